Background: an optimization exercise with open tools, aiming at small area. Do not read the settings as production practice.
In this exercise RTL edits were held to simulation tests only and were not proved equivalent to the original.
The runs stand in the order in which they began. Some may have run side by side, so a run need not build on the results above it, and the first need not be the original design.
Some runs may be left out. An edit can pass the tests and still lose a function that they never use.
Power figures rest on the tool's default switching activity, not on a simulated workload.

**flow/run.sh**
```bash
#!/bin/bash
# synth_recipe.tcl (not shown) runs the flow's synth.tcl, then flattens the netlist and writes it again
# the make line also repeats each setting of config.mk as NAME=value (left out here)
make -C /OpenROAD-flow-scripts/flow DESIGN_CONFIG=/design/flow/config.mk WORK_HOME=/design/flow/orfs CLKGATE_MAP_FILE= SYNTH_SCRIPT=/design/flow/synth_recipe.tcl finish
```
**flow/config.mk**
```make
export PLATFORM = sky130hd
export DESIGN_NAME = mem_moc_responder
export DESIGN_NICKNAME = mem_moc_responder
export VERILOG_FILES = /design/flow/design.v
export SDC_FILE = /design/flow/constraint.sdc
export NUM_CORES = 4
export LEC_CHECK = 0
export CAP_MARGIN = 20
export CORE_MARGIN = 2
export CORE_UTILIZATION = 30
export PLACE_DENSITY = 0.45
export SLEW_MARGIN = 20
```
**flow/design.v**
```verilog
package mem_pkg;
    localparam logic [1:0] DT_BYTE = 2'b00;
    localparam logic [1:0] DT_HALF = 2'b01;
    localparam logic [1:0] DT_WORD = 2'b10;
    localparam logic [1:0] DT_RSVD = 2'b11;
    typedef enum logic [1:0] {
        StIdle = 2'd0,
        StBusy = 2'd1,
        StDone = 2'd2
    } state_t;
    function automatic logic [3:0] lane_mask(input logic [1:0] dt);
        logic [3:0] m;
        case (dt)
            DT_BYTE: m = 4'b0001;
            DT_HALF: m = 4'b0011;
            DT_WORD: m = 4'b1111;
            default: m = 4'b0000;
        endcase
        lane_mask = m;
    endfunction
    function automatic logic [31:0] extend_rd(input logic [31:0] raw, input logic [1:0] dt,
                                              input logic sext);
        logic [31:0] r;
        case (dt)
            DT_BYTE: r = {{24{sext & raw[7]}}, raw[7:0]};
            DT_HALF: r = {{16{sext & raw[15]}}, raw[15:0]};
            default: r = raw;
        endcase
        extend_rd = r;
    endfunction
endpackage
module mem_byte_array #(
    parameter int unsigned DEPTH = 256
) (
    input  logic                     Clk,
    input  logic [3:0]               we,
    input  logic [$clog2(DEPTH)-1:0] addr,
    input  logic [31:0]              wdata,
    output logic [31:0]              rdata
);
    localparam int unsigned AW = $clog2(DEPTH);
    logic [7:0]    mem [DEPTH];
    logic [AW-1:0] lane_addr [4];
    always_comb begin
        for (int k = 0; k < 4; k++) begin
            lane_addr[k] = addr + AW'(k);
        end
    end
    always_ff @(posedge Clk) begin
        for (int k = 0; k < 4; k++) begin
            if (we[k]) mem[lane_addr[k]] <= wdata[8*k +: 8];
        end
    end
    always_comb begin
        rdata = 32'd0;
        for (int k = 0; k < 4; k++) begin
            rdata[8*k +: 8] = mem[lane_addr[k]];
        end
    end
endmodule
module mem_moc_responder #(
    parameter int unsigned LATENCY = 2,
    parameter int unsigned DEPTH   = 64
) (
    input  logic                     Clk,
    input  logic                     Reset_n,
    input  logic                     MFA,
    input  logic                     RW,
    input  logic [1:0]               DataType,
    input  logic                     SignExt,
    input  logic [$clog2(DEPTH)-1:0] Address,
    input  logic [31:0]              DataIn,
    output logic [31:0]              DataOut,
    output logic                     MOC,
    output logic                     Err
);
    localparam int unsigned AW       = $clog2(DEPTH);
    localparam bit          ZeroLat  = (LATENCY == 0);
    localparam logic [3:0]  CntInit  = ZeroLat ? 4'd0 : 4'(LATENCY - 1);
    mem_pkg::state_t state_q;
    logic [3:0]    cnt_q;
    logic          rw_q, sext_q, flt_q;
    logic [1:0]    dt_q;
    logic [AW-1:0] addr_q;
    logic [31:0]   wdata_q;
    logic          moc_q, err_q;
    logic [31:0]   dout_q;
    logic          op_rw, op_sext, in_idle, access_go, fault, misaligned;
    logic [1:0]    op_dt;
    logic [AW-1:0] op_addr;
    logic [31:0]   op_wdata, rdata;
    logic [3:0]    we;
    always_comb begin
        in_idle  = (state_q == mem_pkg::StIdle);
        op_rw    = in_idle ? RW       : rw_q;
        op_dt    = in_idle ? DataType : dt_q;
        op_sext  = in_idle ? SignExt  : sext_q;
        op_addr  = in_idle ? Address  : addr_q;
        op_wdata = in_idle ? DataIn   : wdata_q;
        misaligned = 1'b0;
        fault     = (op_dt == mem_pkg::DT_RSVD) || misaligned;
        access_go = Reset_n && MFA &&
                    ((in_idle && ZeroLat) || ((state_q == mem_pkg::StBusy) && (cnt_q == 4'd0)));
        we        = (access_go && !op_rw && !fault) ? mem_pkg::lane_mask(op_dt) : 4'b0000;
    end
    mem_byte_array #(
        .DEPTH (DEPTH)
    ) u_array (
        .Clk   (Clk),
        .we    (we),
        .addr  (op_addr),
        .wdata (op_wdata),
        .rdata (rdata)
    );
    always_ff @(posedge Clk or negedge Reset_n) begin
        if (!Reset_n) begin
            state_q <= mem_pkg::StIdle;
            cnt_q   <= 4'd0;
            rw_q    <= 1'b0;
            dt_q    <= mem_pkg::DT_BYTE;
            sext_q  <= 1'b0;
            addr_q  <= '0;
            wdata_q <= 32'd0;
            flt_q   <= 1'b0;
            moc_q   <= 1'b0;
            err_q   <= 1'b0;
            dout_q  <= 32'd0;
        end else begin
            moc_q <= (state_q == mem_pkg::StDone) && MFA;
            err_q <= (state_q == mem_pkg::StDone) && MFA && flt_q;
            if (access_go && op_rw && !fault) dout_q <= mem_pkg::extend_rd(rdata, op_dt, op_sext);
            case (state_q)
                mem_pkg::StIdle: begin
                    if (MFA) begin
                        rw_q    <= RW;
                        dt_q    <= DataType;
                        sext_q  <= SignExt;
                        addr_q  <= Address;
                        wdata_q <= DataIn;
                        flt_q   <= fault;
                        cnt_q   <= CntInit;
                        state_q <= ZeroLat ? mem_pkg::StDone : mem_pkg::StBusy;
                    end
                end
                mem_pkg::StBusy: begin
                    if (!MFA) begin
                        state_q <= mem_pkg::StIdle;
                        cnt_q   <= 4'd0;
                    end else if (cnt_q == 4'd0) begin
                        state_q <= mem_pkg::StDone;
                    end else begin
                        cnt_q <= cnt_q - 4'd1;
                    end
                end
                mem_pkg::StDone: begin
                    if (!MFA) state_q <= mem_pkg::StIdle;
                end
                default: state_q <= mem_pkg::StIdle;
            endcase
        end
    end
    assign DataOut = dout_q;
    assign MOC     = moc_q;
    assign Err     = err_q;
endmodule
```
**flow/constraint.sdc**
```tcl
create_clock -name core_clock -period 10.0 [get_ports {Clk}]
set_input_delay 2.0000 -clock core_clock [delete_from_list [all_inputs] [get_ports {Clk}]]
set_output_delay 2.0000 -clock core_clock [all_outputs]
set_load 0.01 [all_outputs]
```
==> run summary, run 1 <==
- Clock Latency Late Sink: 770 ps
- Max Freq: 134 MHz
- VDD IR max: 0.000252 V
- Status: no timing/DRC/antenna violations
- Synthesized area: 52,700 µm²
- Final Power: 21,700 µW
- Synth cell types: 92
- Fillers: 18,089
- Initial Util: 0.302
- Setup TNS: 0 ps
- PD cells: 368 nW/µm²
- Unrepaired setup endpoints after global routing: no
- Synth Area per Inst: 8.28 µm²
- Slew Limit Fails: 0
- Area growth syn-to-layout: 11.9%
- Clk network pwr share: 0.143
- CTS root buffer: clkbuf_16
- Routed WL: 356,000 µm
- Initial antenna violation count: 33
- Grt ovf: 0
- I/O pin cnt: 79
- Nets: 6,104
- EDFF count, synth: 512
- Crit path DAT: 8100 ps
- Post-CTS setup buffers: 0
- H-tree depth: 3
- CTS resizes: 0
- Int Power: 9050 µW
- GPL Wtd Cong: 1.10
- Post-synthesis xor/xnor area fraction: 0.00195
- Slew @ Worst Pin: 1300 ps
- Flop pwr share: 0.154
- Antenna Nets Post-Route: 0
- Largest family of logic cells by synthesized area: compound AO/OA/AOI/OAI gates
- CTS Buffer Depth: 3
- YS warnings: 3
- Vias/cell: 7.00
- DRC: 0
- DIE HEIGHT: 423 µm
- CP required: 10,640 ps
- Adder-Cell Fraction of Synth Area: 0.00214
- Critical path class: input port to flop
- Endpoints failing setup: 0
- Logic pwr share: 0.703
- Total Routing Usage GR: 0.383
- Global-route wire length before repair: 472,000 µm
- TritonCTS clock tree: built
- Fraction of registers with async set/reset: 0.139
- Number of synthesized register bits: 595
- Cells after synthesis: 6,364
- Switching share of power: 0.583
- CTS sink count: 595
- P_leak: 0.0215 µW
- Routed via count: 59,180
- Placeable Area: 174,000 µm²
- First-pass iteration count of the detailed router: 6
- Syn Nets: 6,418
- Mux share of post-synthesis cell area: 0.157
- Skew final: 45.6 ps
- Worst-path clk slew: 50 ps
- Port Buffers: 78
- Die width: 423 µm
- Largest net degree at the start of global routing: 128
- Ys flop type: edfxtp_1
- Simple-gate share of the synthesized area: 0.172
- Psw: 12,600 µW
- Post-synthesis sequential area ratio: 0.331
- Hpwl dp: 243,000 µm
- Row Count: 153
- CTS Buf Count: 81
- Min Tclk post-route: 7460 ps
- Final Util: 0.338
- CP max FO: 53
- WL/cell: 42.1 µm
- Final period util: 0.746
- Share of cells above drive strength 1: 0.116
- Hold-fix buffers, CTS: 0
- Hold WC Path Type: flop to flop
- Final hold vios: 0
- Slew HR: 0.129
- Worst Setup End Kind: flop
- Die ar.: 179,000 µm²
- Initial DRC Count: 10,620
- Number of global-route vias before repair: 52,071
- Compound-gate portion of the synthesized area: 0.279
- # Max-Cap Violations: 0
- Worst setup SP type: input port
## worst paths after layout
kind	to	start	slack, ps	cells after the start
min reg2reg	err_q	flt_q	480	1
max in group asynchronous	dout_q[31]	Reset_n	7480	2
min in group asynchronous	wdata_q[9]	Reset_n	1310	1
min	err_q	flt_q	480	1
max	dout_q[20]	Address[0]	2540	13
max reg2reg	u_array.mem[9][2]	state_q[0]	2980	12
## Yosys cell counts (31+ instances only)
cell type,n,share of area
nand2_1,865,0.062
nor2_1,784,0.056
a21oi_1,731,0.069
a211oi_1,617,0.088
clkbuf_1,531,0.038
edfxtp_1,512,0.29
mux2i_1,500,0.095
nand3_1,169,0.016
o22ai_1,154,0.018
nor3_1,133,0.013
buf_2,119,0.011
mux4_2,119,0.051
a221oi_1,98,0.016
o21ai_0,95,0.0090
o211ai_1,85,0.012
dfrtp_1,83,0.039
a31oi_1,75,0.0089
and3_1,74,0.0088
mux2_2,51,0.011
o2111ai_1,48,0.0080
a311oi_1,47,0.0078
buf_1,44,0.0031
o211a_1,31,0.0059
## cells in the final DEF, fill, tap and decap left out, types with 18 or more instances in the layout
cell	count
inv_1	18
nand3_1	164
diode_2	21
buf_4	235
a21oi_1	730
edfxtp_1	512
mux2i_1	468
o221ai_1	20
nor3_1	125
nand4_1	27
a211oi_1	617
a221oi_1	98
dfrtp_1	83
o22ai_1	153
clkbuf_16	86
a311oi_1	46
o21ai_0	92
a31oi_1	75
nor2_2	33
o211ai_1	85
clkdlybuf4s50_1	77
mux2_2	51
nand2_1	843
o211a_1	31
mux4_2	119
mux2i_4	27
nor2_1	747
and3_1	72
a22oi_1	25
o2111ai_1	47
## state kept, by name, summed over array words and instances (netlist names), 2 cells and up
signal       cells
wdata_q         32
addr_q           6
state_q          2
u_array.mem    512
dt_q             2
cnt_q            4
dout_q          32
## area by class of cell
type	count	area, µm²	share of cell area
Antenna cell	21	52.6	0.000891
Clock buffer	105	2250	0.0382
Clock inverter	42	452	0.00766
Inverter	26	110	0.00187
Multi-Input combinational cell	5028	33100	0.561
Sequential cell	595	17500	0.296
Tap cell	2325	2910	0.0493
Timing Repair Buffer	318	2660	0.0451
## logic make-up (layout without fill, tap and decap cells)
| group | Yosys count | after routing |
|---|---|---|
| simple gates | 2140 | 2140 |
| buf+inv | 741 | 491 |
| fa+ha+maj | 9 | 9 |
| compound gates | 2199 | 2199 |
| flops | 595 | 595 |
| mux | 670 | 670 |
| xor+xnor | 10 | 10 |
| other cells | 0 | 21 |
## power by group through the flow
stage | combinational (µW) | clock, µW | sequential, µW
after floorplan | 7670 | 0 | 3290
after global placement | 14300 | 0 | 3380
after detailed placement | 14300 | 0 | 3380
after CTS | 14400 | 3120 | 3330
after global routing | 15200 | 3190 | 3350
final | 15300 | 3100 | 3330
## critical path, stage by stage
cell and delay [ps]:
clkdlybuf4s50_1 610, nor3b_2 310, nor2_4 260, buf_4 680, buf_4 710, buf_4 740
mux2i_1 220, a2111oi_0 610, o32a_1 280, o2111ai_1 430, o21a_1 500, o21a_1 390
a31oi_1 250
## per-layer routing
layer  GRT usage  part of all wire  vias up  wire length [µm]
li1            -                 -    23779                 -
met1       0.501              0.39    29457            137000
met2       0.532              0.40     4772            143000
met3       0.129              0.14     1140             48300
met4       0.249             0.077       32             27500
met5           0            0.0010        -               369
## per-stage QoR
| step | worst slack, ps | area, µm² | cells | hold slack (ps) |
|---|---|---|---|---|
| global placement | 2040 | 56100 | 8290 | 465 |
| finish | 2540 | 59000 | 8460 | 475 |
| detailed placement | 2060 | 56100 | 8290 | 479 |
| CTS | 2830 | 58800 | 8437 | 483 |
| floorplan | 3290 | 52700 | 6364 | 449 |
| global route | 2550 | 58900 | 8440 | 508 |
==> inputs of run 2 (changes only) <==
==> flow/design.v (replaced) <==
package mem_pkg;
    localparam logic [1:0] DT_BYTE = 2'b00;
    localparam logic [1:0] DT_HALF = 2'b01;
    localparam logic [1:0] DT_WORD = 2'b10;
    localparam logic [1:0] DT_RSVD = 2'b11;
    typedef enum logic [1:0] {
        StIdle  = 2'd0,
        StBusy1 = 2'd1,
        StBusy2 = 2'd2,
        StDone  = 2'd3
    } state_t;
endpackage
module mem_byte_array (
    input  logic        Clk,
    input  logic [31:0] we,      
    input  logic [31:0] wdata,   
    input  logic [31:0] rsel,    
    output logic [31:0] rdata    
);
    for (genvar j = 0; j < 4; j++) begin : g_lane
        logic [63:0] ring_a, ring_b;   
        logic [71:0] rd;                
        for (genvar g = 0; g < 8; g++) begin : g_ring
            always_ff @(posedge Clk) begin
                ring_a[8*g +: 8] <= we[8*j+g] ? wdata[8*j +: 8] : ring_b[8*g +: 8];
                ring_b[8*g +: 8] <= ring_a[8*g +: 8];
            end
        end
        assign rd[7:0] = 8'd0;
        for (genvar g = 0; g < 8; g++) begin : g_tap
            assign rd[8*(g+1) +: 8] = rd[8*g +: 8] | (ring_a[8*g +: 8] & {8{rsel[8*j+g]}});
        end
        assign rdata[8*j +: 8] = rd[64 +: 8];
    end
endmodule
module mem_moc_responder #(
    parameter int unsigned LATENCY = 2,
    parameter int unsigned DEPTH   = 64
) (
    input  logic        Clk,
    input  logic        Reset_n,
    input  logic        MFA,
    input  logic        RW,
    input  logic [1:0]  DataType,
    input  logic        SignExt,
    input  logic [5:0]  Address,
    input  logic [31:0] DataIn,
    output logic [31:0] DataOut,
    output logic        MOC,
    output logic        Err
);
    mem_pkg::state_t state_q;
    logic            moc_q;
    logic [31:0]     dout_q;
    logic            rw_q, sext_q;
    logic [1:0]      dt_q;
    logic [5:0]      addr_q;
    logic [31:0]     data_q;
    logic            phase_q;   
    logic            wpend_q;   
    logic            in_idle, in_busy1, in_busy2, in_done, fault;
    logic            do_write, do_read, commit;
    logic [1:0]      rot;
    logic [31:0]     rot_in, rot_out, tap, rd_word;
    logic [31:0]     we, rsel;
    logic [3:0]      lane_en, lane_late, out_late;
    assign in_idle  = (state_q == mem_pkg::StIdle);
    assign in_busy1 = (state_q == mem_pkg::StBusy1);
    assign in_busy2 = (state_q == mem_pkg::StBusy2);
    assign in_done  = (state_q == mem_pkg::StDone);
    assign fault    = (dt_q == mem_pkg::DT_RSVD);
    assign do_write = in_busy2 && MFA && !rw_q && !fault;
    assign do_read  = in_busy2 && MFA &&  rw_q && !fault;
    assign commit   = do_write || wpend_q;
    for (genvar j = 0; j < 4; j++) begin : g_lane
        logic [3:0] row;
        logic [1:0] k;
        assign row = addr_q[5:2] + {3'd0, (addr_q[1:0] > 2'(j))};
        assign k   = 2'(j) - addr_q[1:0];
        assign lane_en[j] = (dt_q == mem_pkg::DT_WORD) ||
                            ((dt_q == mem_pkg::DT_HALF) && !k[1]) ||
                            ((dt_q == mem_pkg::DT_BYTE) && (k == 2'd0));
        assign lane_late[j] = row[0] ^ phase_q;
        for (genvar g = 0; g < 8; g++) begin : g_ring
            assign rsel[8*j+g] = !in_idle && (row[3:1] == 3'(g));
            assign we[8*j+g]   = commit && lane_en[j] && lane_late[j] && (row[3:1] == 3'(g));
        end
    end
    assign rot    = in_idle ? (2'd0 - Address[1:0]) : addr_q[1:0];
    assign rot_in = ({32{in_idle}} & DataIn) | tap;
    always_comb begin
        case (rot)
            2'd0:    rot_out = rot_in;
            2'd1:    rot_out = {rot_in[7:0],  rot_in[31:8]};
            2'd2:    rot_out = {rot_in[15:0], rot_in[31:16]};
            default: rot_out = {rot_in[23:0], rot_in[31:24]};
        endcase
        case (addr_q[1:0])
            2'd0:    out_late = lane_late;
            2'd1:    out_late = {lane_late[0],   lane_late[3:1]};
            2'd2:    out_late = {lane_late[1:0], lane_late[3:2]};
            default: out_late = {lane_late[2:0], lane_late[3]};
        endcase
    end
    for (genvar m = 0; m < 4; m++) begin : g_out
        assign rd_word[8*m +: 8] = out_late[m] ? data_q[8*m +: 8] : rot_out[8*m +: 8];
    end
    mem_byte_array u_array (
        .Clk   (Clk),
        .we    (we),
        .wdata (data_q),
        .rsel  (rsel),
        .rdata (tap)
    );
    always_ff @(posedge Clk) begin
        phase_q <= !phase_q;
        wpend_q <= do_write;
        if (in_idle) begin
            rw_q   <= RW;
            dt_q   <= DataType;
            sext_q <= SignExt;
            addr_q <= Address;
        end
        if (in_idle || (in_busy1 && rw_q)) data_q <= rot_out;
    end
    always_ff @(posedge Clk or negedge Reset_n) begin
        if (!Reset_n) begin
            state_q <= mem_pkg::StIdle;
            moc_q   <= 1'b0;
            dout_q  <= 32'd0;
        end else begin
            moc_q <= in_done && MFA;
            if (do_read) begin
                case (dt_q)
                    mem_pkg::DT_BYTE: dout_q <= {{24{sext_q & rd_word[7]}}, rd_word[7:0]};
                    mem_pkg::DT_HALF: dout_q <= {{16{sext_q & rd_word[15]}}, rd_word[15:0]};
                    default:          dout_q <= rd_word;
                endcase
            end
            case (state_q)
                mem_pkg::StIdle:  if (MFA) state_q <= mem_pkg::StBusy1;
                mem_pkg::StBusy1: state_q <= MFA ? mem_pkg::StBusy2 : mem_pkg::StIdle;
                mem_pkg::StBusy2: state_q <= MFA ? mem_pkg::StDone  : mem_pkg::StIdle;
                default:          if (!MFA) state_q <= mem_pkg::StIdle;
            endcase
        end
    end
    assign DataOut = dout_q;
    assign MOC     = moc_q;
    assign Err     = moc_q && fault;
endmodule
==> flow/flow/run.sh (new file) <==
#!/bin/bash
# Own layout flow: the standard synthesis, then an area-oriented re-mapping of
# the combinational logic only (every register keeps its name and cell type),
# then the standard floorplan-to-finish steps with small port buffers and a
# lighter clock tree. Each tool writes its full output to a log_*.log here.
set -euo pipefail
HERE=$(pwd)
FLOWDIR=$HERE/flow
RES=$HERE/orfs/results/$FLOW_PLATFORM/mem_moc_responder/base
LIB=$FLOW_HOME/platforms/sky130hd/lib/sky130_fd_sc_hd__tt_025C_1v80.lib

# 1. Standard synthesis.
bash standard.sh synth > $HERE/log_1_synth.log 2>&1
cp $RES/1_2_yosys.v $HERE/1_2_yosys.std.v

# 2. Re-map the combinational cells with ABC's area mapper, trying a few
#    scripts and keeping the smallest result. Registers are blackboxed so they
#    pass through untouched.
SCRIPTS=(
  "strash;dch -f;amap -F 5 -A 5"
  "strash;dc2;dch -f;amap -F 5 -A 5"
  "strash;&get -n;&deepsyn -T 150;&put;dch -f;amap -F 5 -A 5"
  "strash;dc2;&get -n;&deepsyn -T 150;&put;dc2;dch -f;amap -F 5 -A 5"
)
remap() {
  local i=$1 scr=$2
  echo "$scr" | tr ';' '\n' > $HERE/remap_$i.abc
  cat > $HERE/remap_$i.ys <<EOT
read_liberty -ignore_miss_func $LIB
blackbox $(cat $FLOWDIR/seq_cells.txt)
read_verilog $HERE/1_2_yosys.std.v
hierarchy -top $FLOW_TOP
flatten
rename -hide w:*.*
opt -purge
abc -liberty $LIB -dont_use *probe* -dont_use *lpflow* -dont_use *__conb* -script $HERE/remap_$i.abc
opt_clean -purge
hilomap -singleton -hicell sky130_fd_sc_hd__conb_1 HI -locell sky130_fd_sc_hd__conb_1 LO
splitnets
insbuf -buf sky130_fd_sc_hd__buf_4 A X
opt_clean -purge
stat -liberty $LIB
write_verilog -noattr -noexpr -nohex -nodec $HERE/remap_$i.v
EOT
  yosys -l $HERE/log_2_remap_$i.log $HERE/remap_$i.ys > /dev/null 2>&1 || true
}
for i in "${!SCRIPTS[@]}"; do remap $i "${SCRIPTS[$i]}" & done
wait
best=""; besta=""
for i in "${!SCRIPTS[@]}"; do
  a=$(grep -h "Chip area for module" $HERE/log_2_remap_$i.log 2>/dev/null | tail -1 | awk '{print $NF}')
  [[ -n "$a" && -s $HERE/remap_$i.v ]] || continue
  if [[ -z "$besta" ]] || awk "BEGIN{exit !($a < $besta)}"; then best=$i; besta=$a; fi
done
echo "remap: picked script $best, area $besta" > $HERE/log_2_remap_pick.log
cp $HERE/remap_$best.v $RES/1_2_yosys.v
rm -f $RES/1_synth.odb $RES/1_synth.sdc
bash standard.sh synth > $HERE/log_3_synth_odb.log 2>&1

# 3. Standard layout steps with smaller port buffers and clock tree settings.
bash standard.sh \
  "BUFFER_PORTS_ARGS=-buffer_cell sky130_fd_sc_hd__buf_1" \
  "CTS_ARGS=-sink_clustering_enable -repair_clock_nets -buf_list sky130_fd_sc_hd__clkbuf_4 -sink_clustering_size 10 -sink_clustering_max_diameter 50 -dont_use_dummy_load" \
  finish > $HERE/log_4_layout.log 2>&1
==> flow/flow/seq_cells.txt (new file) <==
sky130_fd_sc_hd__dfbbn_1 sky130_fd_sc_hd__dfbbn_2 sky130_fd_sc_hd__dfbbp_1 sky130_fd_sc_hd__dfrbp_1 sky130_fd_sc_hd__dfrbp_2 sky130_fd_sc_hd__dfrtn_1 sky130_fd_sc_hd__dfrtp_1 sky130_fd_sc_hd__dfrtp_2 sky130_fd_sc_hd__dfrtp_4 sky130_fd_sc_hd__dfsbp_1 sky130_fd_sc_hd__dfsbp_2 sky130_fd_sc_hd__dfstp_1 sky130_fd_sc_hd__dfstp_2 sky130_fd_sc_hd__dfstp_4 sky130_fd_sc_hd__dfxbp_1 sky130_fd_sc_hd__dfxbp_2 sky130_fd_sc_hd__dfxtp_1 sky130_fd_sc_hd__dfxtp_2 sky130_fd_sc_hd__dfxtp_4 sky130_fd_sc_hd__dlclkp_1 sky130_fd_sc_hd__dlclkp_2 sky130_fd_sc_hd__dlclkp_4 sky130_fd_sc_hd__dlrbn_1 sky130_fd_sc_hd__dlrbn_2 sky130_fd_sc_hd__dlrbp_1 sky130_fd_sc_hd__dlrbp_2 sky130_fd_sc_hd__dlrtn_1 sky130_fd_sc_hd__dlrtn_2 sky130_fd_sc_hd__dlrtn_4 sky130_fd_sc_hd__dlrtp_1 sky130_fd_sc_hd__dlrtp_2 sky130_fd_sc_hd__dlrtp_4 sky130_fd_sc_hd__dlxbn_1 sky130_fd_sc_hd__dlxbn_2 sky130_fd_sc_hd__dlxbp_1 sky130_fd_sc_hd__dlxtn_1 sky130_fd_sc_hd__dlxtn_2 sky130_fd_sc_hd__dlxtn_4 sky130_fd_sc_hd__dlxtp_1 sky130_fd_sc_hd__edfxbp_1 sky130_fd_sc_hd__edfxtp_1 sky130_fd_sc_hd__lpflow_inputisolatch_1 sky130_fd_sc_hd__sdfbbn_1 sky130_fd_sc_hd__sdfbbn_2 sky130_fd_sc_hd__sdfbbp_1 sky130_fd_sc_hd__sdfrbp_1 sky130_fd_sc_hd__sdfrbp_2 sky130_fd_sc_hd__sdfrtn_1 sky130_fd_sc_hd__sdfrtp_1 sky130_fd_sc_hd__sdfrtp_2 sky130_fd_sc_hd__sdfrtp_4 sky130_fd_sc_hd__sdfsbp_1 sky130_fd_sc_hd__sdfsbp_2 sky130_fd_sc_hd__sdfstp_1 sky130_fd_sc_hd__sdfstp_2 sky130_fd_sc_hd__sdfstp_4 sky130_fd_sc_hd__sdfxbp_1 sky130_fd_sc_hd__sdfxbp_2 sky130_fd_sc_hd__sdfxtp_1 sky130_fd_sc_hd__sdfxtp_2 sky130_fd_sc_hd__sdfxtp_4 sky130_fd_sc_hd__sdlclkp_1 sky130_fd_sc_hd__sdlclkp_2 sky130_fd_sc_hd__sdlclkp_4 sky130_fd_sc_hd__sedfxbp_1 sky130_fd_sc_hd__sedfxbp_2 sky130_fd_sc_hd__sedfxtp_1 sky130_fd_sc_hd__sedfxtp_2 sky130_fd_sc_hd__sedfxtp_4
==> flow/standard.sh (new file) <==
#!/bin/bash
# synth_recipe.tcl (not shown) runs the flow's synth.tcl, then flattens the netlist and writes it again
# the make line also repeats each setting of config.mk as NAME=value (left out here)
make -C /OpenROAD-flow-scripts/flow DESIGN_CONFIG=/design/flow/config.mk WORK_HOME=/design/flow/orfs CLKGATE_MAP_FILE= SYNTH_SCRIPT=/design/flow/synth_recipe.tcl "${@:-finish}"
--- a/flow/config.mk
+++ b/flow/config.mk
@@ -5,8 +5,10 @@
 export SDC_FILE = /design/flow/constraint.sdc
 export NUM_CORES = 4
 export LEC_CHECK = 0
+export ABC_AREA = 1
 export CAP_MARGIN = 20
 export CORE_MARGIN = 2
-export CORE_UTILIZATION = 30
-export PLACE_DENSITY = 0.45
+export CORE_UTILIZATION = 65
+export GPL_TIMING_DRIVEN = 0
+export PLACE_DENSITY = 0.75
 export SLEW_MARGIN = 20
removed: flow/run.sh
==> run 2 against run 1 <==
Against the previous run:
- still clean
- combinational power fell by 95%
- largest cell class is now sequential cells
- global-route usage fell by 6.4 points
- via count fell by 78%
- synthesized area fell by 66%
- worst setup slack improved by 570 ps
- cell count fell by 75%
- non-clock buffer count fell by 234
==> run summary, run 2 <==
- Status: no timing/DRC/antenna violations
- Met1 Track Usage GR: 0.465
- Met2 Track Usage GR: 0.483
- Hold WC Path Type: flop to flop
- CP required: 10,630 ps
- Final hold vios: 0
- TritonCTS clock tree: built
- H-tree depth: 3
- P_leak: 0.00733 µW
- I/O pin cnt: 79
- Unrepaired setup endpoints after global routing: no
- Antenna Nets Post-Route: 0
- Number of global-route vias before repair: 12,618
- Final period util: 0.689
- Largest net degree at the start of global routing: 33
- Most common cell after layout, fill and taps aside: dfxtp_1
- YS warnings: 2
- PD cells: 257 nW/µm²
- Final Power: 4940 µW
- First-pass iteration count of the detailed router: 6
- Worst-path clk slew: 110 ps
- Synthesized area: 17,700 µm²
- Port Buffers: 78
- Most Used Layer, Global Route: met2
- # Max-Cap Violations: 0
- GPL Wtd Cong: 0.993
- Max Freq: 145 MHz
- Row Count: 60
- Commonest non-fill, non-tap cells in the layout: 514 x dfxtp_1, 333 x nor2_1, 273 x a21oi_1, 82 x a222oi_1, 77 x buf_1
- Nets: 1,820
- Routed WL: 45,400 µm
- Worst setup SP type: flop
- Endpoints failing setup: 0
- Initial DRC Count: 1,633
- CP startpoint: addr_q[5]
- Bufs and invs on worst path: 2
- Vias/cell: 6.20
- Synth Area per Inst: 10.9 µm²
- CTS Buffer Depth: 3
- Cells after synthesis: 1,620
- Total Routing Usage GR: 0.319
- Grt ovf: 0
- Critical path class: flop to flop
- Worst path most repeated cell: nor2_1
- Die ar.: 28,600 µm²
- DIE HEIGHT: 169 µm
- Die width: 169 µm
- Slew Limit Fails: 0
- DRC: 0
- Placed inst area: 18,600 µm²
- Critical Path, Cell by Cell: clkinv_1, nor2_1, clkinv_1, nor2_1, nor2_1, nor2_1, a222oi_1, nand3_1, o22a_1, nor2_1, a21oi_1, nor2_1, a21oi_1, o21a_1, or2_0, o22a_1, o21a_1, o22a_1
- CP max FO: 16
- Initial Util: 0.660
- CTS Buf Count: 69
- Hold-fix buffers, CTS: 0
- CTS resizes: 0
- WL/cell: 21.5 µm
- Area growth syn-to-layout: 8.31%
- Met3 usage: 0.0541
- Placeable Area: 26,900 µm²
- Critical Path Max Stage Delay: 830 ps
- Design Area, Final: 19,200 µm²
- Hold path startpoint: u_array.g_lane[1].ring_a[13]
- Global-route wire length before repair: 70,000 µm
- Slew @ Worst Pin: 1070 ps
- CTS root buffer: clkbuf_4
- Min Tclk post-route: 6890 ps
- Clock Latency Late Sink: 730 ps
- Slowest library cell on the worst path: nor2_1
- VDD IR max: 0.000170 V
- Routed via count: 13,120
- Syn Nets: 1,665
- Top delay family on crit path: simple AND/OR/NAND/NOR gates
- Share of cells above drive strength 1: 0.0632
- Crit path DAT: 7520 ps
- Post-CTS setup buffers: 0
- Initial antenna violation count: 1
- Slew HR: 0.282
- Hpwl dp: 30,100 µm
- Fillers: 2,041
- RR Startpoint: addr_q[5]
- Worst Setup End Kind: flop
- CTS sink count: 591
- Skew final: 70.2 ps
[run 2: cell type report]
type / count / area, µm² / area share
sequential: 591 / 12400 / 0.647
antenna: 1 / 2.50 / 0.000130
tap: 341 / 427 / 0.0222
timing repair buffer: 84 / 419 / 0.0218
clock buffer: 69 / 518 / 0.0270
multi-input combinational: 953 / 5120 / 0.267
inverter: 76 / 285 / 0.0149
[run 2: metal layers]
layer	vias up	wire, µm
li1	6167	-
met1	6219	19300
met2	629	20200
met3	105	4550
met4	0	1430
met5	-	0
[run 2: worst paths after layout]
kind	end	slack (ps)	depth (start not counted)
max	dout_q[19]	3110	18
min	u_array.g_lane[1].ring_b[13]	290	0
max in group asynchronous	dout_q[23]	8440	2
min in group asynchronous	dout_q[4]	1090	1
max reg2reg	dout_q[19]	3110	18
min reg2reg	u_array.g_lane[1].ring_b[13]	290	0
[run 2: where the power goes]
| group | switching (µW) | internal, µW |
|---|---|---|
| Combinational | 506 | 282 |
| Clock | 701 | 320 |
| Sequential | 228 | 2910 |
[run 2: worst reg2reg max path, delay by kind of cell, from the launching register on]
kind            cells  cell delay [ps]
simple gates        8             2790
buf+inv             2              950
compound gates      8             2430
flops               1              640
[run 2: through the flow]
stage                     instances  setup TNS (ps)   util  hold slack [ps]  setup slack, ps
after global routing           2115               0  0.714              288             2940
final                          2115               0  0.714              290             3110
after floorplan                1620               0      -              326             3290
after CTS                      2114               0  0.713              291             3520
after global placement         2039            -107  0.686              332            -8.83
after detailed placement       2045               0  0.694              333             3570
==> inputs of run 3 (changes only) <==
==> flow/run.sh (new file) <==
#!/bin/bash
# synth_recipe.tcl (not shown) runs the flow's synth.tcl, then flattens the netlist and writes it again
# the make line also repeats each setting of config.mk as NAME=value (left out here)
make -C /OpenROAD-flow-scripts/flow DESIGN_CONFIG=/design/flow/config.mk WORK_HOME=/design/flow/orfs CLKGATE_MAP_FILE= SYNTH_SCRIPT=/design/flow/synth_recipe.tcl finish
--- a/flow/config.mk
+++ b/flow/config.mk
@@ -9,6 +9,8 @@
 export CAP_MARGIN = 20
 export CORE_MARGIN = 2
 export CORE_UTILIZATION = 65
-export GPL_TIMING_DRIVEN = 0
+export CTS_BUF_LIST = sky130_fd_sc_hd__clkbuf_4
+export CTS_CLUSTER_DIAMETER = 40
+export CTS_CLUSTER_SIZE = 8
 export PLACE_DENSITY = 0.75
 export SLEW_MARGIN = 20
removed: flow/flow/run.sh
removed: flow/flow/seq_cells.txt
removed: flow/standard.sh
==> run 3 against run 2 <==
Against the previous run:
- combinational power grew to 2.8 times the previous value
- global-route usage grew 1.7 points
- clock power grew about 30%
- synthesized cell count grew 51%
- non-clock buffer count grew 2
- sequential power shrank 3%
- sequential cell count is the same
- die area grew 18%
- sequential share of layout area shrank 10 points
- power grew 32%
- critical endpoint is now dout_q[9]
==> run summary, run 3 <==
- Multi-input logic area: 7440 µm²
- Synth Area per Inst: 8.55 µm²
- Worst-path clk slew: 100 ps
- P_leak: 0.00940 µW
- DIE HEIGHT: 183 µm
- Post-synth top cells: 717 x nand2_1, 514 x dfxtp_1, 301 x o21ai_0
- Slew @ Worst Pin: 1040 ps
- Min Tclk post-route: 5020 ps
- Post-synth top area share: 0.492
- Storage element area: 12,400 µm²
- Vias/cell: 5.68
- Slew HR: 0.306
- CP max FO: 73
- CTS Buf Count: 85
- Worst setup SP type: flop
- Synthesized area: 20,900 µm²
- Port Buffers: 78
- Area leader, netlist: dfxtp_1
- DRC: 0
- CTS root buffer: clkbuf_4
- Wire length on met2: 25,800 µm
- Routed length on met1: 24,600 µm
- Area growth syn-to-layout: 8.74%
- Initial Util: 0.662
- RR Startpoint: state_q[0]
- CP required: 10,680 ps
- Total Routing Usage GR: 0.336
- Fillers: 2,515
- WL/cell: 18.9 µm
- Final hold vios: 0
- PD cells: 287 nW/µm²
- Status: no timing/DRC/antenna violations
- Synth cell types: 41
- Antenna Nets Post-Route: 0
- Clock Latency Late Sink: 770 ps
- Routed via count: 16,857
- Hold path startpoint: u_array.g_lane[0].ring_a[19]
- Nets: 2,598
- Worst Setup End Kind: flop
- Hold EP: u_array.g_lane[0].ring_b[19]
- Grt ovf: 0
- Post-synthesis sequential area ratio: 0.594
- H-tree depth: 3
- Placed inst area: 21,900 µm²
- Most common cell after layout, fill and taps aside: nand2_1
- Number of synthesized register bits: 591
- Critical path class: flop to flop
- Initial antenna violation count: 1
- Non-Filler Instances: 2,968
- Initial DRC Count: 1,782
- Hold depth: 0
- RR Endpoint: dout_q[9]
- CTS Buffer Depth: 3
- Hold WC Path Type: flop to flop
- Synth top area cells: dfxtp_1 49%, nand2_1 13%, o21ai_0 7.2%
- Routed WL: 56,100 µm
- Cells after synthesis: 2,449
- Share of cells above drive strength 1: 0.0827
- GPL Wtd Cong: 0.973
- Flop-to-flop setup slack: 4980 ps
- Unrepaired setup endpoints after global routing: no
- CTS sink count: 591
- Die ar.: 33,700 µm²
- Endpoints failing setup: 0
- First-pass iteration count of the detailed router: 8
- R2R cell count: 17
- # Max-Cap Violations: 0
- Routed met3 length: 3790 µm
- Ys flop type: dfxtp_1
- TritonCTS clock tree: built
- Final Util: 0.720
- Max Used Layer: met4
- I/O pin cnt: 79
- Min Hold Slack: 329 ps
- VDD IR max: 0.000193 V
- Final period util: 0.502
- Hpwl dp: 38,400 µm
- Top-count cell post-synth: nand2_1
- Post-CTS setup buffers: 0
- Commonest non-fill, non-tap cells in the layout: 716 x nand2_1, 514 x dfxtp_1, 301 x o21ai_0, 185 x nor2_1, 164 x inv_1
- Syn Nets: 2,512
- Max Freq: 199 MHz
- YS warnings: 2
- EDFF count, synth: 42
- Die width: 183 µm
- Global-route wire length before repair: 87,900 µm
- Number of global-route vias before repair: 16,288
- Crit path DAT: 5710 ps
- Hold-fix buffers, CTS: 0
- Fraction of registers with async set/reset: 0.0592
- CTS resizes: 0
- Row Count: 65
- Setup TNS: 0 ps
- Design Area, Final: 22,800 µm²
- Placeable Area: 31,600 µm²
- Slew Limit Fails: 0
- Largest net degree at the start of global routing: 74
- Skew final: 43.8 ps
- Cell count after placement: 2,850
run 3: layer usage:
| layer | global-route usage | up-vias |
|---|---|---|
| met3 | 0.0503 | 122 |
| li1 | - | 8141 |
| met4 | 0.140 | 0 |
| met2 | 0.544 | 674 |
| met5 | 0 | - |
| met1 | 0.454 | 7920 |
run 3: layout make-up:
cell class	instances	area share
flip-flops and latches	591	0.546
multi-input cells	1600	0.327
repair buffers	86	0.0367
clock buffers	106	0.0350
inverters	171	0.0283
well taps	402	0.0221
clock inverters	11	0.00484
diodes	1	0.000110
run 3: cell families after synthesis:
group	Yosys count	share of synthesized area
simple gates	1228	0.257
compound gates	354	0.0870
buf+inv	258	0.0513
flops	591	0.594
fa+ha+maj	18	0.0108
run 3: worst max-delay path, stage by stage, from the launching register on:
cell,delay [ps]
dfrtp_1,450
inv_1,120
ha_2,170
buf_4,700
inv_4,500
or2_0,360
o21ai_1,440
inv_2,230
nor2_2,690
buf_4,330
nand2_1,70
nand2_1,70
inv_2,50
nand4_4,70
nand3_4,250
nand2_2,230
nor2_1,70
nor2_1,90
run 3: worst max path at each step:
stage               start    endpoint  cells past startpoint
2_1_floorplan  Address[0]  dout_q[22]                     12
3_3_place_gp   Address[0]  dout_q[13]                     14
3_5_place_dp   Address[0]  dout_q[12]                     14
4_1_cts        state_q[0]   dout_q[9]                     17
5_1_grt        state_q[0]   dout_q[8]                     15
6_report       state_q[0]   dout_q[9]                     17
run 3: report_power, final:
group          switching, µW  total [µW]  internal (µW)
logic                   1590        2170            577
registers                231        3040           2810
clock network            787        1330            540
total                   2610        6540           3930
run 3: metrics by stage:
| step | power (µW) | worst slack (ps) |
|---|---|---|
| after floorplan | 4380 | 6480 |
| after global placement | 5160 | 4780 |
| after detailed placement | 5200 | 4700 |
| after CTS | 6500 | 5060 |
| after global routing | 6860 | 4590 |
| final | 6540 | 4980 |
==> inputs of run 4 (changes only) <==
==> flow/flow/run.sh (new file) <==
#!/bin/bash
# Own layout flow: the standard synthesis, then an area-oriented re-mapping of
# the combinational logic only (every register keeps its name and cell type),
# then the standard floorplan-to-finish steps with small port buffers and a
# lighter clock tree. Each tool writes its full output to a log_*.log here.
set -euo pipefail
HERE=$(pwd)
FLOWDIR=$HERE/flow
RES=$HERE/orfs/results/$FLOW_PLATFORM/mem_moc_responder/base
LIB=$FLOW_HOME/platforms/sky130hd/lib/sky130_fd_sc_hd__tt_025C_1v80.lib

# 1. Standard synthesis.
bash standard.sh synth > $HERE/log_1_synth.log 2>&1
cp $RES/1_2_yosys.v $HERE/1_2_yosys.std.v

# 2. Re-map the combinational cells with ABC's area mapper, trying a few
#    scripts and keeping the smallest result. Registers are blackboxed so they
#    pass through untouched.
SCRIPTS=(
  "strash;dc2;&get -n;&deepsyn -T 150;&put;dc2;dch -f;amap -F 5 -A 5"
  "strash;&get -n;&deepsyn -T 150;&put;dch -f;amap -F 5 -A 5"
  "strash;dc2;&get -n;&deepsyn -T 150 -S 11;&put;dc2;dch -f;amap -F 5 -A 5"
  "strash;dc2;dch -f;amap -F 5 -A 5"
)
remap() {
  local i=$1 scr=$2
  echo "$scr" | tr ';' '\n' > $HERE/remap_$i.abc
  cat > $HERE/remap_$i.ys <<EOT
read_liberty -ignore_miss_func $LIB
blackbox $(cat $FLOWDIR/seq_cells.txt)
read_verilog $HERE/1_2_yosys.std.v
hierarchy -top $FLOW_TOP
flatten
rename -hide w:*.*
opt -purge
abc -liberty $LIB -dont_use *probe* -dont_use *lpflow* -dont_use *__conb* -script $HERE/remap_$i.abc
opt_clean -purge
hilomap -singleton -hicell sky130_fd_sc_hd__conb_1 HI -locell sky130_fd_sc_hd__conb_1 LO
splitnets
insbuf -buf sky130_fd_sc_hd__buf_4 A X
opt_clean -purge
stat -liberty $LIB
write_verilog -noattr -noexpr -nohex -nodec $HERE/remap_$i.v
EOT
  yosys -l $HERE/log_2_remap_$i.log $HERE/remap_$i.ys > /dev/null 2>&1 || true
}
for i in "${!SCRIPTS[@]}"; do remap $i "${SCRIPTS[$i]}" & done
wait
best=""; besta=""
for i in "${!SCRIPTS[@]}"; do
  a=$(grep -h "Chip area for module" $HERE/log_2_remap_$i.log 2>/dev/null | tail -1 | awk '{print $NF}')
  [[ -n "$a" && -s $HERE/remap_$i.v ]] || continue
  if [[ -z "$besta" ]] || awk "BEGIN{exit !($a < $besta)}"; then best=$i; besta=$a; fi
done
echo "remap: picked script $best, area $besta" > $HERE/log_2_remap_pick.log
cp $HERE/remap_$best.v $RES/1_2_yosys.v
rm -f $RES/1_synth.odb $RES/1_synth.sdc
bash standard.sh synth > $HERE/log_3_synth_odb.log 2>&1

# 3. Standard layout steps with smaller port buffers and clock tree settings.
bash standard.sh \
  "BUFFER_PORTS_ARGS=-buffer_cell sky130_fd_sc_hd__buf_1" \
  "CTS_ARGS=-sink_clustering_enable -repair_clock_nets -buf_list sky130_fd_sc_hd__clkbuf_4 -sink_clustering_size 9 -sink_clustering_max_diameter 45 -dont_use_dummy_load" \
  finish > $HERE/log_4_layout.log 2>&1
==> flow/flow/seq_cells.txt (new file) <==
sky130_fd_sc_hd__dfbbn_1 sky130_fd_sc_hd__dfbbn_2 sky130_fd_sc_hd__dfbbp_1 sky130_fd_sc_hd__dfrbp_1 sky130_fd_sc_hd__dfrbp_2 sky130_fd_sc_hd__dfrtn_1 sky130_fd_sc_hd__dfrtp_1 sky130_fd_sc_hd__dfrtp_2 sky130_fd_sc_hd__dfrtp_4 sky130_fd_sc_hd__dfsbp_1 sky130_fd_sc_hd__dfsbp_2 sky130_fd_sc_hd__dfstp_1 sky130_fd_sc_hd__dfstp_2 sky130_fd_sc_hd__dfstp_4 sky130_fd_sc_hd__dfxbp_1 sky130_fd_sc_hd__dfxbp_2 sky130_fd_sc_hd__dfxtp_1 sky130_fd_sc_hd__dfxtp_2 sky130_fd_sc_hd__dfxtp_4 sky130_fd_sc_hd__dlclkp_1 sky130_fd_sc_hd__dlclkp_2 sky130_fd_sc_hd__dlclkp_4 sky130_fd_sc_hd__dlrbn_1 sky130_fd_sc_hd__dlrbn_2 sky130_fd_sc_hd__dlrbp_1 sky130_fd_sc_hd__dlrbp_2 sky130_fd_sc_hd__dlrtn_1 sky130_fd_sc_hd__dlrtn_2 sky130_fd_sc_hd__dlrtn_4 sky130_fd_sc_hd__dlrtp_1 sky130_fd_sc_hd__dlrtp_2 sky130_fd_sc_hd__dlrtp_4 sky130_fd_sc_hd__dlxbn_1 sky130_fd_sc_hd__dlxbn_2 sky130_fd_sc_hd__dlxbp_1 sky130_fd_sc_hd__dlxtn_1 sky130_fd_sc_hd__dlxtn_2 sky130_fd_sc_hd__dlxtn_4 sky130_fd_sc_hd__dlxtp_1 sky130_fd_sc_hd__edfxbp_1 sky130_fd_sc_hd__edfxtp_1 sky130_fd_sc_hd__lpflow_inputisolatch_1 sky130_fd_sc_hd__sdfbbn_1 sky130_fd_sc_hd__sdfbbn_2 sky130_fd_sc_hd__sdfbbp_1 sky130_fd_sc_hd__sdfrbp_1 sky130_fd_sc_hd__sdfrbp_2 sky130_fd_sc_hd__sdfrtn_1 sky130_fd_sc_hd__sdfrtp_1 sky130_fd_sc_hd__sdfrtp_2 sky130_fd_sc_hd__sdfrtp_4 sky130_fd_sc_hd__sdfsbp_1 sky130_fd_sc_hd__sdfsbp_2 sky130_fd_sc_hd__sdfstp_1 sky130_fd_sc_hd__sdfstp_2 sky130_fd_sc_hd__sdfstp_4 sky130_fd_sc_hd__sdfxbp_1 sky130_fd_sc_hd__sdfxbp_2 sky130_fd_sc_hd__sdfxtp_1 sky130_fd_sc_hd__sdfxtp_2 sky130_fd_sc_hd__sdfxtp_4 sky130_fd_sc_hd__sdlclkp_1 sky130_fd_sc_hd__sdlclkp_2 sky130_fd_sc_hd__sdlclkp_4 sky130_fd_sc_hd__sedfxbp_1 sky130_fd_sc_hd__sedfxbp_2 sky130_fd_sc_hd__sedfxtp_1 sky130_fd_sc_hd__sedfxtp_2 sky130_fd_sc_hd__sedfxtp_4
==> flow/standard.sh (new file) <==
#!/bin/bash
# synth_recipe.tcl (not shown) runs the flow's synth.tcl, then flattens the netlist and writes it again
# the make line also repeats each setting of config.mk as NAME=value (left out here)
make -C /OpenROAD-flow-scripts/flow DESIGN_CONFIG=/design/flow/config.mk WORK_HOME=/design/flow/orfs CLKGATE_MAP_FILE= SYNTH_SCRIPT=/design/flow/synth_recipe.tcl "${@:-finish}"
==> flow/config.mk (replaced) <==
export PLATFORM = sky130hd
export DESIGN_NAME = mem_moc_responder
export DESIGN_NICKNAME = mem_moc_responder
export VERILOG_FILES = /design/flow/design.v
export SDC_FILE = /design/flow/constraint.sdc
export NUM_CORES = 4
export LEC_CHECK = 0
export ABC_AREA = 1
export CAP_MARGIN = 10
export CORE_MARGIN = 2
export CORE_UTILIZATION = 65
export GPL_TIMING_DRIVEN = 0
export PLACE_DENSITY = 0.75
export SLEW_MARGIN = 10
removed: flow/run.sh
==> run 4 against run 3 <==
Against the previous run:
- wire length shrank 19%
- non-clock buffer count decreased by 1
- clock power fell by about 20%
- power decreased by 24%
- worst setup slack got worse by 1800 ps
- critical path type unchanged
- first-iteration DRC count decreased by 2.7%
- critical path depth is 1 higher
- cell area shrank 16%
- highest routed layer unchanged
- cell count down 29%
==> run summary, run 4 <==
- Status: no timing/DRC/antenna violations
- Min Tclk post-route: 6780 ps
- Placed inst area: 18,600 µm²
- Critical path class: flop to flop
- Placeable Area: 26,900 µm²
- Initial DRC Count: 1,733
- Area growth syn-to-layout: 8.38%
- Global-route wire length before repair: 70,200 µm
- Critical Path Max Stage Delay: 860 ps
- Bufs and invs on worst path: 2
- Cell count after placement: 2,046
- CTS Buf Count: 75
- YS warnings: 2
- DIE HEIGHT: 169 µm
- Number of global-route vias before repair: 12,696
- Design Area, Final: 19,200 µm²
- Largest net degree at the start of global routing: 33
- CP required: 10,590 ps
- Min Hold Slack: 292 ps
- Hold depth: 0
- Grt ovf: 0
- H-tree depth: 3
- Synthesized area: 17,700 µm²
- Worst setup SP type: flop
- Port Buffers: 78
- WL/cell: 21.5 µm
- PD cells: 259 nW/µm²
- Hpwl dp: 30,100 µm
- P_leak: 0.00736 µW
- Die ar.: 28,600 µm²
- Clock Latency Late Sink: 720 ps
- Worst-path clk slew: 100 ps
- Slew Limit Fails: 0
- TritonCTS clock tree: built
- Total Routing Usage GR: 0.320
- CTS resizes: 0
- VDD IR max: 0.000172 V
- I/O pin cnt: 79
- Die width: 169 µm
- Max Freq: 147 MHz
- CTS root buffer: clkbuf_4
- Critical Path, Cell by Cell: clkinv_1, nor2_1, clkinv_1, nor2_1, nor2_1, nor2_1, a222oi_1, nand3_1, o22a_1, nor2_1, a21oi_1, nor2_1, a21oi_1, o21a_1, or2_0, o22a_1, o21a_1, o22a_1
- R2R cell count: 18
- Final hold vios: 0
- Commonest non-fill, non-tap cells in the layout: 514 x dfxtp_1, 348 x nor2_1, 273 x a21oi_1, 82 x a222oi_1, 77 x buf_1
- Endpoints failing setup: 0
- DRC: 0
- Slew HR: 0.167
- First-pass iteration count of the detailed router: 9
- Top delay family on crit path: simple AND/OR/NAND/NOR gates
- Routed via count: 13,251
- GPL Wtd Cong: 0.993
- Non-Filler Instances: 2,122
- Post-CTS setup buffers: 0
- Cells after synthesis: 1,620
- Slew @ Worst Pin: 1240 ps
- CTS Buffer Depth: 3
- Most common cell after layout, fill and taps aside: dfxtp_1
- Initial antenna violation count: 1
- Worst setup margin: 3220 ps
- Routed WL: 45,600 µm
- CTS sink count: 591
- Unrepaired setup endpoints after global routing: no
- Hold WC Path Type: flop to flop
- Flop-to-flop setup slack: 3220 ps
- Slowest library cell on the worst path: nor2_1
- Syn Nets: 1,665
- Hold-fix buffers, CTS: 0
- Share of cells above drive strength 1: 0.0584
- Initial Util: 0.660
- Worst Setup End Kind: flop
- Skew final: 75.5 ps
- Antenna Nets Post-Route: 0
- # Max-Cap Violations: 0
- Stages on worst setup path: 18
- Row Count: 60
- Synth Area per Inst: 10.9 µm²
- Final period util: 0.678
- Vias/cell: 6.24
- Nets: 1,827
- Worst path most repeated cell: nor2_1
- Dpl ws: 3600 ps
- Crit path DAT: 7370 ps
- CP max FO: 16
-- run 4: cell count changes in the layout (fill, tap and decap cells not counted), sizes merged, moves of 92 or more --
cell	change
o21ai	-281
a21oi	+239
inv	-172
nand2	-710
nor2	+161
nand4	-92
nand3	-123
-- run 4: worst register-to-register path: stages, from the launching register on --
cell	delay, ps
edfxtp_1	620
clkinv_1	420
nor2_1	250
clkinv_1	500
nor2_1	640
nor2_1	290
nor2_1	860
a222oi_1	210
nand3_1	220
o22a_1	180
nor2_1	40
a21oi_1	300
nor2_1	80
a21oi_1	290
o21a_1	220
or2_0	370
o22a_1	280
o21a_1	660
o22a_1	260
-- run 4: area by class of cell --
| cell class | instances | area [µm²] |
|---|---|---|
| Sequential cell | 591 | 12400 |
| Fill cell | 2042 | 7660 |
| Multi-Input combinational cell | 953 | 5090 |
| Clock buffer | 75 | 563 |
| Tap cell | 341 | 427 |
| Timing Repair Buffer | 85 | 423 |
| Inverter | 76 | 285 |
| Antenna cell | 1 | 2.50 |
-- run 4: final timing paths --
kind                                               from                      endpoint
max                                           addr_q[5]                    dout_q[23]
min                        u_array.g_lane[2].ring_a[30]  u_array.g_lane[2].ring_b[30]
max reg2reg                                   addr_q[5]                    dout_q[23]
min reg2reg                u_array.g_lane[2].ring_a[30]  u_array.g_lane[2].ring_b[30]
max in group asynchronous                       Reset_n                    dout_q[23]
min in group asynchronous                       Reset_n                     dout_q[4]
-- run 4: where the power goes --
group / total [µW] / switching (µW) / internal (µW) / leakage (µW)
registers: 3140 / 229 / 2910 / 0.00506
clock network: 1060 / 714 / 347 / 0.000345
logic: 785 / 503 / 282 / 0.00196
-- run 4: routing by layer --
layer / global-route usage / vias to the layer above / share of wire
met2: 0.486 / 618 / 0.45
met1: 0.466 / 6350 / 0.43
met5: 0 / - / 0
met3: 0.0508 / 110 / 0.097
met4: 0.121 / 0 / 0.029
li1: - / 6173 / -
-- run 4: through the flow --
stage	power (µW)	TNS [ps]	util
6_report	4980	0	0.715
5_1_grt	5210	0	0.715
4_1_cts	4980	0	0.713
3_5_place_dp	3950	0	0.692
3_3_place_gp	3890	-107	0.686
2_1_floorplan	3620	0	-
==> inputs of run 5 (changes only) <==
--- a/flow/config.mk
+++ b/flow/config.mk
@@ -8,7 +8,7 @@
 export ABC_AREA = 1
 export CAP_MARGIN = 10
 export CORE_MARGIN = 2
-export CORE_UTILIZATION = 65
+export CORE_UTILIZATION = 75
 export GPL_TIMING_DRIVEN = 0
-export PLACE_DENSITY = 0.75
+export PLACE_DENSITY = 0.85
 export SLEW_MARGIN = 10
==> run 5 against run 4 <==
Against the previous run:
- hold slack better by 12 ps
- critical path depth unchanged
- still clean on timing, DRC and antenna
- non-clock buffer count up 2
- global-route usage up 5.1 points
- die area down 13%
- clock-buffer cell count unchanged
- largest cell class unchanged
- critical path type unchanged
==> run summary, run 5 <==
- Routed WL: 45,900 µm
- Slew Limit Fails: 0
- VDD IR max: 0.000173 V
- First-pass iteration count of the detailed router: 7
- Post-CTS setup buffers: 0
- Cell count after placement: 2,023
- Min Hold Slack: 304 ps
- Clk network pwr share: 0.212
- Slowest library cell on the worst path: nor2_1
- Hpwl dp: 30,400 µm
- Port Buffers: 78
- Dpl ws: 3610 ps
- Endpoints failing setup: 0
- Grt ovf: 0
- GPL Wtd Cong: 0.954
- Nets: 1,829
- Skew final: 59.2 ps
- Global-route wire length before repair: 70,300 µm
- Status: no timing/DRC/antenna violations
- Worst setup margin: 3230 ps
- CP required: 10,630 ps
- Critical Path, Cell by Cell: clkinv_1, nor2_1, clkinv_1, nor2_1, nor2_1, nor2_1, a222oi_1, nand3_1, o22a_1, nor2_1, a21oi_1, nor2_1, a21oi_1, o21a_1, or2_0, o22a_1, o21a_1, o22a_1
- Routed via count: 13,572
- Final period util: 0.677
- Cells after synthesis: 1,620
- CTS Buf Count: 75
- Total Routing Usage GR: 0.370
- Worst setup SP type: flop
- I/O pin cnt: 79
- Antenna Nets Post-Route: 0
- CTS resizes: 0
- Flop-to-flop setup slack: 3230 ps
- Setup TNS: 0 ps
- WL/cell: 21.8 µm
- Area growth syn-to-layout: 8.21%
- YS warnings: 2
- Initial Util: 0.760
- Worst Setup End Kind: flop
- DIE HEIGHT: 158 µm
- Fillers: 1,434
- Unrepaired setup endpoints after global routing: no
- Min Tclk post-route: 6770 ps
- CP max FO: 16
- Most common cell after layout, fill and taps aside: dfxtp_1
- Row Count: 56
- Non-Filler Instances: 2,103
- Logic pwr share: 0.160
- Commonest non-fill, non-tap cells in the layout: 514 x dfxtp_1, 359 x nor2_1, 273 x a21oi_1, 82 x a222oi_1, 77 x buf_1
- TritonCTS clock tree: built
- Placeable Area: 23,300 µm²
- Switching share of power: 0.293
- Die ar.: 24,900 µm²
- CTS root buffer: clkbuf_4
- P_leak: 0.00738 µW
- Worst path most repeated cell: nor2_1
- Critical path class: flop to flop
- Slew @ Worst Pin: 1310 ps
- Synthesized area: 17,700 µm²
- Initial DRC Count: 1,643
- Largest net degree at the start of global routing: 33
- Critical Path Max Stage Delay: 780 ps
- PD cells: 261 nW/µm²
- Number of global-route vias before repair: 13,122
- Die width: 158 µm
- Slew HR: 0.123
- Hold WC Path Type: flop to flop
- Initial antenna violation count: 1
- CTS sink count: 591
- DRC: 0
- Syn Nets: 1,665
- Worst-path clk slew: 100 ps
- Clock Latency Late Sink: 720 ps
- Synth Area per Inst: 10.9 µm²
- Int Power: 3540 µW
- Flop pwr share: 0.628
- CTS Buffer Depth: 3
- Hold-fix buffers, CTS: 0
- # Max-Cap Violations: 0
- Vias/cell: 6.45
- Crit path DAT: 7390 ps
- Psw: 1470 µW
- H-tree depth: 3
- Max Freq: 148 MHz
- Share of cells above drive strength 1: 0.0533
- Final hold vios: 0
[run 5: path summary, 6_finish.rpt]
check                           depth (start not counted)                    startpoint                      endpoint
worst max-delay path                                   18                     addr_q[5]                    dout_q[22]
worst min-delay path                                    0  u_array.g_lane[0].ring_a[63]  u_array.g_lane[0].ring_b[63]
worst max register to register                         18                     addr_q[5]                    dout_q[22]
worst min register to register                          0  u_array.g_lane[0].ring_a[63]  u_array.g_lane[0].ring_b[63]
max in group asynchronous                               2                       Reset_n                     dout_q[4]
min in group asynchronous                               1                       Reset_n                     dout_q[3]
[run 5: final cells by class]
cell class                      instances  area (µm²)  share of cell area
Multi-Input combinational cell        953        5060               0.264
Antenna cell                            2        5.00            0.000261
Inverter                               76         285              0.0149
Tap cell                              319         399              0.0208
Timing Repair Buffer                   87         445              0.0232
Sequential cell                       591       12400               0.648
Clock buffer                           75         563              0.0294
[run 5: power by group through the flow]
stage / Sequential (µW) / Clock, µW / Combinational [µW]
final: 3140 / 1060 / 798
after global routing: 3190 / 1160 / 870
after CTS: 3140 / 1060 / 779
after detailed placement: 3180 / 0 / 769
after floorplan: 3140 / 0 / 482
after global placement: 3160 / 0 / 721
[run 5: metrics by stage]
| stage | utilization | instance area (µm²) | power, µW |
|---|---|---|---|
| global placement | 0.789 | 18400 | 3880 |
| floorplan | - | 17700 | 3620 |
| finish | 0.822 | 19200 | 5000 |
| detailed placement | 0.796 | 18600 | 3950 |
| CTS | 0.820 | 19100 | 4980 |
| global route | 0.822 | 19200 | 5220 |
[run 5: worst max-delay path: cells and delay by family, from the launching register on]
family                 cells  cell delay, ps
and+or+nand+nor            8            2740
AOI/OAI and AO/OA          8            2440
buffers and inverters      2             920
DFF                        1             580
[run 5: per-layer routing]
| layer | GRT usage | part of all wire | vias up |
|---|---|---|---|
| met5 | 0 | 0 | - |
| met4 | 0.148 | 0.033 | 0 |
| met3 | 0.0843 | 0.11 | 136 |
| met2 | 0.579 | 0.46 | 802 |
| met1 | 0.506 | 0.40 | 6465 |
| li1 | - | - | 6169 |
==> inputs of run 6 (changes only) <==
--- a/flow/design.v
+++ b/flow/design.v
@@ -61,7 +61,7 @@
     logic            in_idle, in_busy1, in_busy2, in_done, fault;
     logic            do_write, do_read, commit;
     logic [1:0]      rot;
-    logic [31:0]     rot_in, rot_out, tap, rd_word;
+    logic [31:0]     rot_in, rot_mid, rot_out, tap, rd_word;
     logic [31:0]     we, rsel;
     logic [3:0]      lane_en, lane_late, out_late;
     assign in_idle  = (state_q == mem_pkg::StIdle);
@@ -89,12 +89,8 @@
     assign rot    = in_idle ? (2'd0 - Address[1:0]) : addr_q[1:0];
     assign rot_in = ({32{in_idle}} & DataIn) | tap;
     always_comb begin
-        case (rot)
-            2'd0:    rot_out = rot_in;
-            2'd1:    rot_out = {rot_in[7:0],  rot_in[31:8]};
-            2'd2:    rot_out = {rot_in[15:0], rot_in[31:16]};
-            default: rot_out = {rot_in[23:0], rot_in[31:24]};
-        endcase
+        rot_mid = rot[1] ? {rot_in[15:0], rot_in[31:16]} : rot_in;
+        rot_out = rot[0] ? {rot_mid[7:0], rot_mid[31:8]} : rot_mid;
         case (addr_q[1:0])
             2'd0:    out_late = lane_late;
             2'd1:    out_late = {lane_late[0],   lane_late[3:1]};
--- a/flow/flow/run.sh
+++ b/flow/flow/run.sh
@@ -50,6 +50,8 @@
 for i in "${!SCRIPTS[@]}"; do
   a=$(grep -h "Chip area for module" $HERE/log_2_remap_$i.log 2>/dev/null | tail -1 | awk '{print $NF}')
   [[ -n "$a" && -s $HERE/remap_$i.v ]] || continue
+  # A result far below the registers' own area means lost logic: skip it.
+  awk "BEGIN{exit !($a > 16500)}" || continue
   if [[ -z "$besta" ]] || awk "BEGIN{exit !($a < $besta)}"; then best=$i; besta=$a; fi
 done
 echo "remap: picked script $best, area $besta" > $HERE/log_2_remap_pick.log
--- a/flow/config.mk
+++ b/flow/config.mk
@@ -8,7 +8,7 @@
 export ABC_AREA = 1
 export CAP_MARGIN = 10
 export CORE_MARGIN = 2
-export CORE_UTILIZATION = 75
+export CORE_UTILIZATION = 65
 export GPL_TIMING_DRIVEN = 0
-export PLACE_DENSITY = 0.85
+export PLACE_DENSITY = 0.75
 export SLEW_MARGIN = 10
==> run 6 against run 5 <==
Against the previous run:
- worst setup slack better by 1100 ps
- die area up 15%
- sequential power down 8.3%
- hold slack improved by 22 ps
- synthesized cell count decreased by 7.7%
- still clean on timing, DRC and antenna
- largest power group unchanged
- critical path depth shrank 5
- non-clock buffer count is 4 lower
- first-iteration DRC count hardly changed
==> run summary, run 6 <==
- Slew @ Worst Pin: 1270 ps
- Number of global-route vias before repair: 12,407
- Worst setup SP type: flop
- Endpoints failing setup: 0
- CTS resizes: 0
- TritonCTS clock tree: built
- Syn Nets: 1,540
- PD cells: 235 nW/µm²
- Worst Setup End Kind: flop
- Critical Path End: dout_q[11]
- Die width: 169 µm
- First-pass iteration count of the detailed router: 6
- RR Endpoint: dout_q[11]
- Final Util: 0.712
- Total Routing Usage GR: 0.318
- H-tree depth: 3
- Status: no timing/DRC/antenna violations
- WL/cell: 22.8 µm
- DRC: 0
- Cells after synthesis: 1,495
- Port Buffers: 78
- Unrepaired setup endpoints after global routing: no
- Antenna Nets Post-Route: 0
- CTS root buffer: clkbuf_4
- Min Tclk post-route: 5670 ps
- CTS sink count: 591
- CTS Buffer Depth: 3
- Min Hold Slack: 326 ps
- Commonest non-fill, non-tap cells in the layout: 514 x dfxtp_1, 230 x nor2_1, 159 x a21oi_1, 145 x o22a_1, 95 x a222oi_1
- Clock Latency Late Sink: 720 ps
- Placed inst area: 18,500 µm²
- Initial antenna violation count: 1
- VDD IR max: 0.000151 V
- Slew HR: 0.154
- Critical path class: flop to flop
- Most common cell after layout, fill and taps aside: dfxtp_1
- CP required: 10,640 ps
- Hold-fix buffers, CTS: 0
- Routed via count: 12,771
- Worst-path clk slew: 100 ps
- Slew Limit Fails: 0
- Initial DRC Count: 1,642
- Synthesized area: 17,700 µm²
- DIE HEIGHT: 169 µm
- Die ar.: 28,600 µm²
- Synth Area per Inst: 11.9 µm²
- R2R cell count: 13
- Global-route wire length before repair: 69,800 µm
- I/O pin cnt: 79
- RR Startpoint: state_q[0]
- P_leak: 0.00708 µW
- Crit path DAT: 6320 ps
- Post-CTS setup buffers: 0
- Flop-to-flop setup slack: 4330 ps
- Non-Filler Instances: 1,995
- # Max-Cap Violations: 0
- Grt ovf: 0
- Skew final: 52.3 ps
- Area growth syn-to-layout: 7.96%
- CTS Buf Count: 75
- Row Count: 60
- Initial Util: 0.659
- Final period util: 0.567
- Hpwl dp: 30,400 µm
- Max Freq: 176 MHz
- Routed WL: 45,400 µm
- Final Power: 4500 µW
- Hold WC Path Type: flop to flop
- Placeable Area: 26,900 µm²
- GPL Wtd Cong: 0.916
- CP startpoint: state_q[0]
- YS warnings: 2
- Design Area, Final: 19,100 µm²
- Cell count after placement: 1,918
- Vias/cell: 6.40
- CP max FO: 32
- Largest net degree at the start of global routing: 35
- Share of cells above drive strength 1: 0.0563
- Final hold vios: 0
- Nets: 1,700
-- run 6: power breakdown --
part | internal (µW) | total (µW) | switching, µW
clock | 347 | 1050 | 704
sequential | 2700 | 2880 | 185
combinational | 218 | 568 | 350
total | 3260 | 4500 | 1240
-- run 6: area by class of cell --
| class | instances | area [µm²] |
|---|---|---|
| Fill cell | 2041 | 7740 |
| Sequential cell | 591 | 12400 |
| Antenna cell | 1 | 2.50 |
| Clock buffer | 75 | 563 |
| Multi-Input combinational cell | 819 | 5020 |
| Tap cell | 341 | 427 |
| Inverter | 85 | 319 |
| Timing Repair Buffer | 83 | 372 |
-- run 6: metal layers --
layer | GRT usage | vias up | part of all wire
met5 | 0 | - | 0
met4 | 0.103 | 0 | 0.026
met3 | 0.0533 | 95 | 0.090
met2 | 0.496 | 591 | 0.45
met1 | 0.458 | 6184 | 0.43
li1 | - | 5901 | -
-- run 6: metrics by stage --
step	setup TNS [ps]	worst slack, ps
6_report	0	4330
3_3_place_gp	-16080	-704
2_1_floorplan	0	3390
3_5_place_dp	0	4030
4_1_cts	0	4490
5_1_grt	0	4000
-- run 6: worst min path at each step --
stage / startpoint / to / slack (ps) / depth (start not counted)
floorplan: u_array.g_lane[0].ring_a[14] / u_array.g_lane[0].ring_b[14] / 330 / 0
global placement: u_array.g_lane[0].ring_a[2] / u_array.g_lane[0].ring_b[2] / 330 / 0
detailed placement: u_array.g_lane[2].ring_a[18] / u_array.g_lane[2].ring_b[18] / 340 / 0
CTS: u_array.g_lane[3].ring_a[8] / u_array.g_lane[3].ring_b[8] / 300 / 0
global route: u_array.g_lane[0].ring_a[11] / u_array.g_lane[0].ring_b[11] / 310 / 0
finish: u_array.g_lane[3].ring_a[8] / u_array.g_lane[3].ring_b[8] / 330 / 0
-- run 6: critical path, cell delays in order (launching register included) --
cell and delay, ps:
dfrtp_1 430, nor2_4 640, buf_12 290, clkinv_1 420, o22ai_2 830, buf_6 250, clkinv_1 670, o22a_1 450
o21ai_0 290, o32a_1 220, o21a_1 190, or2_0 460, o22ai_1 280, nor2_1 140
==> inputs of run 7 (changes only) <==
--- a/flow/design.v
+++ b/flow/design.v
@@ -109,7 +109,8 @@
         .rdata (tap)
     );
     always_ff @(posedge Clk) begin
-        phase_q <= !phase_q;
+        if (phase_q) phase_q <= 1'b0;
+        else         phase_q <= 1'b1;
         wpend_q <= do_write;
         if (in_idle) begin
             rw_q   <= RW;
--- a/flow/flow/run.sh
+++ b/flow/flow/run.sh
@@ -20,7 +20,7 @@
   "strash;dc2;&get -n;&deepsyn -T 150;&put;dc2;dch -f;amap -F 5 -A 5"
   "strash;&get -n;&deepsyn -T 150;&put;dch -f;amap -F 5 -A 5"
   "strash;dc2;&get -n;&deepsyn -T 150 -S 11;&put;dc2;dch -f;amap -F 5 -A 5"
-  "strash;dc2;dch -f;amap -F 5 -A 5"
+  "strash;dc2;&get -n;&deepsyn -T 150 -S 33;&put;dc2;dch -f;amap -F 5 -A 5"
 )
 remap() {
   local i=$1 scr=$2
==> run 7 against run 6 <==
Against the previous run:
- utilization is 0.16 points higher
- synthesized area fell by 0.45%
- largest power group unchanged
- worst setup slack improved by 85 ps
==> run summary, run 7 <==
- Nets: 1,803
- Final Power: 4540 µW
- Cells after synthesis: 1,595
- VDD IR max: 0.000158 V
- CTS Buffer Depth: 3
- Port Buffers: 78
- Critical Path End: dout_q[18]
- Worst path most repeated cell: clkinv_1
- DRC: 0
- P_leak: 0.00730 µW
- Antenna Nets Post-Route: 0
- Hold WC Path Type: flop to flop
- Placeable Area: 26,800 µm²
- Critical Path Max Stage Delay: 680 ps
- Total Routing Usage GR: 0.324
- Vias/cell: 6.31
- Min Tclk post-route: 5590 ps
- Share of cells above drive strength 1: 0.0581
- Area growth syn-to-layout: 8.39%
- Initial antenna violation count: 1
- Max Freq: 179 MHz
- RR Endpoint: dout_q[18]
- Row Count: 60
- Skew final: 45.2 ps
- Slowest library cell on the worst path: nor2_1
- RR Startpoint: addr_q[3]
- Post-CTS setup buffers: 0
- Worst-path clk slew: 90 ps
- Multi-input logic area: 4980 µm²
- CTS root buffer: clkbuf_4
- Commonest non-fill, non-tap cells in the layout: 514 x dfxtp_1, 339 x nor2_1, 274 x a21oi_1, 103 x a222oi_1, 79 x clkinv_1
- CTS sink count: 591
- Syn Nets: 1,640
- Critical Path, Cell by Cell: clkinv_1, a31oi_1, o22ai_1, clkinv_1, nand2_1, nor2_1, a222oi_1, nand3_1, o22ai_1, a21oi_1, clkinv_1, a22oi_1, o21a_1, a31o_1, o22a_1
- CTS Buf Count: 76
- Slew @ Worst Pin: 1280 ps
- Slew HR: 0.145
- GPL Wtd Cong: 0.964
- Synth Area per Inst: 11.1 µm²
- Bufs and invs on worst path: 3
- Worst setup SP type: flop
- Routed via count: 13,240
- Clock Latency Late Sink: 720 ps
- Initial DRC Count: 1,695
- Storage element area: 12,400 µm²
- Placed inst area: 18,500 µm²
- Die width: 169 µm
- Hold-fix buffers, CTS: 0
- CP required: 10,620 ps
- R2R cell count: 15
- Die ar.: 28,500 µm²
- YS warnings: 2
- Slew Limit Fails: 0
- Critical path class: flop to flop
- Largest net degree at the start of global routing: 33
- Design Area, Final: 19,100 µm²
- Unrepaired setup endpoints after global routing: no
- Hpwl dp: 30,100 µm
- CP startpoint: addr_q[3]
- Flop-to-flop setup slack: 4410 ps
- Stages on worst setup path: 15
- Final period util: 0.559
- First-pass iteration count of the detailed router: 8
- I/O pin cnt: 79
- Synthesized area: 17,600 µm²
- Final hold vios: 0
- PD cells: 237 nW/µm²
- WL/cell: 22.1 µm
- Worst Setup End Kind: flop
- DIE HEIGHT: 169 µm
- Crit path DAT: 6210 ps
- Status: no timing/DRC/antenna violations
- Fillers: 2,025
- CTS resizes: 0
- Endpoints failing setup: 0
- Global-route wire length before repair: 70,600 µm
- Grt ovf: 0
- H-tree depth: 3
- TritonCTS clock tree: built
- Setup TNS: 0 ps
- Most common cell after layout, fill and taps aside: dfxtp_1
- Initial Util: 0.658
- Routed WL: 46,300 µm
- Number of global-route vias before repair: 12,486
- # Max-Cap Violations: 0
- Top delay family on crit path: compound AO/OA/AOI/OAI gates
- CP max FO: 16
run 7: stage by stage:
stage               hold WS (ps)   util  std cells  setup WS (ps)
floorplan                    330      -       1595           3420
global placement             332  0.685       2014           -859
detailed placement           335  0.690       2019           4060
CTS                          325  0.712       2095           4560
global route                 333  0.713       2098           4130
finish                       328  0.713       2098           4410
run 7: cell type report:
class,count,area share
diodes,1,0.000131
clock buffers,76,0.0298
inverters,79,0.0155
multi-input cells,925,0.260
flip-flops and latches,591,0.650
well taps,341,0.0223
repair buffers,85,0.0219
run 7: worst register-to-register path, stage by stage (launching register included):
cell and delay [ps]:
edfxtp_1 560, clkinv_1 330, a31oi_1 660, o22ai_1 280, clkinv_1 180, nand2_1 110, nor2_1 680, a222oi_1 250
nand3_1 240, o22ai_1 150, a21oi_1 280, clkinv_1 100, a22oi_1 410, o21a_1 300, a31o_1 680, o22a_1 280
run 7: power breakdown:
group	switching, µW	internal, µW	total, µW
sequential	159	2700	2860
clock	705	351	1060
combinational	417	206	623
run 7: routing by layer:
metal,share of wire,GRT usage,up-vias,routed length [µm]
li1,-,-,6086,-
met1,0.43,0.454,6377,19800
met2,0.44,0.489,656,20500
met3,0.092,0.0697,121,4270
met4,0.039,0.142,0,1800
met5,0,0,-,0
run 7: worst min-delay path by stage:
| stage | from | end | slack [ps] | cells after the start |
|---|---|---|---|---|
| after floorplan | u_array.g_lane[0].ring_a[0] | u_array.g_lane[0].ring_b[0] | 330 | 0 |
| after global placement | u_array.g_lane[3].ring_a[54] | u_array.g_lane[3].ring_b[54] | 330 | 0 |
| after detailed placement | u_array.g_lane[1].ring_a[16] | u_array.g_lane[1].ring_b[16] | 330 | 0 |
| after CTS | u_array.g_lane[1].ring_a[32] | u_array.g_lane[1].ring_b[32] | 320 | 0 |
| after global routing | u_array.g_lane[1].ring_a[32] | u_array.g_lane[1].ring_b[32] | 330 | 0 |
| final | u_array.g_lane[1].ring_a[32] | u_array.g_lane[1].ring_b[32] | 330 | 0 |
==> inputs of run 8 (changes only) <==
--- a/flow/flow/run.sh
+++ b/flow/flow/run.sh
@@ -17,10 +17,10 @@
 #    scripts and keeping the smallest result. Registers are blackboxed so they
 #    pass through untouched.
 SCRIPTS=(
-  "strash;dc2;&get -n;&deepsyn -T 150;&put;dc2;dch -f;amap -F 5 -A 5"
-  "strash;&get -n;&deepsyn -T 150;&put;dch -f;amap -F 5 -A 5"
-  "strash;dc2;&get -n;&deepsyn -T 150 -S 11;&put;dc2;dch -f;amap -F 5 -A 5"
-  "strash;dc2;&get -n;&deepsyn -T 150 -S 33;&put;dc2;dch -f;amap -F 5 -A 5"
+  "strash;dc2;&get -n;&deepsyn -T 240;&put;dc2;dch -f;amap -F 5 -A 5"
+  "strash;&get -n;&deepsyn -T 240;&put;dch -f;amap -F 5 -A 5"
+  "strash;dc2;&get -n;&deepsyn -T 240 -S 11;&put;dc2;dch -f;amap -F 5 -A 5"
+  "strash;dc2;&get -n;&deepsyn -T 240 -S 33;&put;dc2;dch -f;amap -F 5 -A 5"
 )
 remap() {
   local i=$1 scr=$2
@@ -62,5 +62,5 @@
 # 3. Standard layout steps with smaller port buffers and clock tree settings.
 bash standard.sh \
   "BUFFER_PORTS_ARGS=-buffer_cell sky130_fd_sc_hd__buf_1" \
-  "CTS_ARGS=-sink_clustering_enable -repair_clock_nets -buf_list sky130_fd_sc_hd__clkbuf_4 -sink_clustering_size 9 -sink_clustering_max_diameter 45 -dont_use_dummy_load" \
+  "CTS_ARGS=-sink_clustering_enable -repair_clock_nets -buf_list sky130_fd_sc_hd__clkbuf_4 -sink_clustering_size 10 -sink_clustering_max_diameter 50 -dont_use_dummy_load" \
   finish > $HERE/log_4_layout.log 2>&1
==> run 8 against run 7 <==
Against the previous run:
- highest routed layer unchanged
- utilization fell by 0.21 points
- largest power group unchanged
- combinational power barely moved
- sequential power barely moved
- power fell by 0.73%
- first-iteration DRC count fell by 9.0%
- worst setup slack got worse by 37 ps
- hold slack got worse by 47 ps
- largest cell class unchanged
- critical endpoint unchanged
==> run summary, run 8 <==
- Number of global-route vias before repair: 12,486
- Multi-input logic area: 4980 µm²
- Row Count: 60
- Worst-path clk slew: 100 ps
- CTS sink count: 591
- GPL Wtd Cong: 0.964
- Final hold vios: 0
- Port Buffers: 78
- Final Util: 0.711
- Area growth syn-to-layout: 8.07%
- I/O pin cnt: 79
- Clock Latency Late Sink: 740 ps
- Global-route wire length before repair: 70,500 µm
- Fillers: 2,054
- Nets: 1,796
- Grt ovf: 0
- Logic pwr share: 0.138
- DIE HEIGHT: 169 µm
- Hold-fix buffers, CTS: 0
- # Max-Cap Violations: 0
- Status: no timing/DRC/antenna violations
- CTS Buffer Depth: 3
- Worst setup SP type: flop
- First-pass iteration count of the detailed router: 10
- CP max FO: 16
- Crit path DAT: 6260 ps
- Worst Setup End Kind: flop
- Share of cells above drive strength 1: 0.0543
- Initial DRC Count: 1,543
- Slew HR: 0.151
- Total Routing Usage GR: 0.324
- Routed via count: 13,140
- Unrepaired setup endpoints after global routing: no
- Post-CTS setup buffers: 0
- Slew @ Worst Pin: 1270 ps
- CTS Buf Count: 69
- Synth Area per Inst: 11.1 µm²
- Initial Util: 0.658
- H-tree depth: 3
- Cells after synthesis: 1,595
- Vias/cell: 6.28
- P_leak: 0.00727 µW
- CTS root buffer: clkbuf_4
- Die width: 169 µm
- Most common cell after layout, fill and taps aside: dfxtp_1
- Critical Path Max Stage Delay: 710 ps
- Flop pwr share: 0.634
- Slowest library cell on the worst path: nor2_1
- Hold WC Path Type: flop to flop
- DRC: 0
- Design Area, Final: 19,100 µm²
- Dpl ws: 4060 ps
- Largest net degree at the start of global routing: 33
- Hold path startpoint: u_array.g_lane[3].ring_a[21]
- Commonest non-fill, non-tap cells in the layout: 514 x dfxtp_1, 339 x nor2_1, 274 x a21oi_1, 103 x a222oi_1, 79 x clkinv_1
- Critical path class: flop to flop
- RR Startpoint: addr_q[3]
- Slew Limit Fails: 0
- Psw: 1280 µW
- Endpoints failing setup: 0
- Max Freq: 178 MHz
- Antenna Nets Post-Route: 0
- WL/cell: 22.2 µm
- Storage element area: 12,400 µm²
- YS warnings: 2
- Int Power: 3220 µW
- Die ar.: 28,500 µm²
- Synthesized area: 17,600 µm²
- Placed inst area: 18,500 µm²
- PD cells: 236 nW/µm²
- Switching share of power: 0.284
- CP startpoint: addr_q[3]
- CP required: 10,640 ps
- Worst setup margin: 4380 ps
- Initial antenna violation count: 1
- CTS resizes: 0
- VDD IR max: 0.000167 V
- Clk network pwr share: 0.227
- Skew final: 78.6 ps
- Placeable Area: 26,800 µm²
- Worst path most repeated cell: clkinv_1
- Syn Nets: 1,640
- Routed WL: 46,500 µm
- TritonCTS clock tree: built
- Hpwl dp: 30,100 µm
- Final period util: 0.562
- Critical Path, Cell by Cell: clkinv_1, a31oi_1, o22ai_1, clkinv_1, nand2_1, nor2_1, a222oi_1, nand3_1, o22ai_1, a21oi_1, clkinv_1, a22oi_1, o21a_1, a31o_1, o22a_1
- Flop-to-flop setup slack: 4380 ps
- Min Tclk post-route: 5620 ps
- Final Power: 4500 µW
run 8: metal layers:
metal / part of all wire / vias up / track usage
li1: - / 6078 / -
met1: 0.42 / 6266 / 0.453
met2: 0.44 / 656 / 0.487
met3: 0.099 / 140 / 0.0701
met4: 0.042 / 0 / 0.150
met5: 0 / - / 0
run 8: power by group through the flow:
| stage | sequential, µW | combinational (µW) | clock, µW |
|---|---|---|---|
| finish | 2860 | 623 | 1020 |
| global placement | 2890 | 579 | 0 |
| floorplan | 2870 | 360 | 0 |
| detailed placement | 2900 | 606 | 0 |
| CTS | 2850 | 610 | 1030 |
| global route | 2880 | 676 | 1120 |
run 8: stage by stage:
stage	hold WS (ps)	std cells	TNS, ps
5_1_grt	290	2091	0
2_1_floorplan	330	1595	0
6_report	281	2091	0
3_3_place_gp	332	2014	-19630
4_1_cts	282	2088	0
3_5_place_dp	335	2019	0
run 8: final timing paths:
| kind | to | depth (start not counted) |
|---|---|---|
| setup / recovery | dout_q[18] | 15 |
| setup reg to reg | dout_q[18] | 15 |
| hold reg to reg | u_array.g_lane[3].ring_b[21] | 0 |
| hold / removal | u_array.g_lane[3].ring_b[21] | 0 |
| max in group asynchronous | dout_q[13] | 2 |
| min in group asynchronous | dout_q[5] | 1 |
run 8: area by class of cell:
class | count | share of cell area
clock buffers | 69 | 0.0272
flip-flops and latches | 591 | 0.652
diodes | 1 | 0.000131
repair buffers | 85 | 0.0217
well taps | 341 | 0.0224
inverters | 79 | 0.0156
multi-input cells | 925 | 0.261
run 8: critical path, delay by kind of cell (launching register included):
| kind | cells | cell delay (ps) |
|---|---|---|
| compound gates | 9 | 3260 |
| simple gates | 3 | 1060 |
| buf+inv | 3 | 600 |
| flops | 1 | 580 |

[re-timing with driven ports]
In the flow no input, the clock included, has a driving cell. The finished layouts below were timed again as built, in two steps.
Step 1, drivers: a clkbuf_16 drives Clk and a buf_2 each remaining input, both assumed.
Step 2 adds t to the input delays and takes it off the output delays; t is the mean of the earliest and latest rising clock arrival at the registers after step 1. Input paths then give back, and output paths get back, about the clock's delay inside the block.
Three values: no drivers, after step 1, after step 2; two values: the first two.
| run | t (ns) | setup WS [ns] | worst hold slack (ns) | cell pins on the clock port's net |
|---|---|---|---|---|
| run 1 | 0.839 | 2.542 / 2.610 / 1.771 | 0.475 / 0.475 / 0.475 | 1 |
| run 2 | 0.746 | 3.113 / 3.113 / 3.113 | 0.290 / 0.290 / 0.290 | 1 |
| run 3 | 0.798 | 4.978 / 4.978 / 4.589 | 0.329 / 0.329 / 0.329 | 1 |
| run 4 | 0.734 | 3.216 / 3.216 / 3.216 | 0.292 / 0.292 / 0.292 | 1 |
| run 5 | 0.734 | 3.231 / 3.231 / 3.231 | 0.304 / 0.304 / 0.304 | 1 |
| run 6 | 0.736 | 4.328 / 4.328 / 3.890 | 0.326 / 0.326 / 0.326 | 1 |
| run 7 | 0.743 | 4.413 / 4.413 / 3.889 | 0.328 / 0.328 / 0.328 | 1 |
| run 8 | 0.753 | 4.376 / 4.376 / 3.889 | 0.281 / 0.281 / 0.281 | 1 |
After both steps every run listed still meets setup and hold. The setup slack of run 1, which loses most, moves by +0.068 ns with the drivers and by -0.771 ns with both steps.
